What follows belongs to an exercise in optimizing a design on an open flow for small area, a short achievable clock period and few clock cycles per item; a production flow would make more cautious choices.
RTL that was checked went through simulation tests only; none was proved equivalent to the original.
Runs are listed by start time; runs that overlapped did not see each other's results, and the first one shown may already differ from the original design.
Not every run is shown, and edits may drop behaviour that the tests do not exercise.
Function not checked in run 4: the RTL went through the layout flow alone.

<file path="flow/config.mk">
export PLATFORM = sky130hd
export DESIGN_NAME = doubly_linked_list_manager
export DESIGN_NICKNAME = doubly_linked_list_manager
export VERILOG_FILES = /design/flow/design.v
export SDC_FILE = /design/flow/constraint.sdc
export NUM_CORES = 4
export LEC_CHECK = 0
export CAP_MARGIN = 20
export CORE_MARGIN = 2
export CORE_UTILIZATION = 40
export SLEW_MARGIN = 20
</file>
<file path="flow/constraint.sdc">
create_clock -name core_clock -period 5.5 [get_ports {clk}]
set_input_delay 1.1000 -clock core_clock [delete_from_list [all_inputs] [get_ports {clk}]]
set_output_delay 1.1000 -clock core_clock [all_outputs]
set_load 0.01 [all_outputs]
</file>
<file path="flow/design.v">
package dll_pkg;
  localparam int MODE_W     = 3;
  localparam int LIST_IN_W  = 2;
  localparam int NODE_IN_W  = 6;
  localparam int NODE_OUT_W = 6;
  typedef enum logic [MODE_W-1:0] {
    MODE_CLEAR    = 3'd0,
    MODE_INS_TAIL = 3'd1,
    MODE_INS_HEAD = 3'd2,
    MODE_DELETE   = 3'd3,
    MODE_GET_HEAD = 3'd4,
    MODE_GET_TAIL = 3'd5
  } mode_t;
  typedef enum logic [1:0] {
    ST_OK       = 2'd0,
    ST_EMPTY    = 2'd1,
    ST_LINKED   = 2'd2,
    ST_UNLINKED = 2'd3
  } status_t;
  typedef struct packed {
    status_t                 status;
    logic [NODE_OUT_W-1:0]   node;
    logic                    empty;
  } res_t;
  function automatic res_t make_res(status_t s, logic [NODE_OUT_W-1:0] n, logic e);
    make_res = {s, n, e};
  endfunction
endpackage
module dll_ram #(
  parameter int WIDTH = 8,
  parameter int DEPTH = 16,
  parameter int AW    = (DEPTH > 1) ? $clog2(DEPTH) : 1
) (
  input  logic             clk,
  input  logic             we,
  input  logic [AW-1:0]    waddr,
  input  logic [WIDTH-1:0] wdata,
  input  logic [AW-1:0]    raddr,
  output logic [WIDTH-1:0] rdata
);
  logic [WIDTH-1:0] mem_r [DEPTH];
  logic [WIDTH-1:0] rdata_r;
  always_ff @(posedge clk) begin
    rdata_r <= mem_r[raddr];
    if (we) begin
      mem_r[waddr] <= wdata;
    end
  end
  assign rdata = rdata_r;
endmodule
module dll_ctrl #(
  parameter int NODE_COUNT = 64,
  parameter int LIST_COUNT = 4,
  parameter int NW = $clog2(NODE_COUNT),
  parameter int LW = (LIST_COUNT > 1) ? $clog2(LIST_COUNT) : 1
) (
  input  logic            clk,
  input  logic            rst_n,
  input  logic            start,
  input  dll_pkg::mode_t  cmd_mode,
  input  logic [LW-1:0]   cmd_list,
  input  logic [NW-1:0]   cmd_node,
  output logic            busy,
  output dll_pkg::res_t   res,
  output logic            res_valid
);
  localparam int PW = $clog2(NODE_COUNT + 1);
  localparam logic [PW-1:0] NIL = PW'(NODE_COUNT);
  localparam logic [NW-1:0] LAST_NODE = NW'(NODE_COUNT - 1);
  typedef struct packed {
    logic          linked;
    logic [LW-1:0] owner;
    logic [PW-1:0] prev;
    logic [PW-1:0] nxt;
  } node_t;
  typedef struct packed {
    logic [PW-1:0] head;
    logic [PW-1:0] tail;
  } lent_t;
  typedef enum logic [2:0] {
    S_INIT, S_IDLE, S_EXEC, S_LINK, S_DEL_P, S_DEL_Q, S_SWEEP
  } state_t;
  state_t          state_r, state_nxt;
  dll_pkg::mode_t           mode_r, mode_nxt;
  logic [LW-1:0]   list_r, list_nxt;
  logic [NW-1:0]   node_r, node_nxt;
  logic [PW-1:0]   p_r, p_nxt;
  logic [PW-1:0]   q_r, q_nxt;
  logic [LW-1:0]   o_r, o_nxt;
  logic [PW-1:0]   nb_r, nb_nxt;
  logic            emp_r, emp_nxt;
  logic [PW-1:0]   cnt_r, cnt_nxt;
  logic [NW-1:0]   sw_addr_r, sw_addr_nxt;
  logic            sw_vld_r, sw_vld_nxt;
  logic [LIST_COUNT-1:0] lvld_r, lvld_nxt;
  dll_pkg::res_t            res_r, res_nxt;
  logic            res_vld_r, res_vld_nxt;
  logic            nm_we;
  logic [NW-1:0]   nm_waddr, nm_raddr;
  node_t           nm_wdata, nm_rd;
  logic            lm_we;
  logic [LW-1:0]   lm_waddr, lm_raddr;
  lent_t           lm_wdata, lm_rd;
  logic [PW-1:0]   cur_head, cur_tail, get_ptr;
  logic [PW-1:0]   own_head, own_tail, new_head, new_tail;
  logic [PW-1:0]   node_ptr;
  dll_ram #(.WIDTH(1 + LW + 2 * PW), .DEPTH(NODE_COUNT), .AW(NW)) u_node_ram (
    .clk   (clk),
    .we    (nm_we),
    .waddr (nm_waddr),
    .wdata (nm_wdata),
    .raddr (nm_raddr),
    .rdata (nm_rd)
  );
  dll_ram #(.WIDTH(2 * PW), .DEPTH(LIST_COUNT), .AW(LW)) u_list_ram (
    .clk   (clk),
    .we    (lm_we),
    .waddr (lm_waddr),
    .wdata (lm_wdata),
    .raddr (lm_raddr),
    .rdata (lm_rd)
  );
  assign node_ptr = PW'(node_r);
  assign cur_head = lvld_r[list_r] ? lm_rd.head : NIL;
  assign cur_tail = lvld_r[list_r] ? lm_rd.tail : NIL;
  assign get_ptr  = (mode_r == dll_pkg::MODE_GET_HEAD) ? cur_head : cur_tail;
  assign own_head = lvld_r[o_r] ? lm_rd.head : NIL;
  assign own_tail = lvld_r[o_r] ? lm_rd.tail : NIL;
  assign new_head = (p_r == NIL) ? q_r : own_head;
  assign new_tail = (q_r == NIL) ? p_r : own_tail;
  always_comb begin
    state_nxt   = state_r;
    mode_nxt    = mode_r;
    list_nxt    = list_r;
    node_nxt    = node_r;
    p_nxt       = p_r;
    q_nxt       = q_r;
    o_nxt       = o_r;
    nb_nxt      = nb_r;
    emp_nxt     = emp_r;
    cnt_nxt     = cnt_r;
    sw_addr_nxt = sw_addr_r;
    sw_vld_nxt  = sw_vld_r;
    lvld_nxt    = lvld_r;
    res_nxt     = res_r;
    res_vld_nxt = 1'b0;
    nm_we       = 1'b0;
    nm_waddr    = node_r;
    nm_wdata    = nm_rd;
    nm_raddr    = node_r;
    lm_we       = 1'b0;
    lm_waddr    = list_r;
    lm_wdata    = lm_rd;
    lm_raddr    = list_r;
    unique case (state_r)
      S_INIT: begin
        nm_we    = 1'b1;
        nm_waddr = cnt_r[NW-1:0];
        nm_wdata = '0;
        cnt_nxt  = cnt_r + 1'b1;
        if (cnt_r[NW-1:0] == LAST_NODE) begin
          cnt_nxt   = '0;
          state_nxt = S_IDLE;
        end
      end
      S_IDLE: begin
        nm_raddr = cmd_node;
        lm_raddr = cmd_list;
        if (start) begin
          mode_nxt  = cmd_mode;
          list_nxt  = cmd_list;
          node_nxt  = cmd_node;
          state_nxt = S_EXEC;
        end
      end
      S_EXEC: begin
        unique case (mode_r)
          dll_pkg::MODE_CLEAR: begin
            lvld_nxt[list_r] = 1'b0;
            cnt_nxt          = '0;
            sw_vld_nxt       = 1'b0;
            state_nxt        = S_SWEEP;
          end
          dll_pkg::MODE_INS_TAIL, dll_pkg::MODE_INS_HEAD: begin
            if (nm_rd.linked) begin
              res_nxt     = dll_pkg::make_res(dll_pkg::ST_LINKED, '0, cur_head == NIL);
              res_vld_nxt = 1'b1;
              state_nxt   = S_IDLE;
            end else begin
              nm_we           = 1'b1;
              nm_wdata.linked = 1'b1;
              nm_wdata.owner  = list_r;
              lm_we           = 1'b1;
              lvld_nxt[list_r] = 1'b1;
              if (cur_head == NIL) begin
                nm_wdata.prev = NIL;
                nm_wdata.nxt  = NIL;
                lm_wdata.head = node_ptr;
                lm_wdata.tail = node_ptr;
                res_nxt       = dll_pkg::make_res(dll_pkg::ST_OK, '0, 1'b0);
                res_vld_nxt   = 1'b1;
                state_nxt     = S_IDLE;
              end else if (mode_r == dll_pkg::MODE_INS_TAIL) begin
                nm_wdata.prev = cur_tail;
                nm_wdata.nxt  = NIL;
                lm_wdata.head = cur_head;
                lm_wdata.tail = node_ptr;
                nm_raddr      = cur_tail[NW-1:0];
                nb_nxt        = cur_tail;
                state_nxt     = S_LINK;
              end else begin
                nm_wdata.prev = NIL;
                nm_wdata.nxt  = cur_head;
                lm_wdata.head = node_ptr;
                lm_wdata.tail = cur_tail;
                nm_raddr      = cur_head[NW-1:0];
                nb_nxt        = cur_head;
                state_nxt     = S_LINK;
              end
            end
          end
          dll_pkg::MODE_DELETE: begin
            if (!nm_rd.linked) begin
              res_nxt     = dll_pkg::make_res(dll_pkg::ST_UNLINKED, '0, 1'b0);
              res_vld_nxt = 1'b1;
              state_nxt   = S_IDLE;
            end else begin
              nm_we           = 1'b1;
              nm_wdata.linked = 1'b0;
              p_nxt           = nm_rd.prev;
              q_nxt           = nm_rd.nxt;
              o_nxt           = nm_rd.owner;
              nm_raddr        = nm_rd.prev[NW-1:0];
              lm_raddr        = nm_rd.owner;
              state_nxt       = S_DEL_P;
            end
          end
          dll_pkg::MODE_GET_HEAD, dll_pkg::MODE_GET_TAIL: begin
            if (get_ptr == NIL) begin
              res_nxt = dll_pkg::make_res(dll_pkg::ST_EMPTY, '0, 1'b1);
            end else begin
              res_nxt = dll_pkg::make_res(dll_pkg::ST_OK, dll_pkg::NODE_OUT_W'(get_ptr), 1'b0);
            end
            res_vld_nxt = 1'b1;
            state_nxt   = S_IDLE;
          end
          default: begin
            res_nxt     = dll_pkg::make_res(dll_pkg::ST_OK, '0, cur_head == NIL);
            res_vld_nxt = 1'b1;
            state_nxt   = S_IDLE;
          end
        endcase
      end
      S_LINK: begin
        nm_we    = 1'b1;
        nm_waddr = nb_r[NW-1:0];
        if (mode_r == dll_pkg::MODE_INS_TAIL) begin
          nm_wdata.nxt = node_ptr;
        end else begin
          nm_wdata.prev = node_ptr;
        end
        res_nxt     = dll_pkg::make_res(dll_pkg::ST_OK, '0, 1'b0);
        res_vld_nxt = 1'b1;
        state_nxt   = S_IDLE;
      end
      S_DEL_P: begin
        if (p_r != NIL) begin
          nm_we        = 1'b1;
          nm_waddr     = p_r[NW-1:0];
          nm_wdata.nxt = q_r;
        end
        nm_raddr = q_r[NW-1:0];
        if ((p_r == NIL) || (q_r == NIL)) begin
          lm_we         = 1'b1;
          lm_waddr      = o_r;
          lm_wdata.head = new_head;
          lm_wdata.tail = new_tail;
        end
        emp_nxt   = (new_head == NIL);
        state_nxt = S_DEL_Q;
      end
      S_DEL_Q: begin
        if (q_r != NIL) begin
          nm_we         = 1'b1;
          nm_waddr      = q_r[NW-1:0];
          nm_wdata.prev = p_r;
        end
        res_nxt     = dll_pkg::make_res(dll_pkg::ST_OK, '0, emp_r);
        res_vld_nxt = 1'b1;
        state_nxt   = S_IDLE;
      end
      S_SWEEP: begin
        nm_raddr = cnt_r[NW-1:0];
        if (sw_vld_r && nm_rd.linked && (nm_rd.owner == list_r)) begin
          nm_we           = 1'b1;
          nm_waddr        = sw_addr_r;
          nm_wdata.linked = 1'b0;
        end
        cnt_nxt     = cnt_r + 1'b1;
        sw_addr_nxt = cnt_r[NW-1:0];
        sw_vld_nxt  = 1'b1;
        if (sw_vld_r && (sw_addr_r == LAST_NODE)) begin
          res_nxt     = dll_pkg::make_res(dll_pkg::ST_OK, '0, 1'b1);
          res_vld_nxt = 1'b1;
          state_nxt   = S_IDLE;
        end
      end
      default: begin
        state_nxt = S_IDLE;
      end
    endcase
  end
  always_ff @(posedge clk) begin
    if (!rst_n) begin
      state_r   <= S_INIT;
      cnt_r     <= '0;
      sw_vld_r  <= 1'b0;
      lvld_r    <= '0;
      res_vld_r <= 1'b0;
    end else begin
      state_r   <= state_nxt;
      cnt_r     <= cnt_nxt;
      sw_vld_r  <= sw_vld_nxt;
      lvld_r    <= lvld_nxt;
      res_vld_r <= res_vld_nxt;
    end
    mode_r    <= mode_nxt;
    list_r    <= list_nxt;
    node_r    <= node_nxt;
    p_r       <= p_nxt;
    q_r       <= q_nxt;
    o_r       <= o_nxt;
    nb_r      <= nb_nxt;
    emp_r     <= emp_nxt;
    sw_addr_r <= sw_addr_nxt;
    res_r     <= res_nxt;
  end
  assign busy      = (state_r != S_IDLE);
  assign res       = res_r;
  assign res_valid = res_vld_r;
endmodule
module doubly_linked_list_manager #(
  parameter int NODE_COUNT = 64,
  parameter int LIST_COUNT = 4
) (
  input  logic        clk,
  input  logic        rst_n,
  input  logic        start,
  output logic        busy,
  input  logic [2:0]  in_mode,
  input  logic [1:0]  in_list_id,
  input  logic [5:0]  in_node_index,
  output logic        out_valid,
  output logic [1:0]  out_status,
  output logic [5:0]  out_result_node,
  output logic        out_list_empty
);
  localparam int NW = $clog2(NODE_COUNT);
  localparam int LW = (LIST_COUNT > 1) ? $clog2(LIST_COUNT) : 1;
  logic [LW-1:0] cmd_list;
  logic [NW-1:0] cmd_node;
  dll_pkg::res_t          res;
  function automatic logic [LW-1:0] list_mod(logic [dll_pkg::LIST_IN_W-1:0] v);
    int r;
    r = int'(v);
    for (int k = dll_pkg::LIST_IN_W - 1; k >= 0; k--) begin
      if (r >= (LIST_COUNT << k)) begin
        r = r - (LIST_COUNT << k);
      end
    end
    list_mod = LW'(r);
  endfunction
  function automatic logic [NW-1:0] node_mod(logic [dll_pkg::NODE_IN_W-1:0] v);
    int r;
    r = int'(v);
    for (int k = dll_pkg::NODE_IN_W - 1; k >= 0; k--) begin
      if (r >= (NODE_COUNT << k)) begin
        r = r - (NODE_COUNT << k);
      end
    end
    node_mod = NW'(r);
  endfunction
  assign cmd_list = list_mod(in_list_id);
  assign cmd_node = node_mod(in_node_index);
  dll_ctrl #(.NODE_COUNT(NODE_COUNT), .LIST_COUNT(LIST_COUNT), .NW(NW), .LW(LW)) u_ctrl (
    .clk       (clk),
    .rst_n     (rst_n),
    .start     (start),
    .cmd_mode  (dll_pkg::mode_t'(in_mode)),
    .cmd_list  (cmd_list),
    .cmd_node  (cmd_node),
    .busy      (busy),
    .res       (res),
    .res_valid (out_valid)
  );
  assign out_status      = res.status;
  assign out_result_node = res.node;
  assign out_list_empty  = res.empty;
endmodule
</file>
<file path="flow/run.sh">
#!/bin/bash
# synth_recipe.tcl (not shown) runs the flow's synth.tcl, then flattens the netlist and writes it again
# the make line also repeats each setting of config.mk as NAME=value (left out here)
make -C /OpenROAD-flow-scripts/flow DESIGN_CONFIG=/design/flow/config.mk WORK_HOME=/design/flow/orfs CLKGATE_MAP_FILE= SYNTH_SCRIPT=/design/flow/synth_recipe.tcl finish
</file>
==> results of run 1 <==
[kinds of logic after synthesis]
group | after synthesis
compound gates | 885
xor+xnor | 7
fa+ha+maj | 2
buf+inv | 251
flops | 1239
mux | 200
simple gates | 839
[worst min-delay path by stage]
stage / from / to / slack (ps) / cells past startpoint
4_1_cts: flop / flop / 500 / 2
3_5_place_dp: flop / flop / 490 / 2
3_3_place_gp: flop / flop / 480 / 2
6_report: flop / flop / 500 / 2
2_1_floorplan: u_ctrl.u_node_ram.rdata_r[3] / u_ctrl.q_r[3] / 400 / 0
5_1_grt: flop / flop / 510 / 2
[state kept, by name (all words and copies together), names as in the netlist, 2 cells and up, named ones only]
signal	flops
u_ctrl.res_r	9
u_ctrl.u_list_ram.mem_r	56
u_ctrl.nb_r	6
u_ctrl.p_r	7
u_ctrl.u_node_ram.rdata_r	17
u_ctrl.o_r	2
u_ctrl.list_r	2
u_ctrl.u_list_ram.rdata_r	14
u_ctrl.state_r	3
u_ctrl.q_r	7
u_ctrl.node_r	6
u_ctrl.mode_r	3
u_ctrl.u_node_ram.mem_r	1088
u_ctrl.sw_addr_r	6
u_ctrl.cnt_r	6
[routing by layer]
layer,wire (um),vias to the layer above,global-route usage (%),share of wire [%]
li1,-,13700,-,-
met1,60300,16000,31.7,43
met2,64400,1570,33.4,45
met3,13000,230,3.91,9.2
met4,3830,0,6.07,2.7
met5,0,-,0,0
[layout by cell type, fill, tap and decap left out, types with 12 or more instances in the layout]
cell / n
nor3_1: 17
clkbuf_1: 19
o22ai_1: 16
a41oi_1: 30
clkinv_1: 22
a211o_1: 16
nor2_1: 99
nand3_1: 56
a32oi_1: 36
and2_1: 15
bufinv_16: 12
a221oi_1: 60
mux4_2: 35
clkinv_2: 32
buf_4: 180
nor2_2: 32
a21oi_1: 350
and3_1: 15
dfxtp_1: 46
nand2_1: 527
clkbuf_16: 121
clkdlybuf4s50_1: 24
mux2i_1: 161
buf_12: 22
a31oi_1: 16
o21ai_0: 49
a211oi_1: 22
edfxtp_1: 1193
inv_1: 13
a22oi_1: 70
a221o_1: 132
[worst register-to-register path, stage by stage, from the launching register on]
cell and delay [ps]:
dfxtp_1 700, nand2b_1 470, o32ai_1 470, o21ai_0 260, o31ai_4 390, buf_12 280
buf_12 430, a21oi_1 90, a32o_1 250, a22o_1 230, a2111oi_0 920, or4_1 220
[stage by stage]
step,util (%),setup slack (ps),cell area (um2),hold slack [ps],instances
floorplan,-,459,50100,402,3423
global placement,43.0,453,53400,483,5049
detailed placement,43.1,470,53500,489,5052
CTS,46.3,801,57500,500,5280
global route,46.4,377,57500,514,5281
finish,46.4,755,57500,500,5282
[final cells by class]
class / count / area share [%]
Sequential cell: 1239 / 63.9
Multi-Input combinational cell: 1933 / 21.8
Clock buffer: 147 / 5.55
Timing Repair Buffer: 230 / 3.72
Tap cell: 1637 / 3.56
Clock inverter: 81 / 1.37
Inverter: 14 / 0.0913
Antenna cell: 1 / 0.00435
==> flow_metrics.tcl, run 1 <==
set metrics [dict create \
    r2r_setup_slack_ps 750 \
    synthAdderAreaFrac_pct 0.0449 \
    rsz0062_at_grt "no" \
    dp_hpwl_mm 85.3 \
    synth-xor-area-share_pct 0.122 \
    outcome "no timing/DRC/antenna violations" \
    synth_area_leaders "edfxtp_1 (71%), nand2_1 (4.0%), a21oi_1 (3.5%)" \
    synth_edf_count 1193 \
    cpMostUsedCell "buf_12" \
    startpoint_type "flop" \
    grt_pass1_wl_mm 204 \
    syn_area_per_cell_um2 14.7 \
    netlist_instances 3423 \
    ys_top_cells_by_count "edfxtp_1 (1193), nand2_1 (531), a21oi_1 (352)" \
    numCtsBuffers 121 \
    fin_nets 3554 \
    fp.dieArea_um2 128000 \
    wl_mm 142 \
    clkSinkCount 1239 \
    multi_input_area_um2 12600 \
    start_util_pct 40.4 \
    synth_top_area_share_pct 71.4 \
    fillerInstances 10600 \
    yosys.area_share.simple_pct 7.09 \
    cts_buffer_depth 3 \
    finalHoldViolations 0 \
    cp_data_required_time_ps 6170 \
    synth_comb_area_leader "compound AO/OA/AOI/OAI gates" \
    grt_antenna_before_repair 1 \
    regToRegEndpoint "u_ctrl.u_node_ram.rdata_r[15]" \
    period_share_pct 86.3 \
    critPathLaunch "u_ctrl.state_r[2]" \
    endpoint "u_ctrl.u_node_ram.rdata_r[15]" \
    rr_worst_depth 11 \
    fmax_ghz 0.211 \
    cts_tree "done" \
    critPathArrivalTime_ps 5420 \
    numPortBuffers 24 \
    synth_compound_area_share_pct 12.4 \
    slew_headroom_pct 24.8 \
    crit_buf_inv 2 \
    slowest_delay_ps 920 \
    place_congestion 0.903 \
    io-pin-count 25 \
    grt_pass1_vias 29300 \
    yosysMostFrequentCell "edfxtp_1" \
    path_cells "nand2b_1 -> o32ai_1 -> o21ai_0 -> o31ai_4 -> buf_12 -> buf_12 -> a21oi_1 -> a32o_1 -> a22o_1 -> a2111oi_0 -> or4_1" \
    ys_seq_elements 1239 \
    synth_cell_types 82 \
    hold_path_class "flop to flop" \
    cts_setup_buffers 0 \
    grt_max_degree 114 \
    vias 31500 \
    synthesis.area_um2 50100 \
    postCtsHoldBufs 0 \
    ys_warn_count 4 \
    r2r-start "u_ctrl.state_r[2]" \
    post-route-min-period_ps 4750 \
    dr.pass1.iters 9 \
    die_width_um 358 \
    drtIter0Drc 3875 \
    fp.coreArea_um2 124000 \
    crit_path_end_kind "flop" \
    setup_tns_ps 0 \
    path_max_fanout 113 \
    synthesis.nets 3438 \
    cts_resized 0 \
    drc_errors 0 \
    fin_skew_ps 54.0 \
    htreeDepth 3 \
    fp.dieH_um 358 \
    cts-root-buf "clkbuf_16" \
    ys_dominant_reg_cell "edfxtp_1" \
    area.sequential_um2 36700 \
    setup_viol 0 \
    synth_mux_area_share_pct 4.88 \
    viasPerCell 5.96 \
    crit_path_top_delay_cell "a2111oi_0" \
    async_flop_share_pct 0 \
    tightest_slew_ps 1120 \
    crit_cells 11 \
    drv_cap 0 \
    track_usage_pct 21.7 \
    synth-seq-area-share_pct 73.3 \
    critical-path-top-delay-family "compound AO/OA/AOI/OAI gates" \
    clock_latency_ps 750 \
    finalMaxSlewViolations 0 \
    wl_per_cell_um 26.8 \
    grt_overflow_total 0 \
    rows 129 \
    syn_to_final_growth_pct 14.7 \
    timing_worst_setup_path_type "flop to flop" \
    clk_pin_slew_worst_paths_ps 80 \
    drive_above_1_share_pct 13.8 \
    postRouteAntennaNets 0 \
    yosysTopAreaCell "edfxtp_1" \
]
Testbench counts, summed over its fixed seeds: cycles 43,158, ops 12,000.
Power of run 1 is not shown: the default activity estimate is doubtful for this run.
==> inputs of run 2 (changes only) <==
==> flow/design.v (replaced) <==
package dll_pkg;
  localparam int MODE_W     = 3;
  localparam int LIST_IN_W  = 2;
  localparam int NODE_IN_W  = 6;
  localparam int NODE_OUT_W = 6;
  typedef enum logic [MODE_W-1:0] {
    MODE_CLEAR    = 3'd0,
    MODE_INS_TAIL = 3'd1,
    MODE_INS_HEAD = 3'd2,
    MODE_DELETE   = 3'd3,
    MODE_GET_HEAD = 3'd4,
    MODE_GET_TAIL = 3'd5
  } mode_t;
  typedef enum logic [1:0] {
    ST_OK       = 2'd0,
    ST_EMPTY    = 2'd1,
    ST_LINKED   = 2'd2,
    ST_UNLINKED = 2'd3
  } status_t;
  typedef struct packed {
    status_t                 status;
    logic [NODE_OUT_W-1:0]   node;
    logic                    empty;
  } res_t;
  function automatic res_t make_res(status_t s, logic [NODE_OUT_W-1:0] n, logic e);
    make_res = {s, n, e};
  endfunction
endpackage
module doubly_linked_list_manager #(
  parameter int NODE_COUNT = 64,
  parameter int LIST_COUNT = 4
) (
  input  logic        clk,
  input  logic        rst_n,
  input  logic        start,
  output logic        busy,
  input  logic [2:0]  in_mode,
  input  logic [1:0]  in_list_id,
  input  logic [5:0]  in_node_index,
  output logic        out_valid,
  output logic [1:0]  out_status,
  output logic [5:0]  out_result_node,
  output logic        out_list_empty
);
  localparam int N = 64;
  localparam int L = 4;
  logic [N-1:0]       lnk_q;
  logic [N-1:0][1:0]  own_q;
  logic [N-1:0][5:0]  nxt_q;
  logic [N-1:0][5:0]  prv_q;
  logic [L-1:0][5:0]  hd_q, tl_q;
  logic [L-1:0]       ne_q;
  logic         v1;
  logic [2:0]   m1;
  logic [1:0]   l1;
  logic [5:0]   x1;
  logic [N-1:0] x1h;
  assign busy = v1 && (m1 == 3'd0);
  always_ff @(posedge clk) begin
    if (!rst_n) v1 <= 1'b0;
    else        v1 <= start && !busy;
    m1 <= in_mode;
    l1 <= in_list_id;
    x1 <= in_node_index;
    for (int i = 0; i < N; i++) x1h[i] <= (in_node_index == 6'(i));
  end
  logic       we2;               
  logic [5:0] wn_a2, wn_d2, wp_a2, wp_d2;
  logic [5:0] x2;
  logic [1:0] ls2;               
  logic       ins2, del2, clr2;  
  logic       hw2, hq2;          
  logic       tw2, tp2;          
  logic       ns2, nc2;          
  logic [L-1:0][5:0] hd_d, tl_d;
  logic [L-1:0]      ne_d;
  logic [L-1:0]      hw_j, tw_j;
  always_comb begin
    hd_d = hd_q;
    tl_d = tl_q;
    ne_d = ne_q;
    for (int j = 0; j < L; j++) begin
      hw_j[j] = hw2 && (ls2 == 2'(j));
      tw_j[j] = tw2 && (ls2 == 2'(j));
      if (hw_j[j]) hd_d[j] = hq2 ? wn_d2 : x2;
      if (tw_j[j]) tl_d[j] = tp2 ? wp_d2 : x2;
      if (ns2 && ls2 == 2'(j)) ne_d[j] = 1'b1;
      if (nc2 && ls2 == 2'(j)) ne_d[j] = 1'b0;
    end
  end
  always_ff @(posedge clk) begin
    if (!rst_n) ne_q <= '0;
    else        ne_q <= ne_d;
    hd_q <= hd_d;
    tl_q <= tl_d;
  end
  for (genvar i = 0; i < N; i++) begin : g_node
    always_ff @(posedge clk) begin
      if (!rst_n) lnk_q[i] <= 1'b0;
      else if (x2 == 6'(i) && ins2) lnk_q[i] <= 1'b1;
      else if (x2 == 6'(i) && del2) lnk_q[i] <= 1'b0;
      else if (clr2 && own_q[i] == ls2) lnk_q[i] <= 1'b0;
      if (ins2 && x2 == 6'(i)) own_q[i] <= ls2;
      if (we2 && wn_a2 == 6'(i)) nxt_q[i] <= wn_d2;
      if (we2 && wp_a2 == 6'(i)) prv_q[i] <= wp_d2;
    end
  end
  logic       rl;
  logic [5:0] rp, rq;
  always_comb begin
    rl = 1'b0;
    rp = '0;
    rq = '0;
    for (int i = 0; i < N; i++) begin
      rl = rl | (x1h[i] & lnk_q[i]);
      rp = rp | ({6{x1h[i]}} & prv_q[i]);
      rq = rq | ({6{x1h[i]}} & nxt_q[i]);
    end
  end
  logic       xeq;
  logic       rk;
  logic [5:0] fp, fq;
  assign xeq = (x2 == x1);
  always_comb begin
    rk = (xeq && (ins2 || del2)) ? ins2 : rl;
    fp = (we2 && wp_a2 == x1) ? wp_d2 : rp;
    fq = (we2 && wn_a2 == x1) ? wn_d2 : rq;
  end
  logic [L-1:0] ph, qt;
  logic         ceq_q, ceq_p;
  logic         rpn, rqn;
  logic [1:0]   rown;
  assign ceq_q = (wn_d2 == x1);
  assign ceq_p = (wp_d2 == x1);
  always_comb begin
    for (int j = 0; j < L; j++) begin
      ph[j] = ne_d[j] && (hw_j[j] ? (hq2 ? ceq_q : xeq) : (hd_q[j] == x1));
      qt[j] = ne_d[j] && (tw_j[j] ? (tp2 ? ceq_p : xeq) : (tl_q[j] == x1));
    end
    rpn = |ph;
    rqn = |qt;
    rown[0] = ph[1] | ph[3] | qt[1] | qt[3];
    rown[1] = ph[2] | ph[3] | qt[2] | qt[3];
  end
  logic [5:0] h1, t1;
  logic       e1;
  assign h1 = hd_d[l1];
  assign t1 = tl_d[l1];
  assign e1 = !ne_d[l1];
  logic i_t, i_h, i_d, i_c, i_lk;
  assign i_t  = v1 && (m1 == 3'd1) && !rk;
  assign i_h  = v1 && (m1 == 3'd2) && !rk;
  assign i_d  = v1 && (m1 == 3'd3) && rk;
  assign i_c  = v1 && (m1 == 3'd0);
  assign i_lk = i_d && !rpn && !rqn;
  always_ff @(posedge clk) begin
    if (!rst_n) begin
      we2  <= 1'b0;
      ins2 <= 1'b0;
      del2 <= 1'b0;
      clr2 <= 1'b0;
      hw2  <= 1'b0;
      tw2  <= 1'b0;
      ns2  <= 1'b0;
      nc2  <= 1'b0;
    end else begin
      we2  <= ((i_t || i_h) && !e1) || i_lk;
      ins2 <= i_t || i_h;
      del2 <= i_d;
      clr2 <= i_c;
      hw2  <= i_h || (i_t && e1) || (i_d && rpn && !rqn);
      tw2  <= i_t || (i_h && e1) || (i_d && rqn && !rpn);
      ns2  <= i_t || i_h;
      nc2  <= i_c || (i_d && rpn && rqn);
    end
    hq2 <= !(m1[1] ^ m1[0]);    
    tp2 <= !(m1[1] ^ m1[0]);
    x2  <= x1;
    ls2 <= (m1 == 3'd3) ? rown : l1;
    if (m1 == 3'd1) begin
      wn_a2 <= t1; wn_d2 <= x1;
      wp_a2 <= x1; wp_d2 <= t1;
    end else if (m1 == 3'd2) begin
      wn_a2 <= x1; wn_d2 <= h1;
      wp_a2 <= h1; wp_d2 <= x1;
    end else begin
      wn_a2 <= fp; wn_d2 <= fq;
      wp_a2 <= fq; wp_d2 <= fp;
    end
  end
  logic [1:0] rs;
  logic [5:0] rn;
  logic       re;
  always_comb begin
    rs = 2'd0;
    rn = 6'd0;
    re = e1;
    unique case (m1)
      3'd0: re = 1'b1;
      3'd1, 3'd2: begin
        if (rk) rs = 2'd2;
        else re = 1'b0;
      end
      3'd3: begin
        if (!rk) begin rs = 2'd3; re = 1'b0; end
        else re = rpn && rqn;
      end
      3'd4, 3'd5: begin
        if (e1) rs = 2'd1;
        else rn = (m1 == 3'd4) ? h1 : t1;
      end
      default: ;
    endcase
  end
  logic       ov;
  logic [1:0] os;
  logic [5:0] on;
  logic       oe;
  always_ff @(posedge clk) begin
    if (!rst_n) ov <= 1'b0;
    else        ov <= v1;
    os <= rs;
    on <= rn;
    oe <= re;
  end
  assign out_valid       = ov;
  assign out_status      = os;
  assign out_result_node = on;
  assign out_list_empty  = oe;
endmodule
--- a/flow/config.mk
+++ b/flow/config.mk
@@ -8,4 +8,5 @@
 export CAP_MARGIN = 20
 export CORE_MARGIN = 2
 export CORE_UTILIZATION = 40
+export SETUP_SLACK_MARGIN = 3.5
 export SLEW_MARGIN = 20
==> run 2 against run 1 <==
Against the previous run:
- still clean
- synthesized cell count is 14% lower
- via count fell by 3.6%
- wire length is 19% higher
- critical path depth fell by 4
- clock-buffer cell count up 3
- clock skew down 20 ps
- cell area down 3.9%
- highest routed layer is now met5
==> flow_metrics.tcl, run 2 <==
set metrics [dict create \
    die_width_um 333 \
    clock_latency_ps 740 \
    cts_buffer_depth 3 \
    track_usage_pct 29.2 \
    fp.coreArea_um2 107000 \
    reg_top3 "nxt_q (384), prv_q (384), own_q (128)" \
    outcome "no timing/DRC/antenna violations" \
    post-route-min-period_ps 2850 \
    slew_headroom_pct 32.5 \
    dp_hpwl_mm 104 \
    dr.pass1.iters 8 \
    timing_worst_setup_path_type "flop to flop" \
    fillerInstances 8595 \
    clk_pin_slew_worst_paths_ps 60 \
    grt_pass1_wl_mm 226 \
    grt_overflow_total 0 \
    ys_dominant_reg_cell "edfxtp_1" \
    cp_data_required_time_ps 5950 \
    synth_top_area_share_pct 63.1 \
    startpoint_type "flop" \
    wl_mm 169 \
    ys_seq_elements 1126 \
    viasPerCell 6.33 \
    grt_antenna_before_repair 7 \
    critPathArrivalTime_ps 3290 \
    hold_path_class "flop to flop" \
    setup_viol 0 \
    critical-path-top-delay-family "simple AND/OR/NAND/NOR gates" \
    synth_cell_types 63 \
    cts_tree "done" \
    setup_tns_ps 0 \
    met2RoutedLength_mm 73.8 \
    drv_cap 0 \
    io-pin-count 25 \
    drc_errors 0 \
    wl_met1_mm 62.3 \
    cts-root-buf "clkbuf_16" \
    ys_top_cells_by_count "edfxtp_1 (908), nor2_1 (321), a22oi_1 (220)" \
    async_flop_share_pct 0 \
    place_congestion 0.948 \
    postRouteAntennaNets 0 \
    htreeDepth 3 \
    grt_pass1_vias 28400 \
    clkSinkCount 1126 \
    netlist_instances 2952 \
    grt_max_degree 72 \
    fp.dieArea_um2 111000 \
    period_share_pct 51.7 \
    fp.dieH_um 333 \
    synth_edf_count 908 \
    crit_path_top_delay_cell "nor4_4" \
    top_layer "met5" \
    numCtsBuffers 112 \
    drive_above_1_share_pct 29.2 \
    yosysTopAreaCell "edfxtp_1" \
    slowest_delay_ps 580 \
    rsz0062_at_grt "yes" \
    cpMostUsedCell "nand4_1" \
    met3_length_mm 24.1 \
    vias 30300 \
    fin_nets 3304 \
    ys_warn_count 1 \
    path_cells "buf_4 -> a22oi_2 -> nand4_1 -> nor4_4 -> nand4_1 -> o31ai_1 -> a21oi_1" \
    wl_per_cell_um 35.3 \
    finalHoldViolations 0 \
    synth-seq-area-share_pct 73.2 \
    fin_skew_ps 34.1 \
    finalMaxSlewViolations 0 \
    tightest_slew_ps 1010 \
    synth_area_leaders "edfxtp_1 (63%), dfxtp_1 (10%), a22oi_1 (3.8%)" \
    syn_to_final_growth_pct 27.9 \
    crit_path_end_kind "flop" \
    final_common_cell "edfxtp_1" \
    syn_area_per_cell_um2 14.6 \
    layout_common_cells "edfxtp_1 (908), buf_4 (223), a22oi_1 (202)" \
    yosysMostFrequentCell "edfxtp_1" \
    drtIter0Drc 5044 \
    start_util_pct 40.3 \
    crit_buf_inv 1 \
    rows 120 \
    synthesis.area_um2 43200 \
    fmax_ghz 0.351 \
    postCtsHoldBufs 0 \
    path_max_fanout 11 \
    numPortBuffers 24 \
    synthesis.nets 2970 \
]
## run 2: worst paths after layout
path / startpoint / to / slack (ps) / cells after the start
worst max-delay path: x1h[55] / wn_d2[2] / 2650 / 7
worst min-delay path: x1[1] / x2[1] / 400 / 0
worst max register to register: x1h[55] / wn_d2[2] / 2650 / 7
worst min register to register: x1[1] / x2[1] / 400 / 0
## run 2: cell families after synthesis
| kind of cell | after synthesis | synth area share (%) |
|---|---|---|
| compound gates | 656 | 11.8 |
| flops | 1126 | 73.2 |
| xor+xnor | 194 | 3.93 |
| fa+ha+maj | 4 | 0.116 |
| buf+inv | 230 | 2.12 |
| simple gates | 712 | 7.80 |
| mux | 30 | 1.07 |
## run 2: what timing repair did
item / 4_1_cts / 5_1_grt
hold endpoints to repair: 0 / 0
setup endpoints to repair: 1206 / 658
gates resized for setup: 414 / 191
pin swaps: 114 / 101
setup buffers: 157 / 110
cloned: 6 / 6
## run 2: layer usage
layer	vias up	track usage, %
li1	12200	-
met1	15400	39.4
met2	2363	43.8
met3	471	8.61
met4	6	12.5
met5	-	0
## run 2: per-stage QoR
stage	util [%]	setup slack (ps)	hold slack (ps)	cells	area, um2
4_1_cts	49.6	2720	507	4670	53200
5_1_grt	51.6	2690	396	4786	55300
6_report	51.6	2650	397	4793	55300
2_1_floorplan	-	2800	326	2952	44400
3_5_place_dp	43.0	1980	519	4296	46100
3_3_place_gp	43.0	1920	515	4295	46100
## run 2: area by class of cell
| type | instances | area, um2 | share of cell area [%] |
|---|---|---|---|
| multi-input cells | 1596 | 13100 | 23.7 |
| clock inverters | 61 | 687 | 1.24 |
| clock buffers | 150 | 3040 | 5.49 |
| inverters | 57 | 221 | 0.401 |
| flip-flops and latches | 1126 | 31800 | 57.5 |
| well taps | 1403 | 1760 | 3.17 |
| diodes | 7 | 17.5 | 0.0317 |
| repair buffers | 393 | 4660 | 8.43 |
Testbench counts for the RTL of run 2, summed over its fixed seeds: cycles 12,149, ops 12,000.
Power of run 2 is not shown: the default activity estimate is doubtful for this run.
==> inputs of run 3 (changes only) <==
==> flow/config.mk (replaced) <==
export PLATFORM = sky130hd
export DESIGN_NAME = doubly_linked_list_manager
export DESIGN_NICKNAME = doubly_linked_list_manager
export VERILOG_FILES = /design/flow/design.v
export SDC_FILE = /design/flow/constraint.sdc
export NUM_CORES = 4
export LEC_CHECK = 0
export CAP_MARGIN = 30
export CORE_MARGIN = 2
export CORE_UTILIZATION = 60
export CTS_BUF_LIST = sky130_fd_sc_hd__clkbuf_8 sky130_fd_sc_hd__clkbuf_16
export CTS_CLUSTER_DIAMETER = 100
export CTS_CLUSTER_SIZE = 30
export PLACE_DENSITY = 0.72
export SETUP_SLACK_MARGIN = 3.4
export SLEW_MARGIN = 30
==> run 3 against run 2 <==
Against the previous run:
- cell area fell by 6.9%
- critical path depth did not move
- die area fell by 33%
- clock skew up 5.0 ps
- highest routed layer unchanged
- sequential share of layout area grew 4.2 points
- hold slack gained 1.7 ps
- first-iteration DRC count is 6.9% higher
- non-clock buffer count down 38
- largest cell class unchanged
- sequential cell count did not move
- core utilization increased by 21 points
- global-route usage up 12 points
==> flow_metrics.tcl, run 3 <==
set metrics [dict create \
    track_usage_pct 41.2 \
    slew_headroom_pct 32.1 \
    synth_cell_types 63 \
    setup_tns_ps 0 \
    ys_warn_count 1 \
    htreeDepth 2 \
    ys_top_cells_by_count "edfxtp_1 (908), nor2_1 (321), a22oi_1 (220)" \
    r2r_setup_slack_ps 2670 \
    post-route-min-period_ps 2830 \
    yosysMostFrequentCell "edfxtp_1" \
    setup_viol 0 \
    synth_edf_count 908 \
    clk_pin_slew_worst_paths_ps 120 \
    syn_to_final_growth_pct 19.1 \
    path_max_fanout 12 \
    place_congestion 1.00 \
    rsz0062_at_grt "yes" \
    finalMaxSlewViolations 0 \
    slowest_delay_ps 490 \
    crit_cells 7 \
    outcome "no timing/DRC/antenna violations" \
    async_flop_share_pct 0 \
    finalHoldViolations 0 \
    drive_above_1_share_pct 25.2 \
    postRouteAntennaNets 0 \
    cts-root-buf "clkbuf_16" \
    startpoint_type "flop" \
    rr_worst_depth 7 \
    yosysTopAreaCell "edfxtp_1" \
    reg_top3 "nxt_q (384), prv_q (384), own_q (128)" \
    fin_nets 3198 \
    grt_max_degree 72 \
    drc_errors 0 \
    ys_seq_elements 1126 \
    drv_cap 0 \
    drtIter0Drc 5394 \
    rows 98 \
    vias 30100 \
    critPathArrivalTime_ps 3230 \
    min_to "x2[1]" \
    grt_antenna_before_repair 4 \
    start_util_pct 60.6 \
    synth-seq-area-share_pct 73.2 \
    cp_data_required_time_ps 5900 \
    final_common_cell "edfxtp_1" \
    wl_per_cell_um 37.9 \
    period_share_pct 51.4 \
    netlist_instances 2952 \
    die_width_um 272 \
    postCtsHoldBufs 0 \
    whs_path_depth 0 \
    grt_overflow_total 0 \
    critical-path-top-delay-family "simple AND/OR/NAND/NOR gates" \
    cpMostUsedCell "nand4_1" \
    fp.dieH_um 272 \
    synthesis.nets 2970 \
    r2r-start "x1h[52]" \
    tightest_slew_ps 1020 \
    dr.pass1.iters 9 \
    path_cells "buf_4 -> a22oi_2 -> nand4_1 -> nor4_4 -> nand4_1 -> o31ai_2 -> a21oi_1" \
    clkSinkCount 1126 \
    dp_hpwl_mm 97.2 \
    wl_mm 158 \
    synth_top_area_share_pct 63.1 \
    crit_path_end_kind "flop" \
    cts_tree "done" \
    crit_buf_inv 1 \
    synthesis.area_um2 43200 \
    fmax_ghz 0.354 \
    regToRegEndpoint "wn_d2[0]" \
    timing_worst_setup_path_type "flop to flop" \
    io-pin-count 25 \
    numCtsBuffers 43 \
    viasPerCell 7.24 \
    fin_skew_ps 39.0 \
    cts_buffer_depth 3 \
    layout_common_cells "edfxtp_1 (908), a22oi_1 (196), buf_4 (188)" \
    fp.coreArea_um2 71400 \
    numPortBuffers 24 \
    syn_area_per_cell_um2 14.6 \
    crit_path_top_delay_cell "nand4_1" \
    hold_path_class "flop to flop" \
    grt_pass1_wl_mm 212 \
    grt_pass1_vias 27700 \
    fp.dieArea_um2 74200 \
    hold_path.startpoint "x1[1]" \
    clock_latency_ps 690 \
    ys_dominant_reg_cell "edfxtp_1" \
    synth_area_leaders "edfxtp_1 (63%), dfxtp_1 (10%), a22oi_1 (3.8%)" \
]
## run 3: cell counts after synthesis
Identical to the previous run, type by type.
## run 3: metrics by stage
stage               instances  util, %  setup slack [ps]  instance area, um2  hold slack [ps]
floorplan                2952        -              2800               44400              326
global placement         3834     63.8              1850               45500              505
detailed placement       3838     63.9              2090               45600              506
CTS                      4048     69.4              2840               49500              409
global route             4157     72.1              2770               51500              405
finish                   4159     72.1              2670               51500              399
## run 3: layer usage
metal / vias up / share of wire (%) / track usage [%]
li1: 11800 / - / -
met1: 14800 / 34 / 55.8
met2: 2820 / 42 / 58.5
met3: 631 / 16 / 14.3
met4: 2 / 7.6 / 23.4
met5: - / 0.0057 / 0
## run 3: kinds of logic (layout without fill, tap and decap cells)
logic type | after synthesis | count (layout) | synth area share (%)
multiplexers | 30 | 30 | 1.07
other | 0 | 2 | 0
AO/OA/AOI/OAI | 656 | 656 | 11.8
adder cells (fa/ha/maj) | 4 | 4 | 0.116
buffers and inverters | 230 | 484 | 2.12
XOR/XNOR | 194 | 194 | 3.93
AND/OR/NAND/NOR | 712 | 713 | 7.80
flip-flops | 1126 | 1126 | 73.2
## run 3: layout make-up
cell class                 instances  area (um2)
sequential                      1126       31800
fill                            4453       19900
multi-input combinational       1597       12900
timing repair buffer             355        4120
tap                              950        1190
clock buffer                      43        1080
inverter                          57         221
clock inverter                    29         156
antenna                            2        5.00
## run 3: what timing repair did
action,4_1_cts,5_1_grt
setup buffers,131,103
cloned,7,6
gates resized for setup,358,171
pin swaps,85,92
setup endpoints to repair,818,593
## run 3: how the worst max path moves through the flow
stage	startpoint	endpoint	slack, ps
after global placement	x1h[25]	wn_d2[5]	1850
after detailed placement	x1h[61]	wn_d2[5]	2090
after floorplan	wn_a2[1]	hw2	2800
after global routing	x1h[52]	wn_d2[0]	2770
after CTS	m1[1]	busy	2840
final	x1h[52]	wn_d2[0]	2670
Power of run 3 is not shown: the default activity estimate is doubtful for this run.
==> inputs of run 4 (changes only) <==
==> flow/design.v (replaced) <==
package dll_pkg;
  localparam int MODE_W     = 3;
  localparam int LIST_IN_W  = 2;
  localparam int NODE_IN_W  = 6;
  localparam int NODE_OUT_W = 6;
  typedef enum logic [MODE_W-1:0] {
    MODE_CLEAR    = 3'd0,
    MODE_INS_TAIL = 3'd1,
    MODE_INS_HEAD = 3'd2,
    MODE_DELETE   = 3'd3,
    MODE_GET_HEAD = 3'd4,
    MODE_GET_TAIL = 3'd5
  } mode_t;
  typedef enum logic [1:0] {
    ST_OK       = 2'd0,
    ST_EMPTY    = 2'd1,
    ST_LINKED   = 2'd2,
    ST_UNLINKED = 2'd3
  } status_t;
  typedef struct packed {
    status_t                 status;
    logic [NODE_OUT_W-1:0]   node;
    logic                    empty;
  } res_t;
  function automatic res_t make_res(status_t s, logic [NODE_OUT_W-1:0] n, logic e);
    make_res = {s, n, e};
  endfunction
endpackage
module doubly_linked_list_manager #(
  parameter int NODE_COUNT = 64,
  parameter int LIST_COUNT = 4
) (
  input  logic        clk,
  input  logic        rst_n,
  input  logic        start,
  output logic        busy,
  input  logic [2:0]  in_mode,
  input  logic [1:0]  in_list_id,
  input  logic [5:0]  in_node_index,
  output logic        out_valid,
  output logic [1:0]  out_status,
  output logic [5:0]  out_result_node,
  output logic        out_list_empty
);
  localparam int N = 64;
  localparam int L = 4;
  localparam int Q = 4;    
  logic [N-1:0]       lnk_q;    
  logic [N-1:0]       nv_q;     
  logic [N-1:0][1:0]  own_q;    
  logic [N-1:0][5:0]  nxt_q;    
  logic [L-1:0][5:0]  hd_q, tl_q;
  logic [L-1:0]       ne_q;     
  logic         v1;
  logic [2:0]   m1;
  logic [1:0]   l1;
  logic [5:0]   x1;
  logic         busy_q, clr_acc_q;
  logic         acc;
  assign busy = busy_q;
  assign acc  = start && !busy_q;
  always_ff @(posedge clk) begin
    if (!rst_n) begin
      v1        <= 1'b0;
      busy_q    <= 1'b0;
      clr_acc_q <= 1'b0;
    end else begin
      v1        <= acc;
      clr_acc_q <= acc && (in_mode == 3'd0);
      busy_q    <= (acc && (in_mode == 3'd0)) || clr_acc_q;
    end
    m1 <= in_mode;
    l1 <= in_list_id;
    x1 <= in_node_index;
  end
  logic [N-1:0] x1h;
  always_comb for (int i = 0; i < N; i++) x1h[i] = (x1 == 6'(i));
  logic [Q-1:0]      ql, qv;
  logic [Q-1:0][5:0] qn;
  always_comb begin
    ql = '0;
    qv = '0;
    qn = '0;
    for (int i = 0; i < N; i++) begin
      ql[i/16] = ql[i/16] | (x1h[i] & lnk_q[i]);
      qv[i/16] = qv[i/16] | (x1h[i] & nv_q[i]);
      qn[i/16] = qn[i/16] | ({6{x1h[i]}} & nxt_q[i]);
    end
  end
  logic              v2;
  logic [2:0]        m2;
  logic [1:0]        l2;
  logic [5:0]        x2;
  logic [Q-1:0]      ql2, qv2;
  logic [Q-1:0][5:0] qn2;
  always_ff @(posedge clk) begin
    if (!rst_n) v2 <= 1'b0;
    else        v2 <= v1;
    m2  <= m1;
    l2  <= l1;
    x2  <= x1;
    ql2 <= ql;
    qv2 <= qv;
    qn2 <= qn;
  end
  logic         wenw;          
  logic [5:0]   waw;
  logic         pvw;           
  logic [5:0]   pbw;
  logic [5:0]   wdw;           
  logic         nvww;          
  logic [5:0]   xw;
  logic [1:0]   lsw;           
  logic         insw, instw, delw, clrw;
  logic         hww, hqw;      
  logic         tww, tpw;      
  logic         nsw, ncw;      
  logic [L-1:0][5:0] hd_d, tl_d;
  logic [L-1:0]      ne_d;
  logic [L-1:0]      hw_j, tw_j;
  always_comb begin
    hd_d = hd_q;
    tl_d = tl_q;
    ne_d = ne_q;
    for (int j = 0; j < L; j++) begin
      hw_j[j] = hww && (lsw == 2'(j));
      tw_j[j] = tww && (lsw == 2'(j));
      if (hw_j[j]) hd_d[j] = hqw ? wdw : xw;
      if (tw_j[j]) tl_d[j] = tpw ? pbw : xw;
      if (nsw && lsw == 2'(j)) ne_d[j] = 1'b1;
      if (ncw && lsw == 2'(j)) ne_d[j] = 1'b0;
    end
  end
  always_ff @(posedge clk) begin
    if (!rst_n) ne_q <= '0;
    else        ne_q <= ne_d;
    hd_q <= hd_d;
    tl_q <= tl_d;
  end
  logic [N-1:0] we, kill;
  logic [5:0]   wae;
  assign wae = delw ? pbw : waw;
  for (genvar i = 0; i < N; i++) begin : g_node
    assign we[i]   = (wenw || pvw) && wae == 6'(i);
    assign kill[i] = xw == 6'(i) && (delw || instw);
    always_ff @(posedge clk) begin
      if (!rst_n) lnk_q[i] <= 1'b0;
      else if (xw == 6'(i) && insw) lnk_q[i] <= 1'b1;
      else if (xw == 6'(i) && delw) lnk_q[i] <= 1'b0;
      else if (clrw && own_q[i] == lsw) lnk_q[i] <= 1'b0;
      if (!rst_n || kill[i] || (clrw && own_q[i] == lsw)) nv_q[i] <= 1'b0;
      else if (we[i]) nv_q[i] <= nvww;
      if (insw && xw == 6'(i)) own_q[i] <= lsw;
      if (we[i]) nxt_q[i] <= wdw;
    end
  end
  logic       ins3, inst3, del3, wen3, pv3, nvw3;
  logic [5:0] x3, wa3, pb3, wd3;
  always_ff @(posedge clk) begin
    if (!rst_n) begin
      ins3  <= 1'b0;
      inst3 <= 1'b0;
      del3  <= 1'b0;
      wen3  <= 1'b0;
      pv3   <= 1'b0;
    end else begin
      ins3  <= insw;
      inst3 <= instw;
      del3  <= delw;
      wen3  <= wenw;
      pv3   <= pvw;
    end
    x3   <= xw;
    wa3  <= waw;
    pb3  <= pbw;
    wd3  <= wdw;
    nvw3 <= nvww;
  end
  logic       rl, rnv;
  logic [5:0] rq;
  always_comb begin
    rl  = ql2[x2[5:4]];
    rnv = qv2[x2[5:4]];
    rq  = qn2[x2[5:4]];
    if (x3 == x2 && (ins3 || del3)) rl = ins3;
    if ((wen3 && wa3 == x2) || (pv3 && pb3 == x2)) begin
      rnv = nvw3;
      rq  = wd3;
    end
    if (x3 == x2 && (del3 || inst3)) rnv = 1'b0;
  end
  logic       xeq, aeq, deq, peq;
  logic       rk, fnv;
  logic [5:0] fq;
  assign xeq = (xw == x2);
  assign aeq = wenw && (waw == x2);
  assign deq = (wdw == x2);
  assign peq = pvw && (pbw == x2);
  always_comb begin
    rk  = (xeq && (insw || delw)) ? insw : rl;
    fnv = rnv;
    if (aeq || peq) fnv = nvww;
    if (xeq && (delw || instw)) fnv = 1'b0;
    fq  = (aeq || peq) ? wdw : rq;
  end
  logic [5:0] pb, pbr;
  always_comb begin
    pbr = '0;
    for (int i = 0; i < N; i++)
      if (nv_q[i] && (nxt_q[i] == x2)) pbr = pbr | 6'(i);
    pb = ((wenw || pvw) && nvww && deq) ? wae : pbr;
  end
  logic [L-1:0] ph, qt;
  logic         rpn, rqn;
  logic [1:0]   rown;
  always_comb begin
    for (int j = 0; j < L; j++) begin
      ph[j] = ne_d[j] && (hw_j[j] ? (hqw ? deq : xeq) : (hd_q[j] == x2));
      qt[j] = ne_d[j] && (tw_j[j] ? (tpw ? (pbw == x2) : xeq) : (tl_q[j] == x2));
    end
    rpn = |ph;
    rqn = |qt;
    rown[0] = ph[1] | ph[3] | qt[1] | qt[3];
    rown[1] = ph[2] | ph[3] | qt[2] | qt[3];
  end
  logic [5:0] h2, t2;
  logic       e2;
  assign h2 = hd_d[l2];
  assign t2 = tl_d[l2];
  assign e2 = !ne_d[l2];
  logic i_t, i_h, i_d, i_c;
  assign i_t = v2 && (m2 == 3'd1) && !rk;
  assign i_h = v2 && (m2 == 3'd2) && !rk;
  assign i_d = v2 && (m2 == 3'd3) && rk;
  assign i_c = v2 && (m2 == 3'd0);
  always_ff @(posedge clk) begin
    if (!rst_n) begin
      wenw  <= 1'b0;
      pvw   <= 1'b0;
      insw  <= 1'b0;
      instw <= 1'b0;
      delw  <= 1'b0;
      clrw  <= 1'b0;
      hww   <= 1'b0;
      tww   <= 1'b0;
      nsw   <= 1'b0;
      ncw   <= 1'b0;
    end else begin
      wenw  <= (i_t && !e2) || i_h;
      pvw   <= i_d && !rpn;
      insw  <= i_t || i_h;
      instw <= i_t;
      delw  <= i_d;
      clrw  <= i_c;
      hww   <= i_h || (i_t && e2) || (i_d && rpn && !rqn);
      tww   <= i_t || (i_h && e2) || (i_d && rqn && !rpn);
      nsw   <= i_t || i_h;
      ncw   <= i_c || (i_d && rpn && rqn);
    end
    pbw <= pb;
    hqw <= (m2 == 3'd3);
    tpw <= (m2 == 3'd3);
    xw  <= x2;
    lsw <= (m2 == 3'd3) ? rown : l2;
    waw <= (m2 == 3'd1) ? t2 : x2;
    if (m2 == 3'd1) begin
      wdw <= x2; nvww <= 1'b1;
    end else if (m2 == 3'd2) begin
      wdw <= h2; nvww <= !e2;
    end else begin
      wdw <= fq; nvww <= fnv;
    end
  end
  logic [1:0] rs;
  logic [5:0] rn;
  logic       re;
  always_comb begin
    rs = 2'd0;
    rn = 6'd0;
    re = e2;
    unique case (m2)
      3'd0: re = 1'b1;
      3'd1, 3'd2: begin
        if (rk) rs = 2'd2;
        else re = 1'b0;
      end
      3'd3: begin
        if (!rk) begin rs = 2'd3; re = 1'b0; end
        else re = rpn && rqn;
      end
      3'd4, 3'd5: begin
        if (e2) rs = 2'd1;
        else rn = (m2 == 3'd4) ? h2 : t2;
      end
      default: ;
    endcase
  end
  logic       ov;
  logic [1:0] os;
  logic [5:0] on;
  logic       oe;
  always_ff @(posedge clk) begin
    if (!rst_n) ov <= 1'b0;
    else        ov <= v2;
    os <= rs;
    on <= rn;
    oe <= re;
  end
  assign out_valid       = ov;
  assign out_status      = os;
  assign out_result_node = on;
  assign out_list_empty  = oe;
endmodule
--- a/flow/config.mk
+++ b/flow/config.mk
@@ -5,10 +5,11 @@
 export SDC_FILE = /design/flow/constraint.sdc
 export NUM_CORES = 4
 export LEC_CHECK = 0
+export ABC_AREA = 1
 export CAP_MARGIN = 30
 export CORE_MARGIN = 2
 export CORE_UTILIZATION = 60
-export CTS_BUF_LIST = sky130_fd_sc_hd__clkbuf_8 sky130_fd_sc_hd__clkbuf_16
+export CTS_BUF_LIST = sky130_fd_sc_hd__clkbuf_16
 export CTS_CLUSTER_DIAMETER = 100
 export CTS_CLUSTER_SIZE = 30
 export PLACE_DENSITY = 0.72
==> run 4 against run 3 <==
Against the previous run:
- die area down 6.2%
- sequential share of layout area down 17 points
- maximum frequency up 20%
- clock-buffer cell count down 3
- non-clock buffer count down 41
- final cell count up 37%
==> flow_metrics.tcl, run 4 <==
set metrics [dict create \
    outcome "no timing/DRC/antenna violations" \
    fmax_ghz 0.426 \
    die_width_um 264 \
    synthesis.nets 4644 \
    ys_seq_elements 827 \
    ys_dominant_reg_cell "edfxtp_1" \
    ys_top_cells_by_count "nand2_1 (967), nor2_1 (565), edfxtp_1 (518)" \
    period_share_pct 42.7 \
    r2r_setup_slack_ps 3150 \
    vias 39400 \
    fp.dieArea_um2 69600 \
    clkSinkCount 827 \
    finalMaxSlewViolations 0 \
    synth_top_area_share_pct 38.4 \
    finalHoldViolations 0 \
    fp.dieH_um 264 \
    drv_cap 0 \
    fin_skew_ps 25.9 \
    setup_tns_ps 0 \
    path_max_fanout 7 \
    layout_common_cells "nand2_1 (906), edfxtp_1 (518), inv_1 (467)" \
    critPathArrivalTime_ps 2720 \
    slew_headroom_pct 43.2 \
    drtIter0Drc 7924 \
    drc_errors 0 \
    netlist_instances 4630 \
    ys_warn_count 1 \
    yosysMostFrequentCell "nand2_1" \
    synth_cell_types 61 \
    yosysTopAreaCell "edfxtp_1" \
    startpoint_type "flop" \
    wl_mm 181 \
    postRouteAntennaNets 0 \
    clock_latency_ps 660 \
    crit_path_end_kind "flop" \
    numCtsBuffers 37 \
    pre_cts_ws_ps 1990 \
    largest_register "nxt_q" \
    postCtsHoldBufs 0 \
    synth-seq-area-share_pct 53.7 \
    io-pin-count 25 \
    cp_data_required_time_ps 5870 \
    grt_max_degree 81 \
    grt_pass1_wl_mm 245 \
    largest_reg_flops 384 \
    dp_hpwl_mm 105 \
    tightest_slew_ps 853 \
    synth_area_leaders "edfxtp_1 (38%), dfxtp_1 (15%), nand2_1 (9.0%)" \
    syn_to_final_growth_pct 20.1 \
    wl_per_cell_um 31.7 \
    syn_area_per_cell_um2 8.75 \
    grt_antenna_before_repair 9 \
    reg_top3 "nxt_q (384), own_q (128)" \
    dr.pass1.iters 9 \
    viasPerCell 6.92 \
    numPortBuffers 24 \
    htreeDepth 2 \
    grt_pass1_vias 35000 \
    rows 95 \
    setup_ws_ps 3150 \
    fin_nets 4810 \
    fp.coreArea_um2 67000 \
    drive_above_1_share_pct 18.6 \
    clk_pin_slew_worst_paths_ps 120 \
    cts_buffer_depth 3 \
    grt_overflow_total 0 \
    setup_viol 0 \
    cts_tree "done" \
    track_usage_pct 49.1 \
    hold_path_class "flop to flop" \
    cts-root-buf "clkbuf_16" \
    start_util_pct 60.4 \
    rsz0062_at_grt "yes" \
    final_common_cell "nand2_1" \
    post-route-min-period_ps 2350 \
    place_congestion 1.03 \
    synth_edf_count 518 \
    async_flop_share_pct 0 \
    synthesis.area_um2 40500 \
    timing_worst_setup_path_type "flop to flop" \
]
run 4: routing by layer:
layer / part of all wire (%) / wire [um] / track usage (%)
met5: 0.23 / 423 / 1.52
met4: 10 / 18400 / 35.0
met3: 17 / 30600 / 19.1
met2: 39 / 71000 / 68.9
met1: 33 / 60200 / 61.7
run 4: worst paths after layout:
check	start	endpoint	cells past startpoint
hold / removal	l1[0]	l2[0]	0
setup reg to reg	delw	nxt_q[75]	7
hold reg to reg	l1[0]	l2[0]	0
setup / recovery	delw	nxt_q[75]	7
run 4: layout make-up:
type | count | area (um2)
sequential | 827 | 21800
fill | 4929 | 18400
multi-input combinational | 3066 | 17700
timing repair buffer | 314 | 4300
inverter | 536 | 2370
tap | 873 | 1090
clock buffer | 40 | 1000
clock inverter | 24 | 205
timing repair inverter | 14 | 165
antenna | 5 | 12.5
run 4: critical path: stages, from the launching register on:
cell and delay (ps):
dfxtp_4 400, buf_16 160, o21ai_4 410, inv_2 150, nor3_4 250, bufinv_16 240, nor2_4 270, buf_4 170
run 4: metrics by stage:
stage,instances,hold WS (ps),area [um2],utilization (%)
2_1_floorplan,4630,310,40500,-
5_1_grt,5695,347,48600,72.5
4_1_cts,5565,338,46100,68.8
3_3_place_gp,5383,311,41400,61.7
6_report,5699,334,48600,72.6
3_5_place_dp,5383,312,41400,61.7
run 4: kinds of logic after synthesis:
group           Yosys count  share of synthesized area (%)
simple gates           1962                           20.6
flops                   827                           53.7
xor+xnor                117                           2.53
buf+inv                 738                           7.44
compound gates          986                           15.7
run 4: timing repair:
| item | CTS | global route |
|---|---|---|
| setup endpoints to repair | 644 | 605 |
| gates resized for setup | 529 | 329 |
| pin swaps | 45 | 118 |
| gates cloned | 28 | 14 |
| setup buffers | 90 | 115 |
Power of run 4 is not shown: the default activity estimate is doubtful for this run.
==> inputs of run 5 (changes only) <==
--- a/flow/design.v
+++ b/flow/design.v
@@ -45,7 +45,6 @@
   localparam int N = 64;
   localparam int L = 4;
   localparam int Q = 4;    
-  logic [N-1:0]       lnk_q;    
   logic [N-1:0]       nv_q;     
   logic [N-1:0][1:0]  own_q;    
   logic [N-1:0][5:0]  nxt_q;    
@@ -57,9 +56,11 @@
   logic [5:0]   x1;
   logic         busy_q, clr_acc_q;
   logic         acc;
+  logic         rst_q;         
   assign busy = busy_q;
   assign acc  = start && !busy_q;
   always_ff @(posedge clk) begin
+    rst_q <= !rst_n;
     if (!rst_n) begin
       v1        <= 1'b0;
       busy_q    <= 1'b0;
@@ -73,35 +74,44 @@
     l1 <= in_list_id;
     x1 <= in_node_index;
   end
-  logic [N-1:0] x1h;
-  always_comb for (int i = 0; i < N; i++) x1h[i] = (x1 == 6'(i));
-  logic [Q-1:0]      ql, qv;
+  logic [N-1:0]      x1h;
+  logic [Q-1:0]      qv;
   logic [Q-1:0][5:0] qn;
+  logic [5:0]        pr;       
+  logic              pf;       
   always_comb begin
-    ql = '0;
     qv = '0;
     qn = '0;
+    pr = '0;
+    pf = 1'b0;
     for (int i = 0; i < N; i++) begin
-      ql[i/16] = ql[i/16] | (x1h[i] & lnk_q[i]);
+      x1h[i] = (x1 == 6'(i));
       qv[i/16] = qv[i/16] | (x1h[i] & nv_q[i]);
       qn[i/16] = qn[i/16] | ({6{x1h[i]}} & nxt_q[i]);
+      if (nv_q[i] && (nxt_q[i] == x1)) begin
+        pr = pr | 6'(i);
+        pf = 1'b1;
+      end
     end
   end
   logic              v2;
   logic [2:0]        m2;
   logic [1:0]        l2;
   logic [5:0]        x2;
-  logic [Q-1:0]      ql2, qv2;
+  logic [Q-1:0]      qv2;
   logic [Q-1:0][5:0] qn2;
+  logic [5:0]        pr2;
+  logic              pf2;
   always_ff @(posedge clk) begin
     if (!rst_n) v2 <= 1'b0;
     else        v2 <= v1;
     m2  <= m1;
     l2  <= l1;
     x2  <= x1;
-    ql2 <= ql;
     qv2 <= qv;
     qn2 <= qn;
+    pr2 <= pr;
+    pf2 <= pf;
   end
   logic         wenw;          
   logic [5:0]   waw;
@@ -132,83 +142,70 @@
     end
   end
   always_ff @(posedge clk) begin
-    if (!rst_n) ne_q <= '0;
-    else        ne_q <= ne_d;
+    if (rst_q) ne_q <= '0;
+    else       ne_q <= ne_d;
     hd_q <= hd_d;
     tl_q <= tl_d;
   end
-  logic [N-1:0] we, kill;
-  logic [5:0]   wae;
+  logic [5:0] wae;
+  logic       wev;
   assign wae = delw ? pbw : waw;
+  assign wev = wenw || pvw;
   for (genvar i = 0; i < N; i++) begin : g_node
-    assign we[i]   = (wenw || pvw) && wae == 6'(i);
-    assign kill[i] = xw == 6'(i) && (delw || instw);
     always_ff @(posedge clk) begin
-      if (!rst_n) lnk_q[i] <= 1'b0;
-      else if (xw == 6'(i) && insw) lnk_q[i] <= 1'b1;
-      else if (xw == 6'(i) && delw) lnk_q[i] <= 1'b0;
-      else if (clrw && own_q[i] == lsw) lnk_q[i] <= 1'b0;
-      if (!rst_n || kill[i] || (clrw && own_q[i] == lsw)) nv_q[i] <= 1'b0;
-      else if (we[i]) nv_q[i] <= nvww;
+      if (rst_q || (xw == 6'(i) && (delw || instw)) || (clrw && own_q[i] == lsw)) nv_q[i] <= 1'b0;
+      else if (wev && wae == 6'(i)) nv_q[i] <= nvww;
       if (insw && xw == 6'(i)) own_q[i] <= lsw;
-      if (we[i]) nxt_q[i] <= wdw;
+      if (wev && wae == 6'(i)) nxt_q[i] <= wdw;
     end
   end
-  logic       ins3, inst3, del3, wen3, pv3, nvw3;
-  logic [5:0] x3, wa3, pb3, wd3;
+  logic       ins3, inst3, del3, wev3, nvw3;
+  logic [5:0] x3, wae3, wd3;
   always_ff @(posedge clk) begin
     if (!rst_n) begin
       ins3  <= 1'b0;
       inst3 <= 1'b0;
       del3  <= 1'b0;
-      wen3  <= 1'b0;
-      pv3   <= 1'b0;
+      wev3  <= 1'b0;
     end else begin
       ins3  <= insw;
       inst3 <= instw;
       del3  <= delw;
-      wen3  <= wenw;
-      pv3   <= pvw;
+      wev3  <= wev;
     end
     x3   <= xw;
-    wa3  <= waw;
-    pb3  <= pbw;
+    wae3 <= wae;
     wd3  <= wdw;
     nvw3 <= nvww;
   end
-  logic       rl, rnv;
-  logic [5:0] rq;
+  logic       xeq3, aeq3, deq3, xeq, aeq, deq;
+  assign xeq3 = (x3 == x2);
+  assign aeq3 = wev3 && (wae3 == x2);
+  assign deq3 = wev3 && nvw3 && (wd3 == x2);     
+  assign xeq  = (xw == x2);
+  assign aeq  = wev && (wae == x2);
+  assign deq  = (wdw == x2);
+  logic       rnv, fnv;
+  logic [5:0] rq, fq, pb;
+  logic       lk;
   always_comb begin
-    rl  = ql2[x2[5:4]];
     rnv = qv2[x2[5:4]];
     rq  = qn2[x2[5:4]];
-    if (x3 == x2 && (ins3 || del3)) rl = ins3;
-    if ((wen3 && wa3 == x2) || (pv3 && pb3 == x2)) begin
+    if (aeq3) begin
       rnv = nvw3;
       rq  = wd3;
     end
-    if (x3 == x2 && (del3 || inst3)) rnv = 1'b0;
-  end
-  logic       xeq, aeq, deq, peq;
-  logic       rk, fnv;
-  logic [5:0] fq;
-  assign xeq = (xw == x2);
-  assign aeq = wenw && (waw == x2);
-  assign deq = (wdw == x2);
-  assign peq = pvw && (pbw == x2);
-  always_comb begin
-    rk  = (xeq && (insw || delw)) ? insw : rl;
+    if (xeq3 && (del3 || inst3)) rnv = 1'b0;
     fnv = rnv;
-    if (aeq || peq) fnv = nvww;
+    fq  = rq;
+    if (aeq) begin
+      fnv = nvww;
+      fq  = wdw;
+    end
     if (xeq && (delw || instw)) fnv = 1'b0;
-    fq  = (aeq || peq) ? wdw : rq;
-  end
-  logic [5:0] pb, pbr;
-  always_comb begin
-    pbr = '0;
-    for (int i = 0; i < N; i++)
-      if (nv_q[i] && (nxt_q[i] == x2)) pbr = pbr | 6'(i);
-    pb = ((wenw || pvw) && nvww && deq) ? wae : pbr;
+    if (wev && nvww && deq) pb = wae;
+    else if (deq3)          pb = wae3;
+    else                    pb = pr2;
   end
   logic [L-1:0] ph, qt;
   logic         rpn, rqn;
@@ -223,6 +220,12 @@
     rown[0] = ph[1] | ph[3] | qt[1] | qt[3];
     rown[1] = ph[2] | ph[3] | qt[2] | qt[3];
   end
+  logic rk;
+  always_comb begin
+    if (xeq && (insw || delw))        rk = insw;
+    else if (xeq3 && (ins3 || del3))  rk = ins3;
+    else rk = rpn || (wev && nvww && deq) || deq3 || pf2;
+  end
   logic [5:0] h2, t2;
   logic       e2;
   assign h2 = hd_d[l2];
@@ -234,7 +237,7 @@
   assign i_d = v2 && (m2 == 3'd3) && rk;
   assign i_c = v2 && (m2 == 3'd0);
   always_ff @(posedge clk) begin
-    if (!rst_n) begin
+    if (rst_q) begin
       wenw  <= 1'b0;
       pvw   <= 1'b0;
       insw  <= 1'b0;
--- a/flow/config.mk
+++ b/flow/config.mk
@@ -8,10 +8,10 @@
 export ABC_AREA = 1
 export CAP_MARGIN = 30
 export CORE_MARGIN = 2
-export CORE_UTILIZATION = 60
+export CORE_UTILIZATION = 50
 export CTS_BUF_LIST = sky130_fd_sc_hd__clkbuf_16
 export CTS_CLUSTER_DIAMETER = 100
-export CTS_CLUSTER_SIZE = 30
-export PLACE_DENSITY = 0.72
-export SETUP_SLACK_MARGIN = 3.4
+export CTS_CLUSTER_SIZE = 20
+export PLACE_DENSITY = 0.65
+export SETUP_SLACK_MARGIN = 3.3
 export SLEW_MARGIN = 30
==> run 5 against run 4 <==
Against the previous run:
- register-to-register slack improved by 70 ps
- core utilization is 12 points lower
- maximum frequency rose by 3.0%
- die area grew 9.7%
- via count down 14%
- worst setup slack improved by 68 ps
- cell area down 9.0%
- clock skew grew 4.1 ps
- first-iteration DRC count fell by 26%
- final cell count is 9.7% lower
- global-route usage decreased by 10 points
- critical endpoint is now hww
- highest routed layer unchanged
==> flow_metrics.tcl, run 5 <==
set metrics [dict create \
    fin_nets 4163 \
    ys_dominant_reg_cell "edfxtp_1" \
    cts-root-buf "clkbuf_16" \
    largest_reg_flops 384 \
    period_share_pct 41.5 \
    cts_buffer_depth 3 \
    timing_worst_setup_path_type "flop to flop" \
    critPathArrivalTime_ps 2790 \
    yosysMostFrequentCell "nand2_1" \
    rows 99 \
    fp.coreArea_um2 73200 \
    crit_cells 13 \
    path_max_fanout 7 \
    syn_to_final_growth_pct 19.4 \
    grt_max_degree 66 \
    fin_cells 5144 \
    slowest_delay_ps 370 \
    ys_seq_elements 760 \
    drv_cap 0 \
    fmax_ghz 0.439 \
    place_inst 4832 \
    io-pin-count 25 \
    synth_cell_types 64 \
    outcome "no timing/DRC/antenna violations" \
    layout_common_cells "nand2_1 (669), edfxtp_1 (518), inv_1 (363)" \
    drc_errors 0 \
    netlist_instances 3965 \
    finalHoldViolations 0 \
    synth_top_area_share_pct 41.9 \
    numCtsBuffers 44 \
    whs_path_depth 0 \
    async_flop_share_pct 0 \
    grt_overflow_total 0 \
    numPortBuffers 24 \
    tightest_slew_ps 893 \
    path_cells "buf_12 -> clkinvlp_4 -> buf_6 -> or2_2 -> nor3b_1 -> nand2_1 -> nor2_1 -> nor3_2 -> nand3_2 -> nand3_4 -> nand2_4 -> nand3_1 -> nand3_1" \
    synth_edf_count 518 \
    wl_mm 156 \
    ys_top_cells_by_count "nand2_1 (698), edfxtp_1 (518), nor2_1 (466)" \
    crit_buf_inv 3 \
    setup_viol 0 \
    ys_warn_count 1 \
    post-route-min-period_ps 2280 \
    cpMostUsedCell "nand3_1" \
    cts_tree "done" \
    dr.pass1.iters 7 \
    postRouteAntennaNets 0 \
    cp_data_required_time_ps 6010 \
    track_usage_pct 38.7 \
    fp.dieH_um 276 \
    synthesis.nets 3979 \
    clkSinkCount 760 \
    start_util_pct 50.7 \
    place_congestion 1.06 \
    hold_path_class "flop to flop" \
    synthesis.area_um2 37100 \
    grt_antenna_before_repair 5 \
    rsz0062_at_grt "yes" \
    yosysTopAreaCell "edfxtp_1" \
    dp_hpwl_mm 98.1 \
    critical-path-top-delay-family "simple AND/OR/NAND/NOR gates" \
    crit_path_end_kind "flop" \
    finalMaxSlewViolations 0 \
    slew_headroom_pct 40.2 \
    drive_above_1_share_pct 18.9 \
    synth-seq-area-share_pct 55.0 \
    wl_per_cell_um 30.4 \
    setup_tns_ps 0 \
    die_width_um 276 \
    grt_pass1_vias 30600 \
    synth_area_leaders "edfxtp_1 (42%), dfxtp_1 (13%), nand2_1 (7.1%)" \
    viasPerCell 6.60 \
    final_common_cell "nand2_1" \
    clk_pin_slew_worst_paths_ps 80 \
    largest_register "nxt_q" \
    fin_skew_ps 30.0 \
    grt_pass1_wl_mm 215 \
    fp.dieArea_um2 76400 \
    vias 34000 \
    startpoint_type "flop" \
    syn_area_per_cell_um2 9.35 \
    crit_path_top_delay_cell "dfxtp_4" \
    reg_top3 "nxt_q (384), own_q (128), nv_q (64)" \
    drtIter0Drc 5871 \
    rr_worst_depth 13 \
    htreeDepth 2 \
    clock_latency_ps 640 \
]
==> run 5: cell types whose count changed after synthesis, sizes merged, moves of 47 or more <==
cell and delta:
a211oi -47, a21oi -62, dfxtp -67, inv -132, nand2 -264, nand3 -59
nor2 -112, xnor2 +52, xor2 +49
==> run 5: worst reg2reg max path: stages (launching register included) <==
cell and delay [ps]:
dfxtp_4 370, buf_12 100, clkinvlp_4 60, buf_6 140, or2_2 290, nor3b_1 150, nand2_1 80, nor2_1 70
nor3_2 340, nand3_2 160, nand3_4 150, nand2_4 100, nand3_1 90, nand3_1 60
==> run 5: layout make-up <==
cell class,count,area (um2)
well taps,959,1200
diodes,2,5.00
clock buffers,45,1130
repair inverters,7,63.8
fillers,6089,28900
multi-input cells,2627,16000
clock inverters,35,159
repair buffers,304,3490
inverters,405,1750
flip-flops and latches,760,20500
==> run 5: kinds of logic (layout without fill, tap and decap cells) <==
| logic type | Yosys count | after routing | share of synthesized area, % |
|---|---|---|---|
| AOI/OAI and AO/OA | 873 | 873 | 15.8 |
| buffers and inverters | 580 | 796 | 6.29 |
| other | 0 | 2 | 0 |
| DFF | 760 | 760 | 55.0 |
| and+or+nand+nor | 1534 | 1536 | 17.8 |
| xor gates and xnor gates | 218 | 218 | 5.15 |
==> run 5: path summary, 6_finish.rpt <==
kind,from,endpoint,slack (ps)
max,x2[4],hww,3220
min,m1[2],m2[2],330
max reg2reg,x2[4],hww,3220
min reg2reg,m1[2],m2[2],330
==> run 5: what timing repair did <==
action                                  CTS  global route
endpoints found under the setup margin  595           361
hold buffers                              0             0
resized for setup                       397           259
gates cloned                             15            11
pin swaps                                22            78
setup buffers                            84           120
==> run 5: layer usage <==
layer / part of all wire (%) / track usage, % / wire length [um]
met1: 36 / 51.1 / 56800
met2: 41 / 55.1 / 63900
met3: 15 / 12.7 / 23900
met4: 7.5 / 23.6 / 11700
met5: 0.051 / 0 / 80
==> run 5: stage by stage <==
step / hold WS [ps] / worst slack, ps / cell area (um2) / util (%)
after floorplan: 310 / 3080 / 37100 / -
after global placement: 312 / 2060 / 38200 / 52.2
after detailed placement: 315 / 2090 / 38200 / 52.2
after CTS: 335 / 3180 / 41900 / 57.2
after global routing: 339 / 3110 / 44300 / 60.5
final: 333 / 3220 / 44300 / 60.5
Testbench counts for the RTL of run 5, summed over its fixed seeds: cycles 12,290, ops 12,000.
Power of run 5 is not shown: the default activity estimate is doubtful for this run.
==> inputs of run 6 (changes only) <==
--- a/flow/design.v
+++ b/flow/design.v
@@ -54,6 +54,7 @@
   logic [2:0]   m1;
   logic [1:0]   l1;
   logic [5:0]   x1;
+  logic [5:0]   x1n;           
   logic         busy_q, clr_acc_q;
   logic         acc;
   logic         rst_q;         
@@ -73,24 +74,25 @@
     m1 <= in_mode;
     l1 <= in_list_id;
     x1 <= in_node_index;
+    x1n <= ~in_node_index;
   end
   logic [N-1:0]      x1h;
   logic [Q-1:0]      qv;
   logic [Q-1:0][5:0] qn;
-  logic [5:0]        pr;       
-  logic              pf;       
+  logic [Q-1:0][3:0] pr;       
+  logic [Q-1:0]      pf;       
   always_comb begin
     qv = '0;
     qn = '0;
     pr = '0;
-    pf = 1'b0;
+    pf = '0;
     for (int i = 0; i < N; i++) begin
       x1h[i] = (x1 == 6'(i));
       qv[i/16] = qv[i/16] | (x1h[i] & nv_q[i]);
       qn[i/16] = qn[i/16] | ({6{x1h[i]}} & nxt_q[i]);
-      if (nv_q[i] && (nxt_q[i] == x1)) begin
-        pr = pr | 6'(i);
-        pf = 1'b1;
+      if (nv_q[i] && (i < N / 2 ? (nxt_q[i] == x1) : (nxt_q[i] == ~x1n))) begin
+        pr[i/16] = pr[i/16] | 4'(i);
+        pf[i/16] = 1'b1;
       end
     end
   end
@@ -100,8 +102,8 @@
   logic [5:0]        x2;
   logic [Q-1:0]      qv2;
   logic [Q-1:0][5:0] qn2;
-  logic [5:0]        pr2;
-  logic              pf2;
+  logic [Q-1:0][3:0] pr2;
+  logic [Q-1:0]      pf2;
   always_ff @(posedge clk) begin
     if (!rst_n) v2 <= 1'b0;
     else        v2 <= v1;
@@ -205,7 +207,7 @@
     if (xeq && (delw || instw)) fnv = 1'b0;
     if (wev && nvww && deq) pb = wae;
     else if (deq3)          pb = wae3;
-    else                    pb = pr2;
+    else                    pb = {pf2[3] | pf2[2], pf2[3] | pf2[1], pr2[0] | pr2[1] | pr2[2] | pr2[3]};
   end
   logic [L-1:0] ph, qt;
   logic         rpn, rqn;
@@ -224,7 +226,7 @@
   always_comb begin
     if (xeq && (insw || delw))        rk = insw;
     else if (xeq3 && (ins3 || del3))  rk = ins3;
-    else rk = rpn || (wev && nvww && deq) || deq3 || pf2;
+    else rk = rpn || (wev && nvww && deq) || deq3 || (|pf2);
   end
   logic [5:0] h2, t2;
   logic       e2;
==> run 6 against run 5 <==
Against the previous run:
- still clean on timing, DRC and antenna
- sequential cell count rose by 19
- maximum frequency up 1.2%
- die area rose by 0.42%
- wire length down 7.1%
- highest routed layer unchanged
- global-route usage is 2.3 points lower
- synthesized cell count fell by 4.5%
- clock skew rose by 6.0 ps
==> flow_metrics.tcl, run 6 <==
set metrics [dict create \
    endpoint "nxt_q[128]" \
    fp.dieH_um 277 \
    wl_met1_mm 54.3 \
    drtIter0Drc 4542 \
    synth_cell_types 72 \
    dp_hpwl_mm 92.3 \
    ys_seq_elements 779 \
    grt_max_degree 101 \
    yosysTopAreaCell "edfxtp_1" \
    dr.pass1.iters 9 \
    outcome "no timing/DRC/antenna violations" \
    crit_path_end_kind "flop" \
    hold_path_class "flop to flop" \
    io-pin-count 25 \
    start_util_pct 50.3 \
    wl_mm 145 \
    met3_length_mm 18.1 \
    async_flop_share_pct 0 \
    synthesis.area_um2 37200 \
    critPathArrivalTime_ps 2530 \
    top_layer "met5" \
    ys_top_cells_by_count "nand2_1 (613), edfxtp_1 (518), nor2_1 (431)" \
    die_width_um 277 \
    timing_worst_setup_path_type "flop to flop" \
    cp_data_required_time_ps 5780 \
    startpoint_type "flop" \
    fp.dieArea_um2 76700 \
    place_congestion 1.01 \
    clk_pin_slew_worst_paths_ps 90 \
    syn_to_final_growth_pct 17.1 \
    netlist_instances 3788 \
    cts_tree "done" \
    track_usage_pct 36.4 \
    synth_top_area_share_pct 41.8 \
    cts_buffer_depth 3 \
    largest_register "nxt_q" \
    synthesis.nets 3802 \
    path_max_fanout 14 \
    viasPerCell 6.63 \
    rsz0062_at_grt "yes" \
    clock_latency_ps 640 \
    clkSinkCount 779 \
    regToRegEndpoint "nxt_q[128]" \
    setup_tns_ps 0 \
    drive_above_1_share_pct 19.6 \
    rr_worst_depth 8 \
    htreeDepth 2 \
    post-route-min-period_ps 2250 \
    hold_path.startpoint "m1[0]" \
    grt_overflow_total 0 \
    drv_cap 0 \
    synth_edf_count 518 \
    period_share_pct 40.9 \
    reg_top3 "nxt_q (384), own_q (128), nv_q (64)" \
    postRouteAntennaNets 0 \
    numCtsBuffers 44 \
    drc_errors 0 \
    rows 100 \
    fmax_ghz 0.444 \
    synth_area_leaders "edfxtp_1 (42%), dfxtp_1 (14%), nand2_1 (6.2%)" \
    largest_reg_flops 384 \
    cts-root-buf "clkbuf_16" \
    ys_dominant_reg_cell "edfxtp_1" \
    grt_antenna_before_repair 6 \
    met2RoutedLength_mm 61.9 \
    yosysMostFrequentCell "nand2_1" \
    layout_common_cells "nand2_1 (588), edfxtp_1 (518), inv_1 (337)" \
    r2r_setup_slack_ps 3250 \
    slew_headroom_pct 36.5 \
    vias 32800 \
    grt_pass1_wl_mm 204 \
    setup_viol 0 \
    r2r-start "delw" \
    syn_area_per_cell_um2 9.83 \
    tightest_slew_ps 952 \
    fin_nets 3951 \
    critPathLaunch "delw" \
    final_common_cell "nand2_1" \
    numPortBuffers 24 \
    grt_pass1_vias 29400 \
    synth-seq-area-share_pct 55.8 \
    fin_skew_ps 36.0 \
    fp.coreArea_um2 74100 \
    finalMaxSlewViolations 0 \
    ys_warn_count 1 \
    wl_per_cell_um 29.4 \
    finalHoldViolations 0 \
]
run 6: changes by cell type after synthesis, sizes merged, moves of 41 or more:
cell	before	now
xnor2	137	76
nand2	705	623
o22ai	149	106
a221oi	63	133
nor2	521	480
o221a	1	49
run 6: layout make-up:
class	instances	area, um2
inverter	386	1600
clock inverter	33	124
timing repair inverter	3	23.8
sequential	779	20900
antenna	1	2.50
tap	969	1210
fill	6211	30500
timing repair buffer	279	3300
clock buffer	45	1130
multi-input combinational	2444	15400
run 6: routing by layer:
metal / GRT usage (%) / vias up
met3: 8.88 / 527
met2: 54.2 / 2476
met1: 47.9 / 15700
met4: 22.9 / 2
met5: 0 / -
li1: - / 14100
run 6: metrics by stage:
step	instance area [um2]	cells	utilization (%)	hold slack (ps)	worst slack [ps]
global placement	38300	4652	51.7	310	2190
finish	43600	4939	58.9	332	3250
floorplan	37200	3788	-	310	3030
global route	43600	4938	58.8	340	3170
CTS	41700	4826	56.3	331	3190
detailed placement	38300	4652	51.7	312	2260
run 6: timing repair:
item	in CTS	in global routing
setup buffers	79	109
endpoints found under the setup margin	598	327
pin swaps	25	66
cloned	17	3
hold buffers	0	0
gates resized for setup	322	226
run 6: cells by family after synthesis:
kind of cell,after synthesis,synth area share [%]
mux,2,0.0538
buf+inv,567,6.16
simple gates,1376,16.3
flops,779,55.8
compound gates,919,18.3
xor+xnor,145,3.41
run 6: worst min path at each step:
stage	endpoint	slack [ps]	depth (start not counted)
2_1_floorplan	l2[0]	310	0
3_3_place_gp	m2[0]	310	0
3_5_place_dp	l2[0]	310	0
4_1_cts	m2[0]	330	0
5_1_grt	m2[0]	340	0
6_report	m2[0]	330	0
run 6: worst max-delay path, cell delays in order, from the launching register on:
cell and delay [ps]:
dfxtp_4 490, nand2_1 130, o21ai_4 130, inv_1 110, nor2_1 100, inv_1 100
nor2_1 120, inv_1 270, nor2_2 450
Testbench counts for the RTL of run 6, summed over its fixed seeds: cycles 12,290, ops 12,000.
Power of run 6 is not shown: the default activity estimate is doubtful for this run.
==> inputs of run 7 (changes only) <==
--- a/flow/design.v
+++ b/flow/design.v
@@ -81,7 +81,12 @@
   logic [Q-1:0][5:0] qn;
   logic [Q-1:0][3:0] pr;       
   logic [Q-1:0]      pf;       
+  logic [L-1:0]      rph, rqt;
   always_comb begin
+    for (int j = 0; j < L; j++) begin
+      rph[j] = (hd_q[j] == x1);
+      rqt[j] = (tl_q[j] == x1);
+    end
     qv = '0;
     qn = '0;
     pr = '0;
@@ -104,6 +109,7 @@
   logic [Q-1:0][5:0] qn2;
   logic [Q-1:0][3:0] pr2;
   logic [Q-1:0]      pf2;
+  logic [L-1:0]      rph2, rqt2;
   always_ff @(posedge clk) begin
     if (!rst_n) v2 <= 1'b0;
     else        v2 <= v1;
@@ -114,11 +120,12 @@
     qn2 <= qn;
     pr2 <= pr;
     pf2 <= pf;
+    rph2 <= rph;
+    rqt2 <= rqt;
   end
   logic         wenw;          
-  logic [5:0]   waw;
+  logic [5:0]   waw;           
   logic         pvw;           
-  logic [5:0]   pbw;
   logic [5:0]   wdw;           
   logic         nvww;          
   logic [5:0]   xw;
@@ -138,7 +145,7 @@
       hw_j[j] = hww && (lsw == 2'(j));
       tw_j[j] = tww && (lsw == 2'(j));
       if (hw_j[j]) hd_d[j] = hqw ? wdw : xw;
-      if (tw_j[j]) tl_d[j] = tpw ? pbw : xw;
+      if (tw_j[j]) tl_d[j] = tpw ? waw : xw;
       if (nsw && lsw == 2'(j)) ne_d[j] = 1'b1;
       if (ncw && lsw == 2'(j)) ne_d[j] = 1'b0;
     end
@@ -149,34 +156,38 @@
     hd_q <= hd_d;
     tl_q <= tl_d;
   end
-  logic [5:0] wae;
   logic       wev;
-  assign wae = delw ? pbw : waw;
   assign wev = wenw || pvw;
   for (genvar i = 0; i < N; i++) begin : g_node
     always_ff @(posedge clk) begin
       if (rst_q || (xw == 6'(i) && (delw || instw)) || (clrw && own_q[i] == lsw)) nv_q[i] <= 1'b0;
-      else if (wev && wae == 6'(i)) nv_q[i] <= nvww;
+      else if (wev && waw == 6'(i)) nv_q[i] <= nvww;
       if (insw && xw == 6'(i)) own_q[i] <= lsw;
-      if (wev && wae == 6'(i)) nxt_q[i] <= wdw;
+      if (wev && waw == 6'(i)) nxt_q[i] <= wdw;
     end
   end
-  logic       ins3, inst3, del3, wev3, nvw3;
+  logic       ins3, inst3, del3, wev3, nvw3, hw3, tw3;
   logic [5:0] x3, wae3, wd3;
+  logic [1:0] ls3;
   always_ff @(posedge clk) begin
     if (!rst_n) begin
       ins3  <= 1'b0;
       inst3 <= 1'b0;
       del3  <= 1'b0;
       wev3  <= 1'b0;
+      hw3   <= 1'b0;
+      tw3   <= 1'b0;
     end else begin
       ins3  <= insw;
       inst3 <= instw;
       del3  <= delw;
       wev3  <= wev;
+      hw3   <= hww;
+      tw3   <= tww;
     end
+    ls3  <= lsw;
     x3   <= xw;
-    wae3 <= wae;
+    wae3 <= waw;
     wd3  <= wdw;
     nvw3 <= nvww;
   end
@@ -185,7 +196,7 @@
   assign aeq3 = wev3 && (wae3 == x2);
   assign deq3 = wev3 && nvw3 && (wd3 == x2);     
   assign xeq  = (xw == x2);
-  assign aeq  = wev && (wae == x2);
+  assign aeq  = wev && (waw == x2);
   assign deq  = (wdw == x2);
   logic       rnv, fnv;
   logic [5:0] rq, fq, pb;
@@ -205,7 +216,7 @@
       fq  = wdw;
     end
     if (xeq && (delw || instw)) fnv = 1'b0;
-    if (wev && nvww && deq) pb = wae;
+    if (wev && nvww && deq) pb = waw;
     else if (deq3)          pb = wae3;
     else                    pb = {pf2[3] | pf2[2], pf2[3] | pf2[1], pr2[0] | pr2[1] | pr2[2] | pr2[3]};
   end
@@ -214,8 +225,10 @@
   logic [1:0]   rown;
   always_comb begin
     for (int j = 0; j < L; j++) begin
-      ph[j] = ne_d[j] && (hw_j[j] ? (hqw ? deq : xeq) : (hd_q[j] == x2));
-      qt[j] = ne_d[j] && (tw_j[j] ? (tpw ? (pbw == x2) : xeq) : (tl_q[j] == x2));
+      ph[j] = ne_d[j] && (hw_j[j] ? (hqw ? deq : xeq) :
+                          (hw3 && ls3 == 2'(j)) ? (del3 ? (wd3 == x2) : xeq3) : rph2[j]);
+      qt[j] = ne_d[j] && (tw_j[j] ? (tpw ? (waw == x2) : xeq) :
+                          (tw3 && ls3 == 2'(j)) ? (del3 ? (wae3 == x2) : xeq3) : rqt2[j]);
     end
     rpn = |ph;
     rqn = |qt;
@@ -262,12 +275,11 @@
       nsw   <= i_t || i_h;
       ncw   <= i_c || (i_d && rpn && rqn);
     end
-    pbw <= pb;
     hqw <= (m2 == 3'd3);
     tpw <= (m2 == 3'd3);
     xw  <= x2;
     lsw <= (m2 == 3'd3) ? rown : l2;
-    waw <= (m2 == 3'd1) ? t2 : x2;
+    waw <= (m2 == 3'd3) ? pb : (m2 == 3'd1) ? t2 : x2;
     if (m2 == 3'd1) begin
       wdw <= x2; nvww <= 1'b1;
     end else if (m2 == 3'd2) begin
==> run 7 against run 6 <==
Against the previous run:
- clock skew fell by 1.1 ps
- non-clock buffer count fell by 76
- synthesized cell count rose by 2.8%
- wire length rose by 1.7%
- register-to-register slack got worse by 110 ps
- cell area fell by 1.3%
- worst setup slack got worse by 110 ps
- sequential share of layout area rose by 1.1 points
- first-iteration DRC count rose by 23%
- hold slack improved by 1.0 ps
- final cell count rose by 0.55%
- highest routed layer unchanged
==> flow_metrics.tcl, run 7 <==
set metrics [dict create \
    synth_edf_count 524 \
    stdcell_area_um2 43000 \
    synthesis.area_um2 37000 \
    cts_buffer_depth 3 \
    die_width_um 276 \
    crit_path_end_kind "flop" \
    ys_dominant_reg_cell "edfxtp_1" \
    wl_per_cell_um 29.8 \
    start_util_pct 50.6 \
    clk_pin_slew_worst_paths_ps 90 \
    netlist_instances 3893 \
    dp_hpwl_mm 96.2 \
    ys_warn_count 1 \
    rows 99 \
    track_usage_pct 37.5 \
    setup_ws_ps 3130 \
    cts_tree "done" \
    grt_pass1_vias 29300 \
    cp_data_required_time_ps 5970 \
    fmax_ghz 0.423 \
    rr_worst_depth 8 \
    r2r-start "xw[1]" \
    regToRegEndpoint "nv_q[14]" \
    yosysTopAreaCell "edfxtp_1" \
    numCtsBuffers 45 \
    startpoint_type "flop" \
    grt_pass1_wl_mm 206 \
    finalHoldViolations 0 \
    synthesis.nets 3907 \
    postRouteAntennaNets 0 \
    rsz0062_at_grt "yes" \
    fin_skew_ps 34.9 \
    crit_path_top_delay_cell "o221ai_1" \
    drc_errors 0 \
    path_cells "clkinvlp_4 -> buf_4 -> nor2_1 -> inv_1 -> nor2_2 -> nand2_1 -> o221ai_1 -> a211oi_1" \
    viasPerCell 6.63 \
    grt_antenna_before_repair 6 \
    syn_area_per_cell_um2 9.50 \
    period_share_pct 43.0 \
    synth_cell_types 66 \
    syn_to_final_growth_pct 16.3 \
    place_congestion 1.06 \
    synth_area_leaders "edfxtp_1 (43%), dfxtp_1 (14%), nand2_1 (6.9%)" \
    clkSinkCount 785 \
    pre_cts_ws_ps 2070 \
    layout_common_cells "nand2_1 (655), edfxtp_1 (524), inv_1 (356)" \
    synth_top_area_share_pct 42.5 \
    ys_seq_elements 785 \
    vias 32900 \
    numPortBuffers 24 \
    setup_tns_ps 0 \
    grt_max_degree 74 \
    async_flop_share_pct 0 \
    multi_input_area_um2 15400 \
    path_max_fanout 7 \
    ys_top_cells_by_count "nand2_1 (682), edfxtp_1 (524), nor2_1 (505)" \
    r2r_setup_slack_ps 3130 \
    area.sequential_um2 21000 \
    drv_cap 0 \
    fin_nets 3985 \
    dr.pass1.iters 18 \
    drive_above_1_share_pct 16.3 \
    io-pin-count 25 \
    timing_worst_setup_path_type "flop to flop" \
    setup_viol 0 \
    drtIter0Drc 5597 \
    outcome "no timing/DRC/antenna violations" \
    fp.coreArea_um2 73100 \
    final_common_cell "nand2_1" \
    hold_path_class "flop to flop" \
    largest_reg_flops 384 \
    finalMaxSlewViolations 0 \
    yosysMostFrequentCell "nand2_1" \
    wl_mm 148 \
    critPathArrivalTime_ps 2830 \
    fp.dieH_um 276 \
    place_area_um2 38200 \
    slew_headroom_pct 28.7 \
    cts-root-buf "clkbuf_16" \
    slowest_delay_ps 620 \
    reg_top3 "nxt_q (384), own_q (128), nv_q (64)" \
    hold_path.startpoint "l1[0]" \
    htreeDepth 2 \
    post-route-min-period_ps 2370 \
    postCtsHoldBufs 0 \
    grt_overflow_total 0 \
    clock_latency_ps 630 \
    fp.dieArea_um2 76200 \
    whs_path_depth 0 \
    fillerInstances 6307 \
    largest_register "nxt_q" \
    tightest_slew_ps 1070 \
    synth-seq-area-share_pct 56.7 \
    min_to "l2[0]" \
]
==> run 7: cell count changes in the layout (fill, tap and decap cells not counted), sizes merged, moves of 13 or more <==
cell / previous run / this run
a2111oi: 61 / 48
o31ai: 19 / 2
a221oi: 133 / 80
xnor2: 76 / 92
o211ai: 23 / 57
o21ai: 202 / 233
o221ai: 27 / 62
o2111ai: 45 / 31
nor2: 482 / 516
o221a: 49 / 2
a211oi: 33 / 73
buf: 251 / 173
nand2: 623 / 693
==> run 7: critical path, delay by kind of cell (launching register included) <==
kind / cells / cell delay, ps
and+or+nand+nor: 3 / 560
AOI/OAI and AO/OA: 2 / 720
DFF: 1 / 470
buffers and inverters: 3 / 440
==> run 7: worst max path at each step <==
stage / start / endpoint / slack (ps) / cells after the start
after floorplan: wdw[1] / ncw / 2960 / 18
after global placement: x1[4] / qn2[8] / 2010 / 10
after detailed placement: x1[4] / qv2[1] / 2070 / 10
after CTS: lsw[0] / wdw[3] / 3150 / 8
after global routing: wdw[0] / tww / 3080 / 18
final: xw[1] / nv_q[14] / 3130 / 8
==> run 7: timing repair <==
action	CTS	global route
pin swaps	10	46
gates resized for setup	390	243
gates cloned	11	6
setup buffers	30	81
endpoints found under the setup margin	609	343
==> run 7: logic make-up after synthesis <==
| logic type | synth area share (%) |
|---|---|
| xor gates and xnor gates | 3.67 |
| DFF | 56.7 |
| buffers and inverters | 5.92 |
| AOI/OAI and AO/OA | 16.8 |
| muxes | 0.122 |
| and+or+nand+nor | 16.8 |
==> run 7: area by class of cell <==
type | instances | share of cell area [%]
diodes | 2 | 0.0116
multi-input cells | 2546 | 35.9
repair buffers | 203 | 5.65
well taps | 959 | 2.79
flip-flops and latches | 785 | 48.9
clock buffers | 45 | 2.62
clock inverters | 36 | 0.343
inverters | 389 | 3.73
repair inverters | 1 | 0.0204
==> run 7: routing by layer <==
layer	vias up	wire length [um]	GRT usage, %	part of all wire [%]
li1	14100	-	-	-
met1	15700	55900	51.9	38
met2	2592	60900	53.2	41
met3	525	21300	10.4	14
met4	4	9780	20.6	6.6
met5	-	30	0	0.020
==> run 7: metrics by stage <==
step	hold slack, ps	util, %	std cells
after detailed placement	313	52.2	4755
after global routing	339	58.8	4964
final	333	58.9	4966
after CTS	334	56.3	4877
after global placement	313	52.2	4753
after floorplan	310	-	3893
Testbench counts for the RTL of run 7, summed over its fixed seeds: cycles 12,290, ops 12,000.
Power of run 7 is not shown: the default activity estimate is doubtful for this run.
==> inputs of run 8 (changes only) <==
==> flow/design.v: back to that of run 6 <==
--- a/flow/config.mk
+++ b/flow/config.mk
@@ -8,10 +8,10 @@
 export ABC_AREA = 1
 export CAP_MARGIN = 30
 export CORE_MARGIN = 2
-export CORE_UTILIZATION = 50
+export CORE_UTILIZATION = 40
 export CTS_BUF_LIST = sky130_fd_sc_hd__clkbuf_16
 export CTS_CLUSTER_DIAMETER = 100
 export CTS_CLUSTER_SIZE = 20
-export PLACE_DENSITY = 0.65
+export PLACE_DENSITY = 0.55
 export SETUP_SLACK_MARGIN = 3.3
 export SLEW_MARGIN = 30
==> run 8 against run 7 <==
Against the previous run:
- still clean on timing, DRC and antenna
- synthesized area grew 0.70%
- worst setup slack gained 150 ps
- clock skew shrank 5.1 ps
- critical path depth grew 4
- highest routed layer unchanged
==> flow_metrics.tcl, run 8 <==
set metrics [dict create \
    outcome "no timing/DRC/antenna violations" \
    synthesis.nets 3802 \
    numCtsBuffers 45 \
    synthesis.area_um2 37200 \
    syn_area_per_cell_um2 9.83 \
    clock_latency_ps 630 \
    fin_cells 5209 \
    fillerInstances 8500 \
    fmax_ghz 0.452 \
    synth_cell_types 72 \
    cts_tree "done" \
    synth_area_leaders "edfxtp_1 (42%), dfxtp_1 (14%), nand2_1 (6.2%)" \
    place_inst 4931 \
    ys_warn_count 1 \
    async_flop_share_pct 0 \
    io-pin-count 25 \
    drtIter0Drc 4346 \
    postRouteAntennaNets 0 \
    post-route-min-period_ps 2210 \
    clkSinkCount 779 \
    path_max_fanout 7 \
    dr.pass1.iters 6 \
    fin_nets 3944 \
    finalHoldViolations 0 \
    largest_register "nxt_q" \
    track_usage_pct 30.5 \
    synth_compound_area_share_pct 18.3 \
    drc_errors 0 \
    synth-xor-area-share_pct 3.41 \
    startpoint_type "flop" \
    dp_hpwl_mm 98.7 \
    layout_common_cells "nand2_1 (582), edfxtp_1 (518), inv_1 (335)" \
    whs_ps 327 \
    drv_cap 0 \
    die_width_um 309 \
    syn_to_final_growth_pct 17.7 \
    start_util_pct 40.5 \
    numPortBuffers 24 \
    reg_top3 "nxt_q (384), own_q (128), nv_q (64)" \
    fin_skew_ps 29.8 \
    fp.dieArea_um2 95600 \
    cts-root-buf "clkbuf_16" \
    vias 32100 \
    synth_comb_area_leader "compound AO/OA/AOI/OAI gates" \
    setup_tns_ps 0 \
    yosysTopAreaCell "edfxtp_1" \
    crit_path_end_kind "flop" \
    critPathArrivalTime_ps 2700 \
    synthAdderAreaFrac_pct 0 \
    rsz0062_at_grt "yes" \
    ys_seq_elements 779 \
    fp.coreArea_um2 91900 \
    synth-seq-area-share_pct 55.8 \
    rows 111 \
    timing_worst_setup_path_type "flop to flop" \
    netlist_instances 3788 \
    cts_buffer_depth 3 \
    post-route-util_pct 47.7 \
    grt_antenna_before_repair 6 \
    period_share_pct 40.3 \
    synth_mux_area_share_pct 0.0538 \
    cp_data_required_time_ps 5990 \
    fp.dieH_um 309 \
    place_congestion 0.988 \
    drive_above_1_share_pct 19.8 \
    largest_reg_flops 384 \
    viasPerCell 6.17 \
    wl_per_cell_um 28.6 \
    slew_headroom_pct 35.9 \
    synth_edf_count 518 \
    grt_overflow_total 0 \
    postCtsHoldBufs 0 \
    grt_max_degree 81 \
    finalMaxSlewViolations 0 \
    ys_dominant_reg_cell "edfxtp_1" \
    setup_viol 0 \
    final_common_cell "nand2_1" \
    ys_top_cells_by_count "nand2_1 (613), edfxtp_1 (518), nor2_1 (431)" \
    synth_top_area_share_pct 41.8 \
    clk_pin_slew_worst_paths_ps 90 \
    grt_pass1_wl_mm 212 \
    yosys.area_share.simple_pct 16.3 \
    wl_mm 149 \
    htreeDepth 2 \
    yosysMostFrequentCell "nand2_1" \
    hold_path_class "flop to flop" \
    grt_pass1_vias 29900 \
    tightest_slew_ps 961 \
]
==> run 8: final cells by class <==
| class | count | area (um2) | share of cell area (%) |
|---|---|---|---|
| antenna | 3 | 7.51 | 0.0171 |
| timing repair buffer | 272 | 3040 | 6.93 |
| clock inverter | 35 | 158 | 0.360 |
| clock buffer | 45 | 1130 | 2.57 |
| tap | 1243 | 1560 | 3.55 |
| timing repair inverter | 4 | 32.5 | 0.0742 |
| multi-input combinational | 2442 | 15400 | 35.1 |
| inverter | 386 | 1660 | 3.79 |
| sequential | 779 | 20900 | 47.6 |
==> run 8: metal layers <==
metal	share of wire [%]	track usage (%)	vias to the layer above
met2	44	47.1	1926
met4	6.7	18.0	2
met5	0.0087	0	-
met1	39	40.1	15800
met3	9.6	5.51	406
li1	-	-	14000
==> run 8: final timing paths <==
kind | from | end | slack, ps | cells past startpoint
setup / recovery | x1[0] | qn2[23] | 3290 | 12
hold / removal | m1[0] | m2[0] | 330 | 0
setup reg to reg | x1[0] | qn2[23] | 3290 | 12
hold reg to reg | m1[0] | m2[0] | 330 | 0
==> run 8: worst max-delay path, cell delays in order, from the launching register on <==
cell and delay [ps]:
dfxtp_4 550, nor2_2 90, inv_2 100, nor2_1 50, inv_2 100, buf_12 140, nor2_2 70, inv_1 120
nor2_1 50, a221oi_1 250, nand3_1 160, a221oi_1 250, o211ai_1 150
==> run 8: cells by family (layout without fill, tap and decap cells) <==
family,count (synthesis),after routing
other cells,0,3
xor+xnor,145,145
mux,2,2
simple gates,1376,1376
flops,779,779
compound gates,919,919
buf+inv,567,742
==> run 8: stage by stage <==
step | setup slack, ps | instance area, um2
floorplan | 3030 | 37200
global placement | 2420 | 38700
detailed placement | 2390 | 38700
CTS | 3260 | 42000
global route | 3190 | 43800
finish | 3290 | 43800
==> run 8: what timing repair did <==
item / in CTS / in global routing
setup buffers: 81 / 101
endpoints found under the hold margin: 0 / 0
setup endpoints to repair: 615 / 345
cloned: 12 / 1
pin swaps: 27 / 74
gates resized for setup: 334 / 240
Testbench counts for the RTL of run 8, summed over its fixed seeds: cycles 12,290, ops 12,000.
Power of run 8 is not shown: the default activity estimate is doubtful for this run.
==> inputs of run 9 (changes only) <==
--- a/flow/design.v
+++ b/flow/design.v
@@ -77,18 +77,15 @@
     x1n <= ~in_node_index;
   end
   logic [N-1:0]      x1h;
-  logic [Q-1:0]      qv;
   logic [Q-1:0][5:0] qn;
   logic [Q-1:0][3:0] pr;       
   logic [Q-1:0]      pf;       
   always_comb begin
-    qv = '0;
     qn = '0;
     pr = '0;
     pf = '0;
     for (int i = 0; i < N; i++) begin
       x1h[i] = (x1 == 6'(i));
-      qv[i/16] = qv[i/16] | (x1h[i] & nv_q[i]);
       qn[i/16] = qn[i/16] | ({6{x1h[i]}} & nxt_q[i]);
       if (nv_q[i] && (i < N / 2 ? (nxt_q[i] == x1) : (nxt_q[i] == ~x1n))) begin
         pr[i/16] = pr[i/16] | 4'(i);
@@ -100,7 +97,6 @@
   logic [2:0]        m2;
   logic [1:0]        l2;
   logic [5:0]        x2;
-  logic [Q-1:0]      qv2;
   logic [Q-1:0][5:0] qn2;
   logic [Q-1:0][3:0] pr2;
   logic [Q-1:0]      pf2;
@@ -110,7 +106,6 @@
     m2  <= m1;
     l2  <= l1;
     x2  <= x1;
-    qv2 <= qv;
     qn2 <= qn;
     pr2 <= pr;
     pf2 <= pf;
@@ -161,17 +156,15 @@
       if (wev && wae == 6'(i)) nxt_q[i] <= wdw;
     end
   end
-  logic       ins3, inst3, del3, wev3, nvw3;
+  logic       ins3, del3, wev3, nvw3;
   logic [5:0] x3, wae3, wd3;
   always_ff @(posedge clk) begin
     if (!rst_n) begin
       ins3  <= 1'b0;
-      inst3 <= 1'b0;
       del3  <= 1'b0;
       wev3  <= 1'b0;
     end else begin
       ins3  <= insw;
-      inst3 <= instw;
       del3  <= delw;
       wev3  <= wev;
     end
@@ -187,24 +180,12 @@
   assign xeq  = (xw == x2);
   assign aeq  = wev && (wae == x2);
   assign deq  = (wdw == x2);
-  logic       rnv, fnv;
   logic [5:0] rq, fq, pb;
-  logic       lk;
   always_comb begin
-    rnv = qv2[x2[5:4]];
     rq  = qn2[x2[5:4]];
-    if (aeq3) begin
-      rnv = nvw3;
-      rq  = wd3;
-    end
-    if (xeq3 && (del3 || inst3)) rnv = 1'b0;
-    fnv = rnv;
+    if (aeq3) rq = wd3;
     fq  = rq;
-    if (aeq) begin
-      fnv = nvww;
-      fq  = wdw;
-    end
-    if (xeq && (delw || instw)) fnv = 1'b0;
+    if (aeq) fq = wdw;
     if (wev && nvww && deq) pb = wae;
     else if (deq3)          pb = wae3;
     else                    pb = {pf2[3] | pf2[2], pf2[3] | pf2[1], pr2[0] | pr2[1] | pr2[2] | pr2[3]};
@@ -273,7 +254,7 @@
     end else if (m2 == 3'd2) begin
       wdw <= h2; nvww <= !e2;
     end else begin
-      wdw <= fq; nvww <= fnv;
+      wdw <= fq; nvww <= !rqn;
     end
   end
   logic [1:0] rs;
==> run 9 against run 8 <==
Against the previous run:
- worst setup slack got worse by 43 ps
- hold slack improved by 2.1 ps
- register-to-register slack got worse by 40 ps
- via count decreased by 2.2%
- critical endpoint is now qn2[11]
- largest cell class unchanged
==> flow_metrics.tcl, run 9 <==
set metrics [dict create \
    outcome "no timing/DRC/antenna violations" \
    async_flop_share_pct 0 \
    synth_edf_count 518 \
    rows 110 \
    wl_mm 148 \
    grt_max_degree 66 \
    synthesis.area_um2 36300 \
    period_share_pct 41.0 \
    setup_tns_ps 0 \
    fp.dieH_um 305 \
    critPathArrivalTime_ps 2710 \
    viasPerCell 6.08 \
    startpoint_type "flop" \
    die_width_um 305 \
    slew_headroom_pct 45.8 \
    yosysTopAreaCell "edfxtp_1" \
    rsz0062_at_grt "yes" \
    clkSinkCount 774 \
    fp.coreArea_um2 89900 \
    grt_antenna_before_repair 4 \
    largest_reg_flops 384 \
    grt_pass1_wl_mm 206 \
    synth_comb_area_leader "compound AO/OA/AOI/OAI gates" \
    start_util_pct 40.3 \
    fp.dieArea_um2 93100 \
    largest_register "nxt_q" \
    layout_common_cells "nand2_1 (649), edfxtp_1 (518), inv_1 (317)" \
    numPortBuffers 24 \
    finalMaxSlewViolations 0 \
    r2r-start "x1[1]" \
    synth_top_area_share_pct 42.9 \
    synth_mux_area_share_pct 0 \
    whs_path_depth 0 \
    dp_hpwl_mm 97.2 \
    drv_cap 0 \
    fillerInstances 8337 \
    hold_path.startpoint "m1[2]" \
    min_to "m2[2]" \
    cp_data_required_time_ps 5960 \
    grt_pass1_vias 29000 \
    r2r_setup_slack_ps 3240 \
    timing_worst_setup_path_type "flop to flop" \
    reg_top3 "nxt_q (384), own_q (128), nv_q (64)" \
    htreeDepth 2 \
    yosys.area_share.simple_pct 15.9 \
    final_common_cell "nand2_1" \
    ys_dominant_reg_cell "edfxtp_1" \
    ys_seq_elements 774 \
    tightest_slew_ps 803 \
    numCtsBuffers 45 \
    synth_compound_area_share_pct 16.0 \
    regToRegEndpoint "qn2[11]" \
    finalHoldViolations 0 \
    track_usage_pct 30.3 \
    synthesis.nets 3798 \
    drtIter0Drc 4673 \
    clk_pin_slew_worst_paths_ps 90 \
    yosysMostFrequentCell "nand2_1" \
    ys_warn_count 1 \
    dr.pass1.iters 6 \
    rr_worst_depth 10 \
    cts_tree "done" \
    netlist_instances 3784 \
    postRouteAntennaNets 0 \
    synth-seq-area-share_pct 57.0 \
    syn_to_final_growth_pct 20.2 \
    ys_top_cells_by_count "nand2_1 (694), edfxtp_1 (518), nor2_1 (403)" \
    drc_errors 0 \
    post-route-min-period_ps 2260 \
    synth_cell_types 59 \
    io-pin-count 25 \
    crit_path_end_kind "flop" \
    fmax_ghz 0.443 \
    hold_path_class "flop to flop" \
    path_max_fanout 7 \
    fin_nets 3980 \
    synthAdderAreaFrac_pct 0 \
    drive_above_1_share_pct 19.7 \
    syn_area_per_cell_um2 9.58 \
    setup_viol 0 \
    wl_per_cell_um 28.6 \
    grt_overflow_total 0 \
    fin_skew_ps 26.4 \
    cts-root-buf "clkbuf_16" \
    place_congestion 1.04 \
    vias 31400 \
    clock_latency_ps 640 \
    synth-xor-area-share_pct 5.12 \
    synth_area_leaders "edfxtp_1 (43%), dfxtp_1 (14%), nand2_1 (7.2%)" \
    cts_buffer_depth 3 \
    postCtsHoldBufs 0 \
]
## run 9: changes by cell type in the layout (fill, tap and decap cells not counted), moves of 38 or more
cell	before	now
nor2_1	333	278
a21oi_1	108	146
o221a_2	49	0
a221oi_1	126	49
xnor2_1	76	130
nand2_1	582	649
## run 9: cell families (layout without fill, tap and decap cells)
logic type	count (synthesis)	in the layout
simple gates	1381	1382
compound gates	866	866
buf+inv	551	760
xor+xnor	212	212
flops	774	774
other cells	0	2
## run 9: metrics by stage
step	utilization [%]	std cells	instance area (um2)	setup WS, ps	hold WS (ps)
final	48.5	5172	43600	3240	329
after floorplan	-	3784	36300	3040	310
after detailed placement	42.0	4871	37800	2310	312
after global routing	48.5	5170	43600	3160	334
after global placement	42.0	4870	37700	2270	312
after CTS	45.8	5033	41200	3210	333
## run 9: critical path: stages (launching register included)
cell	delay, ps
dfxtp_4	410
clkinvlp_4	210
nand2_4	150
nor2_1	70
buf_6	170
nand3_1	140
nand4_1	230
a21oi_2	170
o21ai_0	110
a21oi_1	210
nand4_1	200
## run 9: final cells by class
cell class	count	area (um2)	share of cell area [%]
clock inverter	30	133	0.304
antenna	2	5.00	0.0115
timing repair buffer	303	3290	7.56
clock buffer	45	1130	2.58
tap	1176	1470	3.38
sequential	774	20800	47.7
inverter	377	1640	3.75
multi-input combinational	2460	15100	34.6
timing repair inverter	5	41.3	0.0947
## run 9: worst max path at each step
stage                end  cells after the start  slack [ps]    from
4_1_cts        own_q[44]                      6        3210   xw[4]
5_1_grt         nv_q[50]                     10        3160    delw
2_1_floorplan        hww                     17        3040  wdw[1]
6_report         qn2[11]                     10        3240   x1[1]
3_5_place_dp       on[0]                      9        2310  wdw[0]
3_3_place_gp       on[0]                      9        2270  wdw[0]
## run 9: repair_timing
item	in CTS	in global routing
gates cloned	10	6
endpoints found under the setup margin	660	511
gates resized for setup	405	270
setup buffers	77	131
pin swaps	16	81
## run 9: metal layers
layer	vias to the layer above	GRT usage, %	part of all wire, %
met5	-	0	0.018
met4	4	13.6	5.6
met3	396	6.06	10
met2	1876	45.9	43
met1	15400	41.8	41
li1	13800	-	-
Testbench counts for the RTL of run 9, summed over its fixed seeds: cycles 12,290, ops 12,000.
Power of run 9 is not shown: the default activity estimate is doubtful for this run.
==> inputs of run 10 (changes only) <==
--- a/flow/config.mk
+++ b/flow/config.mk
@@ -6,7 +6,7 @@
 export NUM_CORES = 4
 export LEC_CHECK = 0
 export ABC_AREA = 1
-export CAP_MARGIN = 30
+export CAP_MARGIN = 10
 export CORE_MARGIN = 2
 export CORE_UTILIZATION = 40
 export CTS_BUF_LIST = sky130_fd_sc_hd__clkbuf_16
@@ -14,4 +14,4 @@
 export CTS_CLUSTER_SIZE = 20
 export PLACE_DENSITY = 0.55
 export SETUP_SLACK_MARGIN = 3.3
-export SLEW_MARGIN = 30
+export SLEW_MARGIN = 10
==> run 10 against run 9 <==
Against the previous run:
- die area unchanged
- maximum frequency down 2.2%
- synthesized cell count unchanged
- hold slack better by 2.9 ps
- sequential cell count unchanged
- global-route usage up 0.15 points
- wire length down 0.18%
- clock skew up 8.1 ps
- register-to-register slack worse by 50 ps
- largest cell class unchanged
==> flow_metrics.tcl, run 10 <==
set metrics [dict create \
    outcome "no timing/DRC/antenna violations" \
    cp_data_required_time_ps 6050 \
    cts_tree "done" \
    postRouteAntennaNets 0 \
    fin_nets 3976 \
    synth_top_area_share_pct 42.9 \
    area.sequential_um2 20800 \
    htreeDepth 2 \
    grt_overflow_total 0 \
    crit_path_end_kind "flop" \
    finalHoldViolations 0 \
    crit_path_top_delay_cell "dfxtp_4" \
    drtIter0Drc 4183 \
    slowest_delay_ps 390 \
    fp.dieArea_um2 93100 \
    io-pin-count 25 \
    clock_latency_ps 630 \
    track_usage_pct 30.4 \
    vias 31200 \
    synthesis.area_um2 36300 \
    synth_edf_count 518 \
    final_common_cell "nand2_1" \
    clkSinkCount 774 \
    ys_seq_elements 774 \
    start_util_pct 40.3 \
    synth_cell_types 59 \
    post-route-min-period_ps 2310 \
    drive_above_1_share_pct 18.9 \
    fillerInstances 8342 \
    drv_cap 0 \
    finalMaxSlewViolations 0 \
    path_max_fanout 7 \
    reg_top3 "nxt_q (384), own_q (128), nv_q (64)" \
    fmax_ghz 0.434 \
    rr_worst_depth 11 \
    crit_buf_inv 5 \
    whs_path_depth 0 \
    cts-root-buf "clkbuf_16" \
    drc_errors 0 \
    fin_skew_ps 34.5 \
    rsz0062_at_grt "yes" \
    async_flop_share_pct 0 \
    grt_pass1_vias 29100 \
    numCtsBuffers 45 \
    wl_per_cell_um 28.5 \
    synth-seq-area-share_pct 57.0 \
    ys_top_cells_by_count "nand2_1 (694), edfxtp_1 (518), nor2_1 (403)" \
    place_congestion 1.04 \
    slew_headroom_pct 25.3 \
    netlist_instances 3784 \
    synth_area_leaders "edfxtp_1 (43%), dfxtp_1 (14%), nand2_1 (7.2%)" \
    timing_worst_setup_path_type "flop to flop" \
    critical-path-top-delay-family "simple AND/OR/NAND/NOR gates" \
    dp_hpwl_mm 97.0 \
    yosysTopAreaCell "edfxtp_1" \
    setup_viol 0 \
    ys_warn_count 1 \
    cts_buffer_depth 3 \
    grt_max_degree 66 \
    critPathArrivalTime_ps 2860 \
    clk_pin_slew_worst_paths_ps 90 \
    layout_common_cells "nand2_1 (652), edfxtp_1 (518), inv_1 (319)" \
    crit_cells 11 \
    largest_register "nxt_q" \
    dr.pass1.iters 9 \
    die_width_um 305 \
    startpoint_type "flop" \
    viasPerCell 6.04 \
    synthesis.nets 3798 \
    fp.dieH_um 305 \
    postCtsHoldBufs 0 \
    setup_tns_ps 0 \
    hold_path_class "flop to flop" \
    rows 110 \
    grt_antenna_before_repair 4 \
    period_share_pct 41.9 \
    syn_to_final_growth_pct 20.0 \
    largest_reg_flops 384 \
    wl_mm 147 \
    fp.coreArea_um2 89900 \
    tightest_slew_ps 1120 \
    path_cells "buf_4 -> buf_6 -> nor2_1 -> inv_2 -> nor2_4 -> inv_1 -> nor2_1 -> inv_1 -> o22ai_1 -> a211oi_1 -> nand4_1" \
    yosysMostFrequentCell "nand2_1" \
    numPortBuffers 24 \
    multi_input_area_um2 15100 \
    grt_pass1_wl_mm 207 \
    ys_dominant_reg_cell "edfxtp_1" \
    syn_area_per_cell_um2 9.58 \
]
-- run 10: cell counts after synthesis --
No cell type changed its count.
-- run 10: final cells by class --
class	instances	area share, %
timing repair buffer	299	7.51
inverter	377	3.75
tap	1176	3.38
antenna	2	0.0115
sequential	774	47.7
multi-input combinational	2462	34.6
timing repair inverter	3	0.0632
clock inverter	33	0.325
clock buffer	45	2.59
-- run 10: worst register-to-register path: cells and delay by family, from the launching register on --
kind | cells | cell delay (ps)
buffers and inverters | 5 | 700
and+or+nand+nor | 4 | 870
AOI/OAI and AO/OA | 2 | 270
DFF | 1 | 390
-- run 10: per-layer routing --
layer	vias up	routed length, um	global-route usage, %
met4	2	7770	13.4
met1	15200	59200	41.5
met5	-	13	0
li1	13800	-	-
met3	376	16200	6.73
met2	1808	64300	46.4
-- run 10: what timing repair did --
| item | in CTS | in global routing |
|---|---|---|
| resized for setup | 441 | 212 |
| setup endpoints to repair | 658 | 505 |
| setup buffers | 109 | 95 |
| gates cloned | 12 | 5 |
| pin swaps | 38 | 60 |
-- run 10: per-stage QoR --
stage	std cells	area [um2]	util [%]	setup slack [ps]	hold WS [ps]
final	5171	43500	48.4	3190	332
after global routing	5169	43500	48.4	3150	339
after CTS	5069	41700	46.5	3200	333
after detailed placement	4870	37700	42.0	2300	312
after global placement	4870	37700	42.0	2270	312
after floorplan	3784	36300	-	3040	310
-- run 10: worst paths after layout --
check,from,end,slack (ps)
setup / recovery,x1[3],qn2[5],3190
hold / removal,m1[1],m2[1],330
setup reg to reg,x1[3],qn2[5],3190
hold reg to reg,m1[1],m2[1],330
-- run 10: cells by family after synthesis --
logic type	Yosys count	synth area share, %
AO/OA/AOI/OAI	866	16.0
buffers and inverters	551	5.98
AND/OR/NAND/NOR	1381	15.9
XOR/XNOR	212	5.12
flip-flops	774	57.0
Power of run 10 is not shown: the default activity estimate is doubtful for this run.
==> inputs of run 11 (changes only) <==
--- a/flow/config.mk
+++ b/flow/config.mk
@@ -6,7 +6,7 @@
 export NUM_CORES = 4
 export LEC_CHECK = 0
 export ABC_AREA = 1
-export CAP_MARGIN = 10
+export CAP_MARGIN = 20
 export CORE_MARGIN = 2
 export CORE_UTILIZATION = 40
 export CTS_BUF_LIST = sky130_fd_sc_hd__clkbuf_16
@@ -14,4 +14,4 @@
 export CTS_CLUSTER_SIZE = 20
 export PLACE_DENSITY = 0.55
 export SETUP_SLACK_MARGIN = 3.3
-export SLEW_MARGIN = 10
+export SLEW_MARGIN = 20
==> run 11 against run 10 <==
Against the previous run:
- still clean
- register-to-register slack about the same
- wire length decreased by 0.26%
- hold slack gained 1.3 ps
- sequential cell count stayed put
- synthesized cell count unchanged
- global-route usage barely moved
- critical path depth decreased by 6
- maximum frequency down 0.11%
==> flow_metrics.tcl, run 11 <==
set metrics [dict create \
    grt_pass1_wl_mm 207 \
    ys_top_cells_by_count "nand2_1 (694), edfxtp_1 (518), nor2_1 (403)" \
    largest_register "nxt_q" \
    fin_skew_ps 35.9 \
    synth_edf_count 518 \
    clkSinkCount 774 \
    synth_area_leaders "edfxtp_1 (43%), dfxtp_1 (14%), nand2_1 (7.2%)" \
    period_share_pct 42.0 \
    post-route-min-period_ps 2310 \
    crit_path_end_kind "flop" \
    ys_dominant_reg_cell "edfxtp_1" \
    r2r-start "xw[3]" \
    fmax_ghz 0.433 \
    startpoint_type "flop" \
    slowest_delay_ps 630 \
    fp.dieArea_um2 93100 \
    min_to "m2[2]" \
    grt_pass1_vias 29100 \
    rsz0062_at_grt "yes" \
    die_width_um 305 \
    synthesis.area_um2 36300 \
    async_flop_share_pct 0 \
    ys_seq_elements 774 \
    fin_nets 3984 \
    cts_tree "done" \
    synth_cell_types 59 \
    setup_tns_ps 0 \
    start_util_pct 40.3 \
    tightest_slew_ps 1140 \
    rows 110 \
    largest_reg_flops 384 \
    wl_per_cell_um 28.4 \
    fillerInstances 8328 \
    reg_top3 "nxt_q (384), own_q (128), nv_q (64)" \
    slew_headroom_pct 23.7 \
    dp_hpwl_mm 97.0 \
    final_common_cell "nand2_1" \
    drive_above_1_share_pct 19.1 \
    postRouteAntennaNets 0 \
    regToRegEndpoint "nv_q[63]" \
    crit_path_top_delay_cell "o21ai_0" \
    yosysMostFrequentCell "nand2_1" \
    synth_top_area_share_pct 42.9 \
    netlist_instances 3784 \
    cp_data_required_time_ps 5990 \
    synth-seq-area-share_pct 57.0 \
    cts-root-buf "clkbuf_16" \
    whs_path_depth 0 \
    hold_path.startpoint "m1[2]" \
    outcome "no timing/DRC/antenna violations" \
    numCtsBuffers 45 \
    wl_mm 147 \
    timing_worst_setup_path_type "flop to flop" \
    path_max_fanout 11 \
    rr_worst_depth 5 \
    drc_errors 0 \
    track_usage_pct 30.5 \
    grt_antenna_before_repair 5 \
    vias 31300 \
    dr.pass1.iters 8 \
    drtIter0Drc 4169 \
    synthesis.nets 3798 \
    numPortBuffers 24 \
    htreeDepth 2 \
    grt_max_degree 66 \
    clock_latency_ps 630 \
    viasPerCell 6.05 \
    drv_cap 0 \
    critPathArrivalTime_ps 2800 \
    path_cells "nand2_2 -> nor2_2 -> nand2_1 -> o21ai_0 -> a211oi_1" \
    layout_common_cells "nand2_1 (652), edfxtp_1 (518), inv_1 (320)" \
    place_congestion 1.04 \
    r2r_setup_slack_ps 3190 \
    hold_path_class "flop to flop" \
    io-pin-count 25 \
    fp.dieH_um 305 \
    ys_warn_count 1 \
    finalMaxSlewViolations 0 \
    yosysTopAreaCell "edfxtp_1" \
    finalHoldViolations 0 \
    fp.coreArea_um2 89900 \
    setup_viol 0 \
    syn_area_per_cell_um2 9.58 \
    clk_pin_slew_worst_paths_ps 100 \
    cts_buffer_depth 3 \
    syn_to_final_growth_pct 20.3 \
    grt_overflow_total 0 \
]
-- run 11: cell counts after synthesis --
No cell type changed its count.
-- run 11: kinds of logic (layout without fill, tap and decap cells) --
| kind of cell | after synthesis | in the layout | synth area share, % |
|---|---|---|---|
| flip-flops | 774 | 774 | 57.0 |
| other | 0 | 1 | 0 |
| XOR/XNOR | 212 | 212 | 5.12 |
| AND/OR/NAND/NOR | 1381 | 1383 | 15.9 |
| buffers and inverters | 551 | 765 | 5.98 |
| AO/OA/AOI/OAI | 866 | 867 | 16.0 |
-- run 11: cell type report --
type | instances | area [um2] | share of cell area, %
timing repair inverter | 2 | 16.3 | 0.0373
antenna | 1 | 2.50 | 0.00574
inverter | 377 | 1620 | 3.72
clock buffer | 45 | 1130 | 2.58
multi-input combinational | 2462 | 15100 | 34.7
clock inverter | 33 | 141 | 0.324
timing repair buffer | 308 | 3340 | 7.66
sequential | 774 | 20800 | 47.6
tap | 1176 | 1470 | 3.37
-- run 11: how the worst max path moves through the flow --
stage / startpoint / to / slack [ps] / cells past startpoint
3_3_place_gp: wdw[0] / on[0] / 2270 / 9
4_1_cts: xw[4] / own_q[44] / 3200 / 6
6_report: xw[3] / nv_q[63] / 3190 / 5
3_5_place_dp: wdw[0] / on[0] / 2310 / 9
2_1_floorplan: wdw[1] / hww / 3040 / 17
5_1_grt: delw / nv_q[11] / 3140 / 13
-- run 11: what timing repair did --
action                                  4_1_cts  5_1_grt
resized for setup                           442      216
endpoints found under the setup margin      658      505
hold endpoints to repair                      0        0
setup buffers                               110      103
pin swaps                                    39       67
gates cloned                                 12        4
hold buffers                                  0        0
-- run 11: routing by layer --
| layer | track usage, % | vias to the layer above | part of all wire [%] |
|---|---|---|---|
| li1 | - | 13800 | - |
| met1 | 41.6 | 15300 | 40 |
| met2 | 46.3 | 1825 | 43 |
| met3 | 6.75 | 387 | 11 |
| met4 | 13.7 | 2 | 5.5 |
| met5 | 0 | - | 0.0088 |
-- run 11: worst max-delay path, delay by kind of cell (launching register included) --
| kind | cells | cell delay (ps) |
|---|---|---|
| and+or+nand+nor | 3 | 910 |
| DFF | 1 | 500 |
| AOI/OAI and AO/OA | 2 | 740 |
-- run 11: per-stage QoR --
stage	hold WS [ps]	area (um2)	utilization [%]	instances	worst slack [ps]
floorplan	310	36300	-	3784	3040
global placement	312	37700	42.0	4870	2270
detailed placement	312	37700	42.0	4870	2310
CTS	333	41800	46.5	5070	3200
global route	339	43600	48.5	5177	3140
finish	334	43600	48.5	5178	3190
Power of run 11 is not shown: the default activity estimate is doubtful for this run.
==> inputs of run 12 (changes only) <==
--- a/flow/config.mk
+++ b/flow/config.mk
@@ -6,12 +6,12 @@
 export NUM_CORES = 4
 export LEC_CHECK = 0
 export ABC_AREA = 1
-export CAP_MARGIN = 20
+export CAP_MARGIN = 30
 export CORE_MARGIN = 2
 export CORE_UTILIZATION = 40
 export CTS_BUF_LIST = sky130_fd_sc_hd__clkbuf_16
 export CTS_CLUSTER_DIAMETER = 100
 export CTS_CLUSTER_SIZE = 20
 export PLACE_DENSITY = 0.55
-export SETUP_SLACK_MARGIN = 3.3
-export SLEW_MARGIN = 20
+export SETUP_SLACK_MARGIN = 3.4
+export SLEW_MARGIN = 30
==> run 12 against run 11 <==
Against the previous run:
- synthesized area did not move
- worst setup slack improved by 44 ps
- first-iteration DRC count rose by 11%
- critical path depth rose by 12
- largest cell class unchanged
- final cell count rose by 0.95%
==> flow_metrics.tcl, run 12 <==
set metrics [dict create \
    synth_edf_count 518 \
    wl_mm 149 \
    rows 110 \
    stdcell_area_um2 44800 \
    clk_pin_slew_worst_paths_ps 80 \
    drive_above_1_share_pct 22.1 \
    r2r_setup_slack_ps 3240 \
    clkSinkCount 774 \
    timing_worst_setup_path_type "flop to flop" \
    use_met2_pct 46.1 \
    period_share_pct 41.2 \
    slowest_delay_ps 350 \
    slew_headroom_pct 28.2 \
    htreeDepth 2 \
    fp.coreArea_um2 89900 \
    postCtsHoldBufs 0 \
    hold_path_class "flop to flop" \
    synth_comb_area_leader "compound AO/OA/AOI/OAI gates" \
    crit_path_top_delay_cell "dfxtp_2" \
    track_usage_pct 30.7 \
    final_common_cell "nand2_1" \
    cp_data_required_time_ps 6040 \
    reg_top3 "nxt_q (384), own_q (128), nv_q (64)" \
    diodes 0 \
    ys_warn_count 1 \
    path_cells "buf_12 -> clkinvlp_4 -> buf_4 -> buf_6 -> o21ai_2 -> nor2_1 -> nand3_1 -> a21oi_1 -> nand2_2 -> nand2_2 -> nor2_4 -> nand3_2 -> nand3_4 -> nand2_8 -> inv_6 -> nand2_4 -> o31ai_2" \
    yosysTopAreaCell "edfxtp_1" \
    place_congestion 1.04 \
    dr.pass1.iters 8 \
    viasPerCell 6.10 \
    fp.dieArea_um2 93100 \
    grt_pass1_wl_mm 210 \
    pre_cts_ws_ps 2240 \
    synth_cell_types 59 \
    yosys.area_share.simple_pct 15.9 \
    setup_tns_ps 0 \
    synth_mux_area_share_pct 0 \
    startpoint_type "flop" \
    cts_buffer_depth 3 \
    synthesis.area_um2 36300 \
    grt_overflow_total 0 \
    place_area_um2 37800 \
    fin_nets 4032 \
    io-pin-count 25 \
    grt_pass1_vias 29700 \
    finalMaxSlewViolations 0 \
    synthesis.nets 3798 \
    yosysMostFrequentCell "nand2_1" \
    cpMostUsedCell "nand2_2" \
    postRouteAntennaNets 0 \
    dp_hpwl_mm 95.4 \
    rsz0062_at_grt "yes" \
    grt_antenna_before_repair 2 \
    ys_dominant_reg_cell "edfxtp_1" \
    finalHoldViolations 0 \
    crit_path_end_kind "flop" \
    setup_ws_ps 3240 \
    path_max_fanout 6 \
    drtIter0Drc 4620 \
    syn_to_final_growth_pct 23.5 \
    cts-root-buf "clkbuf_16" \
    syn_area_per_cell_um2 9.58 \
    layout_common_cells "nand2_1 (657), edfxtp_1 (518), inv_1 (318)" \
    vias 31900 \
    setup_viol 0 \
    clock_latency_ps 640 \
    tightest_slew_ps 1080 \
    numPortBuffers 24 \
    synth_area_leaders "edfxtp_1 (43%), dfxtp_1 (14%), nand2_1 (7.2%)" \
    ys_seq_elements 774 \
    synthAdderAreaFrac_pct 0 \
    netlist_instances 3784 \
    ys_top_cells_by_count "nand2_1 (694), edfxtp_1 (518), nor2_1 (403)" \
    synth-seq-area-share_pct 57.0 \
    async_flop_share_pct 0 \
    numCtsBuffers 45 \
    largest_reg_flops 384 \
    largest_register "nxt_q" \
    fmax_ghz 0.442 \
    die_width_um 305 \
    critPathArrivalTime_ps 2810 \
    synth-xor-area-share_pct 5.12 \
    fp.dieH_um 305 \
    post-route-util_pct 49.8 \
    wl_per_cell_um 28.4 \
    top_usage_layer "met2" \
    grt_max_degree 75 \
    met3_usage_pct 6.70 \
    synth_compound_area_share_pct 16.0 \
    synth_top_area_share_pct 42.9 \
    grt_use_met1_pct 42.2 \
    cts_tree "done" \
    post-route-min-period_ps 2260 \
    drc_errors 0 \
    outcome "no timing/DRC/antenna violations" \
    fin_skew_ps 31.2 \
    start_util_pct 40.3 \
    drv_cap 0 \
]
[run 12: cell counts after synthesis]
Identical to the previous run, type by type.
[run 12: worst paths after layout]
kind | to | cells after the start | from
worst max-delay path | os[0] | 17 | x2[3]
worst min-delay path | m2[2] | 0 | m1[2]
worst max register to register | os[0] | 17 | x2[3]
worst min register to register | m2[2] | 0 | m1[2]
[run 12: cell families (layout without fill, tap and decap cells)]
family	Yosys count	in the layout
xor+xnor	212	212
flops	774	774
buf+inv	551	815
simple gates	1381	1383
compound gates	866	867
[run 12: stage by stage]
stage	hold slack, ps	instances
global route	343	5227
finish	330	5227
CTS	335	5131
floorplan	310	3784
detailed placement	314	4871
global placement	312	4869
[run 12: cell type report]
| type | instances | area, um2 |
|---|---|---|
| fill | 8125 | 45100 |
| sequential | 774 | 20800 |
| multi-input combinational | 2462 | 15600 |
| timing repair buffer | 353 | 3980 |
| inverter | 377 | 1660 |
| tap | 1176 | 1470 |
| clock buffer | 45 | 1130 |
| clock inverter | 35 | 146 |
| timing repair inverter | 5 | 41.3 |
[run 12: worst max-delay path, delay by kind of cell, from the launching register on]
family,cells,cell delay [ps]
AO/OA/AOI/OAI,3,270
buffers and inverters,5,700
flip-flops,1,350
AND/OR/NAND/NOR,9,840
[run 12: layer usage]
metal  routed length (um)  share of wire, %  vias to the layer above
met5                   13            0.0088                        -
met4                 8500               5.7                        2
met1                59500                40                    15600
met2                63900                43                     1984
li1                     -                 -                    13900
met3                16700                11                      395
[run 12: what timing repair did]
item                       CTS  global route
resized for setup          520           292
setup endpoints to repair  686           500
setup buffers              169            87
pin swaps                   68           105
gates cloned                11             8
Power of run 12 is not shown: the default activity estimate is doubtful for this run.
==> inputs of run 13 (changes only) <==
--- a/flow/config.mk
+++ b/flow/config.mk
@@ -8,10 +8,10 @@
 export ABC_AREA = 1
 export CAP_MARGIN = 30
 export CORE_MARGIN = 2
-export CORE_UTILIZATION = 40
+export CORE_UTILIZATION = 35
 export CTS_BUF_LIST = sky130_fd_sc_hd__clkbuf_16
 export CTS_CLUSTER_DIAMETER = 100
 export CTS_CLUSTER_SIZE = 20
-export PLACE_DENSITY = 0.55
-export SETUP_SLACK_MARGIN = 3.4
+export PLACE_DENSITY = 0.5
+export SETUP_SLACK_MARGIN = 3.3
 export SLEW_MARGIN = 30
==> run 13 against run 12 <==
Against the previous run:
- still clean on timing, DRC and antenna
- register-to-register slack got worse by 40 ps
- sequential cell count did not move
- final cell count rose by 3.5%
==> flow_metrics.tcl, run 13 <==
set metrics [dict create \
    netlist_instances 3784 \
    cpMostUsedCell "nor2_1" \
    synth_cell_types 59 \
    numCtsBuffers 44 \
    synthesis.area_um2 36300 \
    clk_pin_slew_worst_paths_ps 90 \
    die_width_um 326 \
    rsz0062_at_grt "yes" \
    yosysMostFrequentCell "nand2_1" \
    viasPerCell 5.78 \
    timing_worst_setup_path_type "flop to flop" \
    ys_top_cells_by_count "nand2_1 (694), edfxtp_1 (518), nor2_1 (403)" \
    track_usage_pct 27.0 \
    grt_pass1_wl_mm 210 \
    fillerInstances 9816 \
    top_layer "met5" \
    yosysTopAreaCell "edfxtp_1" \
    drtIter0Drc 4184 \
    largest_register "nxt_q" \
    finalHoldViolations 0 \
    tightest_slew_ps 855 \
    r2r-start "x1[3]" \
    crit_buf_inv 2 \
    rows 118 \
    grt_antenna_before_repair 6 \
    htreeDepth 2 \
    grt_overflow_total 0 \
    drc_errors 0 \
    postRouteAntennaNets 0 \
    cts-root-buf "clkbuf_16" \
    start_util_pct 35.1 \
    syn_area_per_cell_um2 9.58 \
    async_flop_share_pct 0 \
    clkSinkCount 774 \
    cts_buffer_depth 3 \
    setup_viol 0 \
    final_common_cell "nand2_1" \
    fp.coreArea_um2 103000 \
    met3_length_mm 13.3 \
    path_max_fanout 8 \
    synth_top_area_share_pct 42.9 \
    post-route-min-period_ps 2300 \
    dr.pass1.iters 6 \
    fp.dieH_um 326 \
    setup_tns_ps 0 \
    setup_ws_ps 3200 \
    layout_common_cells "nand2_1 (652), edfxtp_1 (518), inv_1 (319)" \
    dp_hpwl_mm 99.3 \
    reg_top3 "nxt_q (384), own_q (128), nv_q (64)" \
    fin_nets 4010 \
    met2RoutedLength_mm 67.5 \
    slew_headroom_pct 42.4 \
    crit_path_top_delay_cell "nor2_1" \
    wl_per_cell_um 27.9 \
    slowest_delay_ps 440 \
    wl_mm 151 \
    clock_latency_ps 650 \
    place_congestion 1.00 \
    critPathLaunch "x1[3]" \
    critPathArrivalTime_ps 2850 \
    grt_pass1_vias 28800 \
    drive_above_1_share_pct 21.3 \
    largest_reg_flops 384 \
    synth-seq-area-share_pct 57.0 \
    hold_path_class "flop to flop" \
    path_cells "buf_12 -> nor2_1 -> nand2_1 -> nor2_1 -> inv_1 -> o22ai_1 -> a221oi_1 -> nand4_1" \
    vias 31200 \
    io-pin-count 25 \
    synth_area_leaders "edfxtp_1 (43%), dfxtp_1 (14%), nand2_1 (7.2%)" \
    fp.dieArea_um2 106000 \
    hold_path.startpoint "m1[2]" \
    fmax_ghz 0.434 \
    drv_cap 0 \
    numPortBuffers 24 \
    critical-path-top-delay-family "simple AND/OR/NAND/NOR gates" \
    cts_tree "done" \
    ys_dominant_reg_cell "edfxtp_1" \
    ys_seq_elements 774 \
    syn_to_final_growth_pct 22.9 \
    grt_max_degree 66 \
    crit_path_end_kind "flop" \
    synthesis.nets 3798 \
    outcome "no timing/DRC/antenna violations" \
    finalMaxSlewViolations 0 \
    period_share_pct 41.9 \
    ys_warn_count 1 \
    wl_met1_mm 62.3 \
    synth_edf_count 518 \
    fin_skew_ps 21.8 \
    pre_cts_ws_ps 2170 \
    startpoint_type "flop" \
    cp_data_required_time_ps 6050 \
]
[run 13: cell counts after synthesis]
No cell type changed its count.
[run 13: final cells by class]
class	instances	area, um2	area share [%]
diodes	1	2.50	0.00562
clock buffers	45	1130	2.53
clock inverters	32	146	0.328
inverters	377	1640	3.68
multi-input cells	2460	15400	34.6
flip-flops and latches	774	20800	46.6
well taps	1380	1730	3.87
repair buffers	335	3710	8.32
repair inverters	4	33.8	0.0758
[run 13: logic make-up (layout without fill, tap and decap cells)]
family                 Yosys count  count (layout)  synth area share, %
AO/OA/AOI/OAI                  866             866                 16.0
XOR/XNOR                       212             212                 5.12
buffers and inverters          551             793                 5.98
flip-flops                     774             774                 57.0
other                            0               1                    0
AND/OR/NAND/NOR               1381            1382                 15.9
[run 13: final timing paths]
| kind | depth (start not counted) | endpoint | slack (ps) |
|---|---|---|---|
| hold / removal | 0 | m2[2] | 330 |
| hold reg to reg | 0 | m2[2] | 330 |
| setup / recovery | 8 | qn2[5] | 3200 |
| setup reg to reg | 8 | qn2[5] | 3200 |
[run 13: repair_timing]
action / CTS / global route
setup buffers: 90 / 141
endpoints found under the setup margin: 667 / 447
pin swaps: 29 / 86
hold endpoints to repair: 0 / 0
hold buffers: 0 / 0
cloned: 12 / 6
resized for setup: 442 / 307
[run 13: per-layer routing]
metal / GRT usage [%] / vias up
met5: 0 / -
met4: 11.1 / 4
met3: 4.57 / 315
met2: 42.8 / 1623
met1: 36.7 / 15400
li1: - / 13900
[run 13: through the flow]
step           utilization (%)  std cells  cell area [um2]  hold slack (ps)
2_1_floorplan                -       3784            36300              310
3_3_place_gp              36.8       5080            38000              313
3_5_place_dp              36.9       5081            38100              314
4_1_cts                   40.7       5260            42000              334
5_1_grt                   43.2       5407            44600              340
6_report                  43.2       5408            44600              329
Power of run 13 is not shown: the default activity estimate is doubtful for this run.

==> separate check: timing with driven ports <==
Ports are ideal in the flow. The routed layouts listed here were re-timed in OpenROAD.
Step 1, drivers: a clkbuf_16 drives clk and a buf_2 each remaining input, both assumed.
Step 2 adds t to the input delays and takes it off the output delays; t is the mean of the earliest and latest rising clock arrival at the registers after step 1. Input paths then give back, and output paths get back, about the clock's delay inside the block.
a / b / c = no drivers / after step 1 / after step 2; a / b = the first two.
run	t (ns)	setup slack, ns	clock arrival spread, ns
run 1	0.795	0.755 / 0.755 / 0.375	0.054 / 0.054
run 2	0.790	2.654 / 2.654 / 2.654	0.053 / 0.053
run 3	0.730	2.673 / 2.673 / 2.673	0.046 / 0.047
run 4	0.714	3.152 / 3.152 / 2.525	0.029 / 0.029
run 5	0.692	3.220 / 3.220 / 3.159	0.031 / 0.031
run 6	0.688	3.248 / 3.248 / 3.060	0.045 / 0.045
run 7	0.684	3.135 / 3.135 / 3.135	0.036 / 0.035
run 8	0.691	3.286 / 3.258 / 3.112	0.032 / 0.032
run 9	0.697	3.243 / 3.243 / 3.181	0.027 / 0.027
run 10	0.684	3.193 / 3.193 / 3.184	0.036 / 0.036
run 11	0.686	3.191 / 3.191 / 3.183	0.042 / 0.041
run 12	0.693	3.235 / 3.235 / 3.171	0.031 / 0.032
run 13	0.711	3.196 / 3.196 / 3.196	0.024 / 0.024
After both steps setup and hold are still met in every run listed. For run 4, which loses most, drivers alone change the setup slack by 0.000 ns; drivers and shift together by -0.627 ns.
